Background: an optimization exercise with open tools, aiming at small area. Do not read the settings as production practice.
At most, simulation tests tie the RTL to the original design; equivalence was not proved.
Order is by start time. A run may have started before the one above it ended, and the first run may already hold edits.
Not every run is shown, and edits may drop behaviour that the tests do not exercise.
The RTL of run 4 was laid out without a check of its function.
Power is estimated from default activity; no workload was simulated. No driver is modelled on the clock port, so clocking that relies on it looks cheaper here than on a real chip.

==> design.v <==
package sd_reg_bank_pkg;
  localparam int REG_ENTRIES  = 16;
  localparam int CMD_W        = 126;
  localparam int DAT_PTR_W    = 3;
  localparam int HOST_STATE_W = 16;
  localparam logic [3:0] IDX_CID_HI = 4'h8;
  localparam logic [3:0] IDX_CSD_HI = 4'hA;
  localparam logic [3:0] IDX_STATUS = 4'hC;
  localparam logic [3:0] IDX_OCR    = 4'hD;
  localparam logic [3:0] IDX_HOST   = 4'hF;
  localparam int         PKT_DATA_WORDS = 8;
  localparam int         PKT_PER_READ   = 2;
  localparam int         PKT_ADR_STEP   = 64;
  localparam logic [3:0] HDR_TAG        = 4'h8;
  localparam logic [2:0] HDR_TYPE       = 3'b010;
  localparam logic [7:0] DATA_TAG       = 8'hFF;
  localparam int         PIPE_SLACK     = 2;
  localparam logic [2:0] IDLE      = 3'd0;
  localparam logic [2:0] ROOM_WAIT = 3'd1;
  localparam logic [2:0] HEADER    = 3'd2;
  localparam logic [2:0] DATA      = 3'd3;
  localparam logic [2:0] STOP      = 3'd4;
endpackage
module reg_write_capture #(
  parameter logic [15:0] HW_VER = 16'd1
) (
  input  logic          CLK,
  input  logic          RST,
  input  logic          i_cmd_en,
  input  logic [125:0]  i_cmd,
  input  logic          i_cmd_sta,
  input  logic          i_cmd_ocr,
  input  logic          i_cmd_cid,
  input  logic          i_cmd_csd,
  input  logic          i_dat_en,
  input  logic [63:0]   i_dat,
  input  logic [2:0]    i_dat_ptr,
  input  logic          i_host_state_en,
  input  logic [15:0]   i_host_state,
  output logic          o_wr_en,
  output logic [3:0]    o_wr_idx,
  output logic [63:0]   o_wr_dat
);
  logic        hi_pend;
  logic [3:0]  hi_idx;
  logic [63:0] hi_dat;
  logic        cmd_pair;
  logic        wr_en_nxt;
  logic [3:0]  wr_idx_nxt;
  logic [63:0] wr_dat_nxt;
  assign cmd_pair = i_cmd_en & (i_cmd_cid | i_cmd_csd);
  always_ff @(posedge CLK or posedge RST) begin
    if (RST) begin
      hi_pend <= 1'b0;
    end else begin
      hi_pend <= cmd_pair;
    end
  end
  always_ff @(posedge CLK) begin
    if (cmd_pair) begin
      hi_idx <= i_cmd_cid ? sd_reg_bank_pkg::IDX_CID_HI : sd_reg_bank_pkg::IDX_CSD_HI;
      hi_dat <= {1'b1, 7'd0, i_cmd[119:64]};
    end
  end
  always_comb begin
    wr_en_nxt  = 1'b0;
    wr_idx_nxt = 4'd0;
    wr_dat_nxt = 64'd0;
    if (i_dat_en) begin
      wr_en_nxt  = 1'b1;
      wr_idx_nxt = {1'b0, ~i_dat_ptr};
      wr_dat_nxt = i_dat;
    end else if (i_cmd_en) begin
      wr_en_nxt = i_cmd_cid | i_cmd_csd | i_cmd_sta | i_cmd_ocr;
      if (i_cmd_cid) begin
        wr_idx_nxt = sd_reg_bank_pkg::IDX_CID_HI + 4'd1;
        wr_dat_nxt = i_cmd[63:0];
      end else if (i_cmd_csd) begin
        wr_idx_nxt = sd_reg_bank_pkg::IDX_CSD_HI + 4'd1;
        wr_dat_nxt = i_cmd[63:0];
      end else if (i_cmd_sta) begin
        wr_idx_nxt = sd_reg_bank_pkg::IDX_STATUS;
        wr_dat_nxt = {32'd0, i_cmd[31:0]};
      end else begin
        wr_idx_nxt = sd_reg_bank_pkg::IDX_OCR;
        wr_dat_nxt = {32'd0, i_cmd[31:0]};
      end
    end else if (hi_pend) begin
      wr_en_nxt  = 1'b1;
      wr_idx_nxt = hi_idx;
      wr_dat_nxt = hi_dat;
    end else if (i_host_state_en) begin
      wr_en_nxt  = 1'b1;
      wr_idx_nxt = sd_reg_bank_pkg::IDX_HOST;
      wr_dat_nxt = {32'd0, HW_VER, i_host_state};
    end
  end
  always_ff @(posedge CLK or posedge RST) begin
    if (RST) begin
      o_wr_en <= 1'b0;
    end else begin
      o_wr_en <= wr_en_nxt;
    end
  end
  always_ff @(posedge CLK) begin
    o_wr_idx <= wr_idx_nxt;
    o_wr_dat <= wr_dat_nxt;
  end
endmodule
module reg_file (
  input  logic        CLK,
  input  logic        RST,
  input  logic        i_wr_en,
  input  logic [3:0]  i_wr_idx,
  input  logic [63:0] i_wr_dat,
  input  logic        i_slot_valid,
  input  logic        i_slot_sof,
  input  logic [3:0]  i_slot_idx,
  output logic [63:0] o_rd_dat,
  output logic        o_rd_en,
  output logic        o_rd_sof
);
  logic [63:0] bank [16];
  always_ff @(posedge CLK or posedge RST) begin
    if (RST) begin
      for (int i = 0; i < 16; i++) begin
        bank[i] <= '1;
      end
    end else if (i_wr_en) begin
      bank[i_wr_idx] <= i_wr_dat;
    end
  end
  always_ff @(posedge CLK) begin
    o_rd_dat <= bank[i_slot_idx];
  end
  always_ff @(posedge CLK or posedge RST) begin
    if (RST) begin
      o_rd_en  <= 1'b0;
      o_rd_sof <= 1'b0;
    end else begin
      o_rd_en  <= i_slot_valid;
      o_rd_sof <= i_slot_valid & i_slot_sof;
    end
  end
endmodule
module read_burst_ctrl (
  input  logic       CLK,
  input  logic       RST,
  input  logic       i_req_rd,
  input  logic       i_room,
  output logic       o_slot_valid,
  output logic       o_slot_sof,
  output logic [3:0] o_slot_idx,
  output logic       o_load_base,
  output logic       o_advance_base,
  output logic       o_req_ack
);
  localparam logic [2:0] IDLE      = sd_reg_bank_pkg::IDLE;
  localparam logic [2:0] ROOM_WAIT = sd_reg_bank_pkg::ROOM_WAIT;
  localparam logic [2:0] HEADER    = sd_reg_bank_pkg::HEADER;
  localparam logic [2:0] DATA      = sd_reg_bank_pkg::DATA;
  localparam logic [2:0] STOP      = sd_reg_bank_pkg::STOP;
  localparam int WORD_W = $clog2(sd_reg_bank_pkg::PKT_DATA_WORDS);
  localparam int PKT_W  = $clog2(sd_reg_bank_pkg::PKT_PER_READ);
  logic [2:0]       state_q;
  logic [2:0]       state_d;
  logic [3:0]       entry_cnt;
  logic [PKT_W-1:0] pkt_cnt;
  logic             last_word;
  logic             last_pkt;
  assign last_word = entry_cnt[WORD_W-1:0] == WORD_W'(sd_reg_bank_pkg::PKT_DATA_WORDS - 1);
  assign last_pkt  = pkt_cnt == PKT_W'(sd_reg_bank_pkg::PKT_PER_READ - 1);
  always_comb begin
    state_d = state_q;
    case (state_q)
      IDLE: begin
        if (i_req_rd) begin
          state_d = ROOM_WAIT;
        end
      end
      ROOM_WAIT: begin
        if (i_room) begin
          state_d = HEADER;
        end
      end
      HEADER: begin
        state_d = DATA;
      end
      DATA: begin
        if (last_word) begin
          state_d = STOP;
        end
      end
      STOP: begin
        state_d = last_pkt ? IDLE : ROOM_WAIT;
      end
      default: begin
        state_d = IDLE;
      end
    endcase
  end
  always_ff @(posedge CLK or posedge RST) begin
    if (RST) begin
      state_q   <= IDLE;
      entry_cnt <= '0;
      pkt_cnt   <= '0;
      o_req_ack <= 1'b0;
    end else begin
      state_q   <= state_d;
      o_req_ack <= (state_q == STOP) & last_pkt;
      case (state_q)
        IDLE: begin
          entry_cnt <= '0;
          pkt_cnt   <= '0;
        end
        DATA: begin
          entry_cnt <= entry_cnt + 4'd1;
        end
        STOP: begin
          pkt_cnt <= pkt_cnt + PKT_W'(1);
        end
        default: begin
          entry_cnt <= entry_cnt;
        end
      endcase
    end
  end
  assign o_slot_valid = (state_q == HEADER) | (state_q == DATA);
  assign o_slot_sof   = state_q == HEADER;
  assign o_slot_idx   = entry_cnt;
  assign o_load_base    = state_q == IDLE;
  assign o_advance_base = state_q == STOP;
endmodule
module packet_former (
  input  logic        CLK,
  input  logic        RST,
  input  logic [38:0] i_req_adr,
  input  logic        i_load_base,
  input  logic        i_advance_base,
  input  logic [63:0] i_rd_dat,
  input  logic        i_rd_en,
  input  logic        i_rd_sof,
  output logic        o_beat_sof,
  output logic [71:0] o_beat_word,
  output logic        o_beat_en
);
  logic [38:0] base_adr;
  logic [71:0] hdr_word;
  logic [71:0] dat_word;
  always_ff @(posedge CLK) begin
    if (i_load_base) begin
      base_adr <= i_req_adr;
    end else if (i_advance_base) begin
      base_adr <= base_adr + 39'(sd_reg_bank_pkg::PKT_ADR_STEP);
    end
  end
  assign hdr_word = {sd_reg_bank_pkg::HDR_TAG, 28'd0, 1'b1, base_adr[38:3], sd_reg_bank_pkg::HDR_TYPE};
  assign dat_word = {sd_reg_bank_pkg::DATA_TAG, i_rd_dat};
  always_ff @(posedge CLK or posedge RST) begin
    if (RST) begin
      o_beat_en <= 1'b0;
    end else begin
      o_beat_en <= i_rd_en;
    end
  end
  always_ff @(posedge CLK) begin
    o_beat_sof  <= i_rd_sof;
    o_beat_word <= i_rd_sof ? hdr_word : dat_word;
  end
endmodule
module out_fifo #(
  parameter int FIFO_DEPTH = 16
) (
  input  logic        CLK,
  input  logic        RST,
  input  logic        i_beat_sof,
  input  logic [71:0] i_beat_word,
  input  logic        i_beat_en,
  input  logic        i_ack,
  output logic        o_beat_sof,
  output logic [71:0] o_beat_word,
  output logic        o_stb,
  output logic        o_room
);
  localparam int PTR_W    = $clog2(FIFO_DEPTH);
  localparam int CNT_W    = $clog2(FIFO_DEPTH + 1);
  localparam int ROOM_MAX = FIFO_DEPTH - (sd_reg_bank_pkg::PKT_DATA_WORDS + 1 + sd_reg_bank_pkg::PIPE_SLACK);
  logic [72:0]      mem [FIFO_DEPTH];
  logic [PTR_W-1:0] wr_ptr;
  logic [PTR_W-1:0] rd_ptr;
  logic [PTR_W-1:0] wr_ptr_nxt;
  logic [PTR_W-1:0] rd_ptr_nxt;
  logic [CNT_W-1:0] count;
  logic             push;
  logic             pop;
  assign push = i_beat_en;
  assign pop  = o_stb & i_ack;
  assign wr_ptr_nxt = (wr_ptr == PTR_W'(FIFO_DEPTH - 1)) ? '0 : wr_ptr + PTR_W'(1);
  assign rd_ptr_nxt = (rd_ptr == PTR_W'(FIFO_DEPTH - 1)) ? '0 : rd_ptr + PTR_W'(1);
  always_ff @(posedge CLK or posedge RST) begin
    if (RST) begin
      wr_ptr <= '0;
      rd_ptr <= '0;
      count  <= '0;
    end else begin
      if (push) begin
        wr_ptr <= wr_ptr_nxt;
      end
      if (pop) begin
        rd_ptr <= rd_ptr_nxt;
      end
      case ({push, pop})
        2'b10:   count <= count + CNT_W'(1);
        2'b01:   count <= count - CNT_W'(1);
        default: count <= count;
      endcase
    end
  end
  always_ff @(posedge CLK) begin
    if (push) begin
      mem[wr_ptr] <= {i_beat_sof, i_beat_word};
    end
  end
  assign {o_beat_sof, o_beat_word} = mem[rd_ptr];
  assign o_stb  = count != '0;
  assign o_room = count <= CNT_W'(ROOM_MAX);
endmodule
module sd_reg_bank #(
  parameter logic [15:0] HW_VER = 16'd1,
  parameter int FIFO_DEPTH = 16
) (
  input  logic          CLK,
  input  logic          RST,
  input  logic          i_req_rd,
  input  logic [38:0]   i_req_adr,
  output logic          o_req_ack,
  input  logic          i_cmd_en,
  input  logic [125:0]  i_cmd,
  input  logic          i_cmd_sta,
  input  logic          i_cmd_ocr,
  input  logic          i_cmd_cid,
  input  logic          i_cmd_csd,
  input  logic          i_dat_en,
  input  logic [63:0]   i_dat,
  input  logic [2:0]    i_dat_ptr,
  input  logic          i_host_state_en,
  input  logic [15:0]   i_host_state,
  output logic [71:0]   o_dat,
  output logic          o_stb,
  output logic          o_sof,
  input  logic          i_ack
);
  logic        wr_en;
  logic [3:0]  wr_idx;
  logic [63:0] wr_dat;
  logic        slot_valid;
  logic        slot_sof;
  logic [3:0]  slot_idx;
  logic [63:0] rd_dat;
  logic        rd_en;
  logic        rd_sof;
  logic        load_base;
  logic        advance_base;
  logic        beat_sof;
  logic [71:0] beat_word;
  logic        beat_en;
  logic        room;
  reg_write_capture #(
    .HW_VER(HW_VER)
  ) u_capture (
    .CLK(CLK), .RST(RST),
    .i_cmd_en(i_cmd_en), .i_cmd(i_cmd),
    .i_cmd_sta(i_cmd_sta), .i_cmd_ocr(i_cmd_ocr),
    .i_cmd_cid(i_cmd_cid), .i_cmd_csd(i_cmd_csd),
    .i_dat_en(i_dat_en), .i_dat(i_dat), .i_dat_ptr(i_dat_ptr),
    .i_host_state_en(i_host_state_en), .i_host_state(i_host_state),
    .o_wr_en(wr_en), .o_wr_idx(wr_idx), .o_wr_dat(wr_dat)
  );
  reg_file u_bank (
    .CLK(CLK), .RST(RST),
    .i_wr_en(wr_en), .i_wr_idx(wr_idx), .i_wr_dat(wr_dat),
    .i_slot_valid(slot_valid), .i_slot_sof(slot_sof), .i_slot_idx(slot_idx),
    .o_rd_dat(rd_dat), .o_rd_en(rd_en), .o_rd_sof(rd_sof)
  );
  read_burst_ctrl u_ctrl (
    .CLK(CLK), .RST(RST),
    .i_req_rd(i_req_rd), .i_room(room),
    .o_slot_valid(slot_valid), .o_slot_sof(slot_sof), .o_slot_idx(slot_idx),
    .o_load_base(load_base), .o_advance_base(advance_base), .o_req_ack(o_req_ack)
  );
  packet_former u_former (
    .CLK(CLK), .RST(RST),
    .i_req_adr(i_req_adr), .i_load_base(load_base), .i_advance_base(advance_base),
    .i_rd_dat(rd_dat), .i_rd_en(rd_en), .i_rd_sof(rd_sof),
    .o_beat_sof(beat_sof), .o_beat_word(beat_word), .o_beat_en(beat_en)
  );
  out_fifo #(
    .FIFO_DEPTH(FIFO_DEPTH)
  ) u_fifo (
    .CLK(CLK), .RST(RST),
    .i_beat_sof(beat_sof), .i_beat_word(beat_word), .i_beat_en(beat_en), .i_ack(i_ack),
    .o_beat_sof(o_sof), .o_beat_word(o_dat), .o_stb(o_stb), .o_room(room)
  );
endmodule
==> run.sh <==
#!/bin/bash
# synth_recipe.tcl (not shown) runs the flow's synth.tcl, then flattens the netlist and writes it again
# the make line also repeats each setting of config.mk as NAME=value (left out here)
make -C /OpenROAD-flow-scripts/flow DESIGN_CONFIG=/design/flow/config.mk WORK_HOME=/design/flow/orfs CLKGATE_MAP_FILE= SYNTH_SCRIPT=/design/flow/synth_recipe.tcl finish
==> config.mk <==
export PLATFORM = sky130hd
export DESIGN_NAME = sd_reg_bank
export DESIGN_NICKNAME = sd_reg_bank
export VERILOG_FILES = /design/flow/design.v
export SDC_FILE = /design/flow/constraint.sdc
export NUM_CORES = 4
export LEC_CHECK = 0
export CAP_MARGIN = 20
export CORE_MARGIN = 2
export CORE_UTILIZATION = 30
export PLACE_DENSITY = 0.5
export SLEW_MARGIN = 20
==> constraint.sdc <==
create_clock -name core_clock -period 6.0 [get_ports {CLK}]
set_input_delay 1.2000 -clock core_clock [delete_from_list [all_inputs] [get_ports {CLK}]]
set_output_delay 1.2000 -clock core_clock [all_outputs]
set_load 0.01 [all_outputs]
==> impl_metrics.toml, run 1 <==
[outcome]
outcome = "finished clean"

[clock_network]
holdBufCountCts = 0
path_clk_slew_ns = 0.06
htreeDepth = 5
cts_tree = "built"
cts-root-buf = "clkbuf_16"
clock_latency_ns = 0.85
clkSinkCount = 2398
post_cts_resize_count = 0
numCtsBuffers = 273
post_cts_buffers = 0
cts_buffer_depth = 4

[power]
leakagePower_nw = 40.5
peakVddDrop_v = 0.000385
power_density_nw_per_um2 = 537

[routing]
drt_first_pass_iters = 10
avgViaCountPerCell = 5.16
drc = 0
detail_route.iter0.violations = 4650
dr_total_vias = 57900
wl_per_cell_um = 26.7
ant_nets = 0
drt_wl_total_um = 299000

[global_route]
first_global_vias = 59900
grt_util_all_layers = 0.176
grt_max_degree = 145
grt_first_pass_wirelength_um = 431000
grt_overflow = 0
antenna_found_initial = 19

[place]
dp_slack_ns = 1.53
gp_congestion = 0.763
io_buffers = 323
dp_hpwl_um = 164000

[critical_path]
cp-start-kind = "register"
cp_num_buf_inv = 2
crit_required_ns = 4.80
rr_worst_depth = 5
arrival_ns = 4.10
path_cells = "nor2b_4 -> buf_12 -> a221oi_1 -> a22oi_1 -> nand2_1 -> clkdlybuf4s50_1"
worstSetupEndpointType = "output port"
r2r_start = "u_ctrl.entry_cnt[2]"
crit_path_max_incr_delay_ns = 0.89
critPathTopFamily = "simple AND/OR/NAND/NOR gates"
cp_max_fo = 39
critPathSlowestCell = "dfrtp_4"
regToRegEndpoint = "u_bank.o_rd_dat[27]"
r2r_setup_slack_ns = 1.81
setup.worst_path.class = "reg -> out"

[worst_hold_path]
hold_start = "u_bank.o_rd_en"
min_delay_path_depth = 0
holdPathEnd = "u_former.o_beat_en"
min_path_type = "reg -> reg"

[synth]
yosysUniqueCellTypes = 72
synth_seq_cells = 2398
synth_nets = 6710
synth_area_um2 = 98800
synthFlopType = "edfxtp_1"
ys_seq_area_frac = 0.669
avgSynthCellArea_um2 = 15.3
yosys_warnings = 6
synth_edf_count = 1149
syn_inst = 6435
ys_async_sr_fraction = 0.438

[timing]
slew_headroom = 0.147
timing.final.crit_share = 0.883
max_slew.worst_pin.slew_ns = 1.27
setup_slack_ns = 0.704
fmax_mhz = 189
slew_viol_final = 0
clock_skew_ns = 0.0318
finalCriticalPeriod_ns = 5.30
rsz0062_at_grt = "no"
finalSetupViolations = 0
hold_viol = 0

[die]
die-area_um2 = 334000
rows = 210
core_um2 = 327000
die_h_um = 578
die_width_um = 578
start_util = 0.302
ios = 334

[cells_and_area]
utilization = 0.354
fin_nets = 6938
area.growth.synth_to_final_pct = 17.3
layout-drive-gt1-share = 0.424
nFillCells = 31300
final_common_cell = "edfxtp_1"
layout_common_cells = "1149 x edfxtp_1, 1138 x mux2_2, 1024 x dfstp_2"

[flow_run]
maxCapViolCount = 0
==> state kept, by name, indices dropped and copies added, names as in the netlist <==
| signal | flops |
|---|---|
| u_fifo.mem | 1056 |
| u_bank.bank | 1024 |
| u_former.o_beat_word | 65 |
| u_bank.o_rd_dat | 64 |
| u_capture.o_wr_dat | 64 |
| u_capture.hi_dat | 56 |
| u_former.base_adr | 36 |
| u_fifo.count | 5 |
| u_capture.o_wr_idx | 4 |
| u_ctrl.entry_cnt | 4 |
| u_fifo.rd_ptr | 4 |
| u_fifo.wr_ptr | 4 |
| u_ctrl.state_q | 3 |
| u_bank.o_rd_en | 1 |
| u_bank.o_rd_sof | 1 |
| u_capture.hi_idx | 1 |
| u_capture.hi_pend | 1 |
| u_capture.o_wr_en | 1 |
| u_ctrl.o_req_ack | 1 |
| u_ctrl.pkt_cnt | 1 |
| u_former.o_beat_en | 1 |
| u_former.o_beat_sof | 1 |
==> worst max-delay path by stage <==
stage                     start              to  cells after the start
2_1_floorplan               RST  u_bank.o_rd_en                      1
3_3_place_gp   u_fifo.rd_ptr[2]       o_dat[24]                      6
3_5_place_dp   u_fifo.rd_ptr[2]        o_dat[3]                      6
4_1_cts        u_fifo.rd_ptr[2]        o_dat[3]                      6
5_1_grt        u_fifo.rd_ptr[2]        o_dat[3]                      6
6_report       u_fifo.rd_ptr[2]       o_dat[20]                      6
==> through the flow <==
step | cell area (µm²) | hold slack (ns) | power, W | setup TNS (ns) | cells
6_report | 116000 | 0.355 | 0.0623 | 0 | 11200
5_1_grt | 116000 | 0.371 | 0.0652 | 0 | 11200
4_1_cts | 116000 | 0.352 | 0.0628 | 0 | 11200
3_5_place_dp | 107000 | 0.340 | 0.0463 | 0 | 10700
3_3_place_gp | 107000 | 0.336 | 0.0458 | 0 | 10700
2_1_floorplan | 98800 | 0.331 | 0.0378 | -5298.51 | 6435
==> Yosys cell counts (9+ instances only) <==
| cell | count | area (µm²) |
|---|---|---|
| o22a_1 | 9 | 78.8 |
| nor2_1 | 123 | 462 |
| mux2i_1 | 259 | 2590 |
| ha_1 | 15 | 188 |
| buf_2 | 232 | 1160 |
| and3_1 | 23 | 144 |
| a22o_1 | 27 | 236 |
| inv_1 | 21 | 78.8 |
| nor3_1 | 24 | 120 |
| dfstp_2 | 1024 | 26900 |
| nand2_1 | 319 | 1200 |
| a22oi_1 | 238 | 1790 |
| a222oi_1 | 60 | 601 |
| a31oi_1 | 65 | 407 |
| nand3_1 | 103 | 515 |
| a221oi_1 | 135 | 1180 |
| edfxtp_1 | 1149 | 34500 |
| mux4_2 | 137 | 3090 |
| mux2_2 | 1138 | 12800 |
| o221ai_1 | 9 | 78.8 |
| o211ai_1 | 10 | 75.1 |
| a211oi_1 | 11 | 82.6 |
| nor2b_1 | 38 | 238 |
| a311oi_1 | 19 | 166 |
| dfrtp_1 | 27 | 676 |
| xnor2_1 | 18 | 158 |
| o22ai_1 | 33 | 206 |
| clkbuf_1 | 223 | 837 |
| a21oi_1 | 190 | 951 |
| dfxtp_1 | 198 | 3960 |
| buf_1 | 37 | 139 |
| xor2_1 | 19 | 166 |
| o21ai_0 | 340 | 1700 |
| nand4_1 | 15 | 93.8 |
| buf_4 | 27 | 203 |
==> per-layer routing <==
metal / wire [µm] / part of all wire / up-vias / GRT usage
li1: - / - / 25100 / -
met1: 138000 / 0.46 / 31000 / 0.246
met2: 142000 / 0.48 / 1414 / 0.291
met3: 11800 / 0.039 / 387 / 0.0196
met4: 6710 / 0.022 / 0 / 0.0429
met5: 0 / 0 / - / 0
==> worst register-to-register path, cell delays in order, from the launching register on <==
cell and delay (ns):
dfrtp_4 0.71, or2_2 0.59, a2111oi_4 1.05, buf_4 0.64, a21oi_1 0.15, a31oi_1 0.85
==> report_power, final <==
group          switching (W)  total, W  internal (W)
clock                0.00668    0.0163       0.00966
combinational         0.0111    0.0185       0.00745
sequential           0.00312    0.0274        0.0243
==> cells by family after synthesis <==
logic type,count (synthesis),synth area share
AOI/OAI and AO/OA,1206,0.0819
DFF,2398,0.669
other,1,0.0000380
buffers and inverters,545,0.0249
xor gates and xnor gates,37,0.00328
and+or+nand+nor,698,0.0319
muxes,1534,0.187
adders and majority gates,16,0.00210
==> area by class of cell <==
type                       instances  area (µm²)  area share
timing repair buffer             475        4920      0.0425
clock buffer                     403        7990      0.0689
antenna                            6        15.0    0.000130
inverter                          23        90.1    0.000778
clock inverter                    80         709     0.00612
tap                             4346        5440      0.0469
sequential                      2398       66100       0.570
multi-input combinational       3492       30600       0.264
==> inputs of run 2 (changes only) <==
==> design.v (replaced) <==
package sd_reg_bank_pkg;
  localparam int REG_ENTRIES  = 16;
  localparam int CMD_W        = 126;
  localparam int DAT_PTR_W    = 3;
  localparam int HOST_STATE_W = 16;
  localparam logic [3:0] IDX_CID_HI = 4'h8;
  localparam logic [3:0] IDX_CSD_HI = 4'hA;
  localparam logic [3:0] IDX_STATUS = 4'hC;
  localparam logic [3:0] IDX_OCR    = 4'hD;
  localparam logic [3:0] IDX_HOST   = 4'hF;
  localparam logic [3:0] HDR_TAG  = 4'h8;
  localparam logic [2:0] HDR_TYPE = 3'b010;
  localparam logic [7:0] DATA_TAG = 8'hFF;
  localparam int ROOM_MAX = 5;
  localparam logic [2:0] IDLE      = 3'd0;
  localparam logic [2:0] ROOM_WAIT = 3'd1;
  localparam logic [2:0] HEADER    = 3'd2;
  localparam logic [2:0] DATA      = 3'd3;
  localparam logic [2:0] STOP      = 3'd4;
endpackage
module reg_write_capture (
  input  logic          CLK,
  input  logic          RST,
  input  logic          i_cmd_en,
  input  logic [125:0]  i_cmd,
  input  logic          i_cmd_sta,
  input  logic          i_cmd_ocr,
  input  logic          i_cmd_cid,
  input  logic          i_cmd_csd,
  input  logic          i_dat_en,
  input  logic [2:0]    i_dat_ptr,
  input  logic          i_host_state_en,
  output logic [15:0]   o_we,
  output logic [55:0]   o_hi_dat
);
  logic hi_pend;
  logic hi_cid;
  always_ff @(posedge CLK or posedge RST) begin
    if (RST) begin
      hi_pend <= 1'b0;
    end else begin
      hi_pend <= i_cmd_en & (i_cmd_cid | i_cmd_csd);
    end
  end
  always_ff @(posedge CLK) begin
    hi_cid   <= i_cmd_cid;
    o_hi_dat <= i_cmd[119:64];
  end
  always_comb begin
    o_we = 16'd0;
    if (i_dat_en) begin
      o_we[{1'b0, ~i_dat_ptr}] = 1'b1;
    end else if (i_cmd_en) begin
      if (i_cmd_cid) begin
        o_we[9] = 1'b1;
      end else if (i_cmd_csd) begin
        o_we[11] = 1'b1;
      end else if (i_cmd_sta) begin
        o_we[12] = 1'b1;
      end else if (i_cmd_ocr) begin
        o_we[13] = 1'b1;
      end
    end else if (hi_pend) begin
      if (hi_cid) begin
        o_we[8] = 1'b1;
      end else begin
        o_we[10] = 1'b1;
      end
    end else if (i_host_state_en) begin
      o_we[15] = 1'b1;
    end
  end
endmodule
module reg_file #(
  parameter logic [15:0] HW_VER = 16'd1
) (
  input  logic        CLK,
  input  logic        RST,
  input  logic [15:0] i_we,
  input  logic [63:0] i_dat,
  input  logic [63:0] i_cmd_lo,
  input  logic [55:0] i_hi_dat,
  input  logic [15:0] i_host_state,
  input  logic [15:0] i_snap,
  input  logic [3:0]  i_head,
  output logic [63:0] o_head_dat
);
  logic [63:0] bk_st [8];
  logic [55:0] bk_cid_hi, bk_csd_hi;
  logic [63:0] bk_cid_lo, bk_csd_lo;
  logic [31:0] bk_sta, bk_ocr;
  logic [15:0] bk_host;
  logic [15:0] bk_v;      
  logic [63:0] sn_st [8];
  logic [55:0] sn_cid_hi, sn_csd_hi;
  logic [63:0] sn_cid_lo, sn_csd_lo;
  logic [31:0] sn_sta, sn_ocr;
  logic [15:0] sn_host;
  logic [15:0] sn_v;
  logic [63:0] head;
  logic        head_v;
  always_ff @(posedge CLK or posedge RST) begin
    if (RST) begin
      bk_v <= 16'd0;
    end else begin
      bk_v <= bk_v | i_we;
    end
  end
  always_ff @(posedge CLK) begin
    for (int i = 0; i < 8; i++) begin
      if (i_we[i]) bk_st[i] <= i_dat;
    end
    if (i_we[8])  bk_cid_hi <= i_hi_dat;
    if (i_we[9])  bk_cid_lo <= i_cmd_lo;
    if (i_we[10]) bk_csd_hi <= i_hi_dat;
    if (i_we[11]) bk_csd_lo <= i_cmd_lo;
    if (i_we[12]) bk_sta    <= i_cmd_lo[31:0];
    if (i_we[13]) bk_ocr    <= i_cmd_lo[31:0];
    if (i_we[15]) bk_host   <= i_host_state;
  end
  always_ff @(posedge CLK) begin
    for (int i = 0; i < 8; i++) begin
      if (i_snap[i]) sn_st[i] <= bk_st[i];
    end
    if (i_snap[8])  sn_cid_hi <= bk_cid_hi;
    if (i_snap[9])  sn_cid_lo <= bk_cid_lo;
    if (i_snap[10]) sn_csd_hi <= bk_csd_hi;
    if (i_snap[11]) sn_csd_lo <= bk_csd_lo;
    if (i_snap[12]) sn_sta    <= bk_sta;
    if (i_snap[13]) sn_ocr    <= bk_ocr;
    if (i_snap[15]) sn_host   <= bk_host;
    for (int i = 0; i < 16; i++) begin
      if (i != 14 && i_snap[i]) sn_v[i] <= bk_v[i];
    end
  end
  always_comb begin
    head_v = (i_head == 4'd14) | sn_v[i_head];
    case (i_head)
      4'd8:    head = {8'h80, sn_cid_hi};
      4'd9:    head = sn_cid_lo;
      4'd10:   head = {8'h80, sn_csd_hi};
      4'd11:   head = sn_csd_lo;
      4'd12:   head = {32'd0, sn_sta};
      4'd13:   head = {32'd0, sn_ocr};
      4'd14:   head = '1;
      4'd15:   head = {32'd0, HW_VER, sn_host};
      default: head = sn_st[i_head[2:0]];
    endcase
    o_head_dat = head | {64{~head_v}};
  end
endmodule
module read_burst_ctrl (
  input  logic        CLK,
  input  logic        RST,
  input  logic        i_req_rd,
  input  logic        i_room,
  output logic        o_slot_valid,
  output logic        o_header,
  output logic        o_idle,
  output logic        o_pkt,
  output logic [15:0] o_snap,
  output logic        o_req_ack
);
  localparam logic [2:0] IDLE      = sd_reg_bank_pkg::IDLE;
  localparam logic [2:0] ROOM_WAIT = sd_reg_bank_pkg::ROOM_WAIT;
  localparam logic [2:0] HEADER    = sd_reg_bank_pkg::HEADER;
  localparam logic [2:0] DATA      = sd_reg_bank_pkg::DATA;
  localparam logic [2:0] STOP      = sd_reg_bank_pkg::STOP;
  logic [2:0] state_q;
  logic [2:0] state_d;
  logic [3:0] snap_cnt;
  logic       last_word;
  logic       last_pkt;
  logic       snap_en;
  assign last_word = snap_cnt[2:0] == 3'd0;
  assign last_pkt  = ~snap_cnt[3];
  always_comb begin
    state_d = state_q;
    case (state_q)
      IDLE:      if (i_req_rd) state_d = ROOM_WAIT;
      ROOM_WAIT: if (i_room) state_d = HEADER;
      HEADER:    state_d = DATA;
      DATA:      if (last_word) state_d = STOP;
      STOP:      state_d = last_pkt ? IDLE : ROOM_WAIT;
      default:   state_d = IDLE;
    endcase
  end
  assign snap_en = (state_q == HEADER) | ((state_q == DATA) & ~last_word);
  always_ff @(posedge CLK or posedge RST) begin
    if (RST) begin
      state_q   <= IDLE;
      snap_cnt  <= 4'd0;
      o_req_ack <= 1'b0;
    end else begin
      state_q   <= state_d;
      o_req_ack <= (state_q == STOP) & last_pkt;
      if (snap_en) begin
        snap_cnt <= snap_cnt + 4'd1;
      end
    end
  end
  always_comb begin
    o_snap = 16'd0;
    o_snap[snap_cnt] = snap_en;
  end
  assign o_slot_valid = (state_q == HEADER) | (state_q == DATA);
  assign o_header     = state_q == HEADER;
  assign o_idle       = state_q == IDLE;
  assign o_pkt        = snap_cnt[3];
endmodule
module packet_former (
  input  logic        CLK,
  input  logic [38:0] i_req_adr,
  input  logic        i_idle,
  input  logic        i_header,
  input  logic        i_pkt,
  output logic [35:0] o_hdr_adr
);
  logic [35:0] base_adr;
  always_ff @(posedge CLK) begin
    if (i_idle) begin
      base_adr <= i_req_adr[38:3];
    end
  end
  always_ff @(posedge CLK) begin
    if (i_header) begin
      o_hdr_adr <= {base_adr[35:3] + 33'(i_pkt), base_adr[2:0]};
    end
  end
endmodule
module out_fifo (
  input  logic        CLK,
  input  logic        RST,
  input  logic        i_slot_valid,
  input  logic        i_header,
  input  logic        i_ack,
  output logic [3:0]  o_head,
  output logic        o_head_hdr,
  output logic        o_stb,
  output logic        o_room
);
  logic [1:0] beat_pipe;
  logic [3:0] count;
  logic       hdr_in;
  logic       push;
  logic       pop;
  assign push = beat_pipe[1];
  assign pop  = o_stb & i_ack;
  always_ff @(posedge CLK or posedge RST) begin
    if (RST) begin
      beat_pipe <= 2'd0;
      count     <= 4'd0;
      o_head    <= 4'd0;
      hdr_in    <= 1'b0;
    end else begin
      beat_pipe <= {beat_pipe[0], i_slot_valid};
      case ({push, pop})
        2'b10:   count <= count + 4'd1;
        2'b01:   count <= count - 4'd1;
        default: count <= count;
      endcase
      if (pop & ~o_head_hdr) begin
        o_head <= o_head + 4'd1;
      end
      if (i_header) begin
        hdr_in <= 1'b1;
      end else if (pop & o_head_hdr) begin
        hdr_in <= 1'b0;
      end
    end
  end
  assign o_head_hdr = hdr_in & (o_head[2:0] == 3'd0);
  assign o_stb      = count != 4'd0;
  assign o_room     = count <= 4'(sd_reg_bank_pkg::ROOM_MAX);
endmodule
module sd_reg_bank #(
  parameter logic [15:0] HW_VER = 16'd1,
  parameter int FIFO_DEPTH = 16
) (
  input  logic          CLK,
  input  logic          RST,
  input  logic          i_req_rd,
  input  logic [38:0]   i_req_adr,
  output logic          o_req_ack,
  input  logic          i_cmd_en,
  input  logic [125:0]  i_cmd,
  input  logic          i_cmd_sta,
  input  logic          i_cmd_ocr,
  input  logic          i_cmd_cid,
  input  logic          i_cmd_csd,
  input  logic          i_dat_en,
  input  logic [63:0]   i_dat,
  input  logic [2:0]    i_dat_ptr,
  input  logic          i_host_state_en,
  input  logic [15:0]   i_host_state,
  output logic [71:0]   o_dat,
  output logic          o_stb,
  output logic          o_sof,
  input  logic          i_ack
);
  logic [15:0] we;
  logic [55:0] hi_dat;
  logic [15:0] snap;
  logic        slot_valid;
  logic        header;
  logic        idle;
  logic        pkt;
  logic        room;
  logic [3:0]  head;
  logic        head_hdr;
  logic [63:0] head_dat;
  logic [35:0] hdr_adr;
  reg_write_capture u_capture (
    .CLK(CLK), .RST(RST),
    .i_cmd_en(i_cmd_en), .i_cmd(i_cmd),
    .i_cmd_sta(i_cmd_sta), .i_cmd_ocr(i_cmd_ocr),
    .i_cmd_cid(i_cmd_cid), .i_cmd_csd(i_cmd_csd),
    .i_dat_en(i_dat_en), .i_dat_ptr(i_dat_ptr),
    .i_host_state_en(i_host_state_en),
    .o_we(we), .o_hi_dat(hi_dat)
  );
  reg_file #(
    .HW_VER(HW_VER)
  ) u_bank (
    .CLK(CLK), .RST(RST),
    .i_we(we), .i_dat(i_dat), .i_cmd_lo(i_cmd[63:0]), .i_hi_dat(hi_dat),
    .i_host_state(i_host_state),
    .i_snap(snap), .i_head(head), .o_head_dat(head_dat)
  );
  read_burst_ctrl u_ctrl (
    .CLK(CLK), .RST(RST),
    .i_req_rd(i_req_rd), .i_room(room),
    .o_slot_valid(slot_valid), .o_header(header), .o_idle(idle), .o_pkt(pkt),
    .o_snap(snap), .o_req_ack(o_req_ack)
  );
  packet_former u_former (
    .CLK(CLK),
    .i_req_adr(i_req_adr), .i_idle(idle), .i_header(header), .i_pkt(pkt),
    .o_hdr_adr(hdr_adr)
  );
  out_fifo u_fifo (
    .CLK(CLK), .RST(RST),
    .i_slot_valid(slot_valid), .i_header(header), .i_ack(i_ack),
    .o_head(head), .o_head_hdr(head_hdr), .o_stb(o_stb), .o_room(room)
  );
  assign o_sof = head_hdr;
  assign o_dat = head_hdr ? {sd_reg_bank_pkg::HDR_TAG, 28'd0, 1'b1, hdr_adr, sd_reg_bank_pkg::HDR_TYPE}
                          : {sd_reg_bank_pkg::DATA_TAG, head_dat};
endmodule
==> run 2 against run 1 <==
Combinational power fell by 41%; first-iteration DRC count shrank 14%; largest power group unchanged; global-route usage is 1.3 points lower; critical path type unchanged.
==> impl_metrics.toml, run 2 <==
[outcome]
outcome = "finished clean"

[critical_path]
crit_path_max_incr_delay_ns = 0.75
arrival_ns = 4.61
path_cells = "inv_1 -> ha_4 -> nor2b_1 -> buf_4 -> a32o_1 -> nor3_1 -> buf_4 -> o21ai_0 -> clkdlybuf4s50_1"
r2r_start = "u_ctrl.snap_cnt[1]"
critPathSlowestCell = "o21ai_0"
cpMostUsedCell = "buf_4"
setup.worst_path.class = "reg -> out"
crit_required_ns = 4.80
critPathTopFamily = "buffers and inverters"
worstSetupEndpointType = "output port"
r2r_setup_slack_ns = 2.13
cp_max_fo = 15
rr_worst_depth = 8
cp_num_buf_inv = 4
cp-start-kind = "register"
regToRegEndpoint = "u_bank.sn_st[6][63]"

[cells_and_area]
layout.cells.non_filler = 6484
reg.largest.list = "u_bank.bk_st (512), u_bank.sn_st (512)"
area.growth.synth_to_final_pct = 22.6
final_common_cell = "edfxtp_1"
nFillCells = 19000
layout-drive-gt1-share = 0.164
fin_nets = 3797
layout_common_cells = "1751 x edfxtp_1, 323 x clkdlybuf4s50_1, 191 x clkbuf_16"
finish.instance_area_um2 = 76900

[power]
power.internal_w = 0.0260
comb_power_share = 0.285
power.switching_w = 0.0127
power_density_nw_per_um2 = 502
sw_frac_of_total = 0.328
leakagePower_nw = 24.2
power_frac_seq = 0.411
peakVddDrop_v = 0.000408
clkPwrFrac = 0.304

[timing]
hold_viol = 0
slew_headroom = 0.268
max_slew.worst_pin.slew_ns = 1.09
slew_viol_final = 0
setup_slack_ns = 0.188
clock_skew_ns = 0.0487
finalSetupViolations = 0
fmax_mhz = 172
timing.final.crit_share = 0.969
rsz0062_at_grt = "no"
finalCriticalPeriod_ns = 5.81
setup_tns_ns = 0
timing.hold.ws_ns = 0.351

[die]
ios = 334
die_h_um = 461
core_um2 = 207000
die_width_um = 461
rows = 167
die-area_um2 = 213000
start_util = 0.302

[clock_network]
cts_buffer_depth = 3
cts_tree = "built"
clkSinkCount = 1843
clock_latency_ns = 0.82
htreeDepth = 4
cts-root-buf = "clkbuf_16"
holdBufCountCts = 0
numCtsBuffers = 188
path_clk_slew_ns = 0.06

[worst_hold_path]
holdPathEnd = "u_fifo.beat_pipe[1]"
min_delay_path_depth = 0
hold_start = "u_fifo.beat_pipe[0]"
min_path_type = "reg -> reg"

[synth]
ys_top_cells_by_count = "1751 x edfxtp_1, 101 x a21oi_1, 101 x nand2_1"
synth_top_area_share = 0.838
yosysUniqueCellTypes = 72
synth_top_area_cell = "edfxtp_1"
synth_nets = 3295
synth_edf_count = 1751
ys_seq_area_frac = 0.870
yosysMostFrequentCell = "edfxtp_1"
synth_seq_cells = 1843
avgSynthCellArea_um2 = 20.8
syn_inst = 3020
synth_area_leaders = "edfxtp_1 84%, dfxtp_1 1.8%, dfrtp_1 1.4%, a222oi_1 1.3%, mux2_2 1.2%"
ys_async_sr_fraction = 0.0190
synth_area_um2 = 62800
yosys_warnings = 7
synthFlopType = "edfxtp_1"

[global_route]
met2_usage = 0.250
grt_util_all_layers = 0.163
grt_first_pass_wirelength_um = 241000
grt_busiest_layer = "met2"
antenna_found_initial = 60
first_global_vias = 30800
grt_max_degree = 75
met3_usage = 0.0386
grt_overflow = 0
met1_usage = 0.228

[routing]
avgViaCountPerCell = 4.83
ant_nets = 0
drt_first_pass_iters = 6
drt_wl_total_um = 177000
drc = 0
detail_route.iter0.violations = 3997
wl_per_cell_um = 27.3
dr_total_vias = 31300

[place]
io_buffers = 323
gp_congestion = 0.750
dp_hpwl_um = 105000
place_area_um2 = 70400
dp.cells = 6115
dp_slack_ns = 0.622

[flow_run]
maxCapViolCount = 0
run 2: power groups by stage:
| stage | Sequential [W] | Clock (W) | Combinational [W] |
|---|---|---|---|
| final | 0.0159 | 0.0118 | 0.0110 |
| after global routing | 0.0160 | 0.0125 | 0.0116 |
| after CTS | 0.0159 | 0.0120 | 0.0111 |
| after detailed placement | 0.0161 | 0 | 0.0109 |
| after global placement | 0.0161 | 0 | 0.0109 |
| after floorplan | 0.0160 | 0 | 0.00487 |
run 2: layout make-up:
type / count / area (µm²) / share of cell area
repair buffers: 458 / 4560 / 0.0592
multi-input cells: 1017 / 7880 / 0.102
clock inverters: 111 / 1160 / 0.0151
clock buffers: 241 / 5160 / 0.0670
flip-flops and latches: 1843 / 54600 / 0.710
well taps: 2788 / 3490 / 0.0453
inverters: 14 / 52.6 / 0.000683
diodes: 12 / 30.0 / 0.000390
run 2: stage by stage:
stage,power (W),util
2_1_floorplan,0.0209,-
3_3_place_gp,0.0270,0.339
3_5_place_dp,0.0271,0.339
4_1_cts,0.0390,0.370
5_1_grt,0.0401,0.371
6_report,0.0386,0.371
run 2: worst max-delay path by stage:
stage	start	endpoint	slack, ns	cells after the start
floorplan	i_dat_ptr[0]	u_bank.bk_st[5][0]	0.49	4
global placement	u_fifo.o_head[0]	o_dat[0]	0.62	8
detailed placement	u_fifo.o_head[0]	o_dat[30]	0.62	10
CTS	u_fifo.o_head[1]	o_dat[29]	0.005	9
global route	u_fifo.o_head[0]	o_dat[14]	0.07	10
finish	u_fifo.o_head[0]	o_dat[1]	0.19	9
run 2: cell families after synthesis:
family / share of synthesized area
other: 0.0000598
AOI/OAI and AO/OA: 0.0683
buffers and inverters: 0.0125
muxes: 0.0155
xor gates and xnor gates: 0.00572
DFF: 0.870
and+or+nand+nor: 0.0248
adders and majority gates: 0.00319
run 2: routing by layer:
layer / part of all wire / routed length (µm)
met1: 0.44 / 77600
met2: 0.46 / 80600
met3: 0.080 / 14200
met4: 0.026 / 4560
met5: 0.0010 / 180
run 2: what timing repair did:
action | CTS | global route
endpoints found under the setup margin | 51 | 20
gates resized for setup | 9 | 15
setup buffers | 5 | 0
pin swaps | 2 | 0
endpoints found under the hold margin | 0 | 0
==> inputs of run 3 (changes only) <==
--- a/config.mk
+++ b/config.mk
@@ -6,7 +6,9 @@
 export NUM_CORES = 4
 export LEC_CHECK = 0
+export ABC_AREA = 1
 export CAP_MARGIN = 20
 export CORE_MARGIN = 2
-export CORE_UTILIZATION = 30
-export PLACE_DENSITY = 0.5
+export CORE_UTILIZATION = 50
+export CTS_BUF_LIST = sky130_fd_sc_hd__clkbuf_4 sky130_fd_sc_hd__clkbuf_8
+export PLACE_DENSITY = 0.6
 export SLEW_MARGIN = 20
==> run 3 against run 2 <==
Sequential share of layout area is 0.33 points higher; non-clock buffer count shrank 21; maximum frequency up 0.21%; worst hold slack improved by 0.0043 ns; still clean on timing, DRC and antenna; final area shrank 0.47%; critical path type unchanged; global-route usage increased by 8.2 points; synthesized area is 3.3% higher; clock skew decreased by 0.0037 ns.
==> impl_metrics.toml, run 3 <==
[critical_path]
crit_path_max_incr_delay_ns = 0.56
cp_max_fo = 24
r2r_start = "u_ctrl.snap_cnt[0]"
setup.worst_path.class = "reg -> out"
crit_required_ns = 4.80
r2r_setup_slack_ns = 2.27
cpMostUsedCell = "nand2_1"
crit_path_start = "u_fifo.o_head[0]"
worstSetupEndpointType = "output port"
cp-start-kind = "register"
critPathSlowestCell = "dfrtp_2"
arrival_ns = 4.60
path_cells = "ha_1 -> buf_4 -> inv_1 -> nor2_4 -> buf_4 -> nand2_1 -> nand2_1 -> nor2_1 -> nand2_1 -> nand2_1 -> nand2_1 -> nand2_1 -> nand2_1 -> clkdlybuf4s50_1"
rr_worst_depth = 11

[synth]
synth_seq_cells = 1843
synth_area_leaders = "edfxtp_1 81%, nand2_1 6.6%, dfxtp_1 1.8%, nand3_1 1.8%, nor2_1 1.7%"
ys_async_sr_fraction = 0.0190
synth_top_area_share = 0.811
yosysMostFrequentCell = "edfxtp_1"
synth_nets = 4425
synth_top_area_cell = "edfxtp_1"
ys_top_cells_by_count = "1751 x edfxtp_1, 1134 x nand2_1, 298 x nor2_1"
yosys_warnings = 7
ys_seq_area_frac = 0.842
avgSynthCellArea_um2 = 15.6
syn_inst = 4150
synth_edf_count = 1751
synthFlopType = "edfxtp_1"
yosysUniqueCellTypes = 39
synth_area_um2 = 64800

[die]
rows = 132
die_width_um = 364
ios = 334
core_um2 = 129000
die-area_um2 = 133000
start_util = 0.502
die_h_um = 364

[routing]
drt_first_pass_iters = 6
drt_wl_total_um = 163000
avgViaCountPerCell = 5.28
ant_nets = 0
drc = 0
dr_total_vias = 35400
detail_route.iter0.violations = 3579
wl_per_cell_um = 24.3

[cells_and_area]
reg.largest.list = "u_bank.bk_st (512), u_bank.sn_st (512)"
final_common_cell = "edfxtp_1"
layout-drive-gt1-share = 0.131
area.growth.synth_to_final_pct = 18.1
finish.instance_area_um2 = 76600
fin_nets = 5017
layout_common_cells = "1751 x edfxtp_1, 1134 x nand2_1, 323 x clkdlybuf4s50_1"

[timing]
finalCriticalPeriod_ns = 5.80
timing.hold.ws_ns = 0.355
slew_headroom = 0.252
clock_skew_ns = 0.0450
slew_viol_final = 0
timing.final.crit_share = 0.967
setup_tns_ns = 0
finalSetupViolations = 0
hold_viol = 0
fmax_mhz = 172
rsz0062_at_grt = "no"
max_slew.worst_pin.slew_ns = 1.12

[clock_network]
path_clk_slew_ns = 0.06
holdBufCountCts = 0
clkSinkCount = 1843
cts_buffer_depth = 4
cts_tree = "built"
clock_latency_ns = 0.96
htreeDepth = 5
numCtsBuffers = 302
cts-root-buf = "clkbuf_8"

[worst_hold_path]
hold_start = "u_fifo.beat_pipe[0]"
min_delay_path_depth = 0
min_path_type = "reg -> reg"

[power]
power.switching_w = 0.0123
comb_power_share = 0.288
power_frac_seq = 0.430
power.internal_w = 0.0240
leakagePower_nw = 26.8
clkPwrFrac = 0.282
power_density_nw_per_um2 = 473
finalPower_w = 0.0362
sw_frac_of_total = 0.339
peakVddDrop_v = 0.000394

[global_route]
grt_max_degree = 67
first_global_vias = 34600
grt_overflow = 0
antenna_found_initial = 27
grt_util_all_layers = 0.245
grt_first_pass_wirelength_um = 229000

[place]
io_buffers = 323
place_area_um2 = 70700
gp_congestion = 0.876
dp_hpwl_um = 95300

[outcome]
outcome = "finished clean"

[flow_run]
maxCapViolCount = 0
run 3: worst paths after layout:
check | end
hold / removal | u_fifo.beat_pipe[1]
max in group asynchronous | u_fifo.o_head[2]
setup / recovery | o_dat[22]
min in group asynchronous | u_capture.hi_pend
hold reg to reg | u_fifo.beat_pipe[1]
setup reg to reg | u_bank.sn_st[3][43]
run 3: cells by family (layout without fill, tap and decap cells):
family                     after synthesis  in the layout  synth area share
and+or+nand+nor                       1876           1876             0.122
DFF                                   1843           1843             0.842
buffers and inverters                  294           1097            0.0212
AOI/OAI and AO/OA                       78             78           0.00619
xor gates and xnor gates                41             41           0.00565
adders and majority gates               16             16           0.00309
other                                    1              9         0.0000578
muxes                                    1              1          0.000154
run 3: metrics by stage:
| step | std cells | setup WS (ns) | utilization |
|---|---|---|---|
| floorplan | 4150 | -2.74 | - |
| global placement | 6163 | 0.986 | 0.547 |
| detailed placement | 6163 | 0.946 | 0.547 |
| CTS | 6687 | -0.0105 | 0.592 |
| global route | 6697 | 0.00814 | 0.593 |
| finish | 6703 | 0.200 | 0.593 |
run 3: layout make-up:
class / count / area [µm²]
Sequential cell: 1843 / 54600
Inverter: 145 / 547
Multi-Input combinational cell: 2013 / 9180
Fill cell: 9938 / 52600
Clock inverter: 92 / 448
Tap cell: 1742 / 2180
Antenna cell: 8 / 20.0
Timing Repair Buffer: 437 / 4410
Clock buffer: 423 / 5180
run 3: repair_timing:
action | in CTS | in global routing
setup buffers | 9 | 8
setup endpoints to repair | 28 | 42
pin swaps | 2 | 2
gates resized for setup | 4 | 5
run 3: layer usage:
metal  vias to the layer above  wire length (µm)  global-route usage
met1                     17500             67900               0.341
met4                        32              4060              0.0791
li1                      16000                 -                   -
met3                       287             14100              0.0585
met2                      1556             76400               0.386
met5                         -               258                   0
run 3: worst max-delay path, delay by kind of cell (launching register included):
family        cells  cell delay [ns]
simple gates      9             1.24
fa+ha+maj         1             0.32
buf+inv           4             1.51
flops             1             0.56
run 3: power groups by stage:
stage / clock network (W) / registers, W / logic, W
floorplan: 0 / 0.0157 / 0.00502
global placement: 0 / 0.0158 / 0.0102
detailed placement: 0 / 0.0158 / 0.0102
CTS: 0.0104 / 0.0156 / 0.0103
global route: 0.0110 / 0.0156 / 0.0111
finish: 0.0102 / 0.0156 / 0.0104
==> inputs of run 4 (changes only) <==
--- a/design.v
+++ b/design.v
@@ -83,5 +83,10 @@
   input  logic [15:0] i_host_state,
   input  logic [15:0] i_snap,
-  input  logic [3:0]  i_head,
+  input  logic [38:0] i_req_adr,
+  input  logic        i_idle,
+  input  logic        i_hdr0,
+  input  logic        i_hdr1,
+  input  logic [3:0]  i_sel,
+  input  logic        i_hsel,
   output logic [63:0] o_head_dat
 );
@@ -123,6 +128,15 @@
       if (i_snap[i]) sn_st[i] <= bk_st[i];
     end
+    if (i_idle) begin
+      sn_st[0][38:3] <= i_req_adr[38:3];
+    end
+    if (i_hdr1) begin
+      sn_st[1][38:3] <= {sn_cid_lo[38:6] + 33'd1, sn_cid_lo[5:3]};
+    end
     if (i_snap[8])  sn_cid_hi <= bk_cid_hi;
     if (i_snap[9])  sn_cid_lo <= bk_cid_lo;
+    if (i_hdr0) begin
+      sn_cid_lo[38:3] <= sn_st[0][38:3];
+    end
     if (i_snap[10]) sn_csd_hi <= bk_csd_hi;
     if (i_snap[11]) sn_csd_lo <= bk_csd_lo;
@@ -135,6 +149,6 @@
   end
   always_comb begin
-    head_v = (i_head == 4'd14) | sn_v[i_head];
-    case (i_head)
+    head_v = (i_sel == 4'd14) | sn_v[i_sel] | i_hsel;
+    case (i_sel)
       4'd8:    head = {8'h80, sn_cid_hi};
       4'd9:    head = sn_cid_lo;
@@ -145,5 +159,5 @@
       4'd14:   head = '1;
       4'd15:   head = {32'd0, HW_VER, sn_host};
-      default: head = sn_st[i_head[2:0]];
+      default: head = sn_st[i_sel[2:0]];
     endcase
     o_head_dat = head | {64{~head_v}};
@@ -210,22 +224,12 @@
 endmodule
 module packet_former (
-  input  logic        CLK,
-  input  logic [38:0] i_req_adr,
-  input  logic        i_idle,
-  input  logic        i_header,
-  input  logic        i_pkt,
-  output logic [35:0] o_hdr_adr
+  input  logic        i_head_hdr,
+  input  logic [63:0] i_head_dat,
+  output logic [71:0] o_dat,
+  output logic        o_sof
 );
-  logic [35:0] base_adr;
-  always_ff @(posedge CLK) begin
-    if (i_idle) begin
-      base_adr <= i_req_adr[38:3];
-    end
-  end
-  always_ff @(posedge CLK) begin
-    if (i_header) begin
-      o_hdr_adr <= {base_adr[35:3] + 33'(i_pkt), base_adr[2:0]};
-    end
-  end
+  assign o_sof = i_head_hdr;
+  assign o_dat = i_head_hdr ? {sd_reg_bank_pkg::HDR_TAG, 28'd0, 1'b1, i_head_dat[38:3], sd_reg_bank_pkg::HDR_TYPE}
+                            : {sd_reg_bank_pkg::DATA_TAG, i_head_dat};
 endmodule
 module out_fifo (
@@ -235,5 +239,5 @@
   input  logic        i_header,
   input  logic        i_ack,
-  output logic [3:0]  o_head,
+  output logic [3:0]  o_sel,
   output logic        o_head_hdr,
   output logic        o_stb,
@@ -241,4 +245,8 @@
 );
   logic [1:0] beat_pipe;
+  logic [3:0] head;
+  logic [3:0] head_d;
+  logic       hdr_in_d;
+  logic       head_hdr_d;
   logic [3:0] count;
   logic       hdr_in;
@@ -251,6 +259,8 @@
       beat_pipe <= 2'd0;
       count     <= 4'd0;
-      o_head    <= 4'd0;
-      hdr_in    <= 1'b0;
+      head       <= 4'd0;
+      hdr_in     <= 1'b0;
+      o_head_hdr <= 1'b0;
+      o_sel      <= 4'd0;
     end else begin
       beat_pipe <= {beat_pipe[0], i_slot_valid};
@@ -260,15 +270,15 @@
         default: count <= count;
       endcase
-      if (pop & ~o_head_hdr) begin
-        o_head <= o_head + 4'd1;
-      end
-      if (i_header) begin
-        hdr_in <= 1'b1;
-      end else if (pop & o_head_hdr) begin
-        hdr_in <= 1'b0;
-      end
+      head       <= head_d;
+      hdr_in     <= hdr_in_d;
+      o_head_hdr <= head_hdr_d;
+      o_sel      <= head_d ^ {head_hdr_d, 2'b00, head_hdr_d};
     end
   end
-  assign o_head_hdr = hdr_in & (o_head[2:0] == 3'd0);
+  always_comb begin
+    head_d   = head + 4'(pop & ~o_head_hdr);
+    hdr_in_d = i_header | (hdr_in & ~(pop & o_head_hdr));
+    head_hdr_d = hdr_in_d & (head_d[2:0] == 3'd0);
+  end
   assign o_stb      = count != 4'd0;
   assign o_room     = count <= 4'(sd_reg_bank_pkg::ROOM_MAX);
@@ -307,8 +317,7 @@
   logic        pkt;
   logic        room;
-  logic [3:0]  head;
+  logic [3:0]  sel;
   logic        head_hdr;
   logic [63:0] head_dat;
-  logic [35:0] hdr_adr;
   reg_write_capture u_capture (
     .CLK(CLK), .RST(RST),
@@ -326,5 +335,7 @@
     .i_we(we), .i_dat(i_dat), .i_cmd_lo(i_cmd[63:0]), .i_hi_dat(hi_dat),
     .i_host_state(i_host_state),
-    .i_snap(snap), .i_head(head), .o_head_dat(head_dat)
+    .i_snap(snap),
+    .i_req_adr(i_req_adr), .i_idle(idle), .i_hdr0(header & ~pkt), .i_hdr1(header & pkt),
+    .i_sel(sel), .i_hsel(head_hdr), .o_head_dat(head_dat)
   );
   read_burst_ctrl u_ctrl (
@@ -334,16 +345,12 @@
     .o_snap(snap), .o_req_ack(o_req_ack)
   );
-  packet_former u_former (
-    .CLK(CLK),
-    .i_req_adr(i_req_adr), .i_idle(idle), .i_header(header), .i_pkt(pkt),
-    .o_hdr_adr(hdr_adr)
-  );
   out_fifo u_fifo (
     .CLK(CLK), .RST(RST),
     .i_slot_valid(slot_valid), .i_header(header), .i_ack(i_ack),
-    .o_head(head), .o_head_hdr(head_hdr), .o_stb(o_stb), .o_room(room)
+    .o_sel(sel), .o_head_hdr(head_hdr), .o_stb(o_stb), .o_room(room)
+  );
+  packet_former u_former (
+    .i_head_hdr(head_hdr), .i_head_dat(head_dat),
+    .o_dat(o_dat), .o_sof(o_sof)
   );
-  assign o_sof = head_hdr;
-  assign o_dat = head_hdr ? {sd_reg_bank_pkg::HDR_TAG, 28'd0, 1'b1, hdr_adr, sd_reg_bank_pkg::HDR_TYPE}
-                          : {sd_reg_bank_pkg::DATA_TAG, head_dat};
 endmodule
--- a/config.mk
+++ b/config.mk
@@ -6,9 +6,10 @@
 export NUM_CORES = 4
 export LEC_CHECK = 0
-export ABC_AREA = 1
 export CAP_MARGIN = 20
 export CORE_MARGIN = 2
 export CORE_UTILIZATION = 50
-export CTS_BUF_LIST = sky130_fd_sc_hd__clkbuf_4 sky130_fd_sc_hd__clkbuf_8
+export CTS_BUF_LIST = sky130_fd_sc_hd__clkbuf_8 sky130_fd_sc_hd__clkbuf_16
+export CTS_CLUSTER_DIAMETER = 100
+export CTS_CLUSTER_SIZE = 30
 export PLACE_DENSITY = 0.6
 export SLEW_MARGIN = 20
==> run 4 against run 3 <==
Via count decreased by 6.3%; total power decreased by 12%; synthesized area decreased by 3.1%; highest routed layer unchanged; maximum frequency decreased by 2.4%; still clean; critical endpoint is now o_dat[14]; worst hold slack improved by 0.0046 ns; sequential power about the same; core utilization decreased by 2.6 points; largest power group unchanged; final area decreased by 7.2%.
==> impl_metrics.toml, run 4 <==
[synth]
synth_top_area_share = 0.802
yosysUniqueCellTypes = 75
synth_top_area_cell = "edfxtp_1"
synth_area_leaders = "edfxtp_1 80%, mux2i_1 2.3%, mux2_2 1.9%, dfxtp_1 1.8%, dfrtp_1 1.5%"
ys_top_cells_by_count = "1679 x edfxtp_1, 184 x nand2_1, 179 x o21ai_0"
avgSynthCellArea_um2 = 18.9
synth_nets = 3594
synth_edf_count = 1679
yosys_warnings = 6
ys_async_sr_fraction = 0.0214
ys_seq_area_frac = 0.835
synthFlopType = "edfxtp_1"
yosysMostFrequentCell = "edfxtp_1"
synth_area_um2 = 62900
synth_seq_cells = 1774
syn_inst = 3324

[die]
core_um2 = 125000
die-area_um2 = 129000
rows = 130
start_util = 0.502
die_h_um = 359
ios = 334
die_width_um = 359

[clock_network]
htreeDepth = 3
cts-root-buf = "clkbuf_16"
post_cts_resize_count = 0
holdBufCountCts = 0
clock_latency_ns = 0.70
clkSinkCount = 1774
numCtsBuffers = 70
cts_buffer_depth = 3
post_cts_buffers = 0
cts_tree = "built"
path_clk_slew_ns = 0.11

[cells_and_area]
layout-drive-gt1-share = 0.109
layout_common_cells = "1679 x edfxtp_1, 323 x clkdlybuf4s50_1, 183 x nand2_1"
area.growth.synth_to_final_pct = 13.0
utilization = 0.567
fin_nets = 3936
final_common_cell = "edfxtp_1"
reg.largest.list = "u_bank.bk_st (512), u_bank.sn_st (512)"
finish.instance_area_um2 = 71000

[routing]
drt_wl_total_um = 181000
avgViaCountPerCell = 6.18
drc = 0
ant_nets = 0
drt_first_pass_iters = 6
dr_total_vias = 33200
detail_route.iter0.violations = 4406
wl_per_cell_um = 33.6

[timing]
fmax_mhz = 168
finalSetupViolations = 0
timing.final.crit_share = 0.991
max_slew.worst_pin.slew_ns = 1.23
setup_tns_ns = 0
hold_viol = 0
rsz0062_at_grt = "no"
slew_viol_final = 0
slew_headroom = 0.170
finalCriticalPeriod_ns = 5.94
clock_skew_ns = 0.0260

[global_route]
grt_max_degree = 69
grt_overflow = 0
antenna_found_initial = 19
first_global_vias = 32800
grt_util_all_layers = 0.279
grt_first_pass_wirelength_um = 247000

[power]
power_density_nw_per_um2 = 448
leakagePower_nw = 22.7
peakVddDrop_v = 0.000403

[outcome]
outcome = "finished clean"

[flow_run]
maxCapViolCount = 0

[critical_path]
worstSetupEndpointType = "output port"
cp_max_fo = 48
rr_worst_depth = 7
crit_required_ns = 4.80
setup.worst_path.class = "reg -> out"
arrival_ns = 4.74
cp-start-kind = "register"

[worst_hold_path]
min_path_type = "reg -> reg"
min_delay_path_depth = 0

[place]
dp_hpwl_um = 108000
gp_congestion = 0.851
io_buffers = 323
place_area_um2 = 68900
## run 4: cell count changes after synthesis, moves of 37 or more
cell / change
mux2_2: +108
nand2_1: -950
nand4_1: -138
a21oi_1: +37
edfxtp_1: -72
o221ai_1: +47
o22ai_1: +37
inv_1: -116
clkbuf_1: +76
a22oi_1: +58
nor2_1: -218
o21ai_0: +167
mux2i_1: +141
nand3_1: -197
## run 4: layout make-up
type | count | area, µm²
Antenna cell | 5 | 12.5
Clock inverter | 42 | 264
Tap cell | 1650 | 2060
Clock buffer | 74 | 1850
Inverter | 21 | 78.8
Multi-Input combinational cell | 1357 | 9820
Fill cell | 9511 | 54200
Timing Repair Buffer | 442 | 4420
Sequential cell | 1774 | 52500
## run 4: critical path: stages (launching register included)
cell	delay [ns]
dfrtp_4	1.02
buf_4	0.34
mux2_2	0.37
o22a_1	0.22
a221o_2	0.64
buf_4	0.40
o211ai_1	0.32
clkdlybuf4s50_1	0.64
## run 4: power by group
group / switching (W) / total, W / internal (W) / leakage (nW)
Sequential: 0.000741 / 0.0156 / 0.0149 / 16.1
Combinational: 0.00672 / 0.0103 / 0.00353 / 5.43
Clock: 0.00361 / 0.00595 / 0.00234 / 1.15
Total: 0.0111 / 0.0318 / 0.0208 / 22.7
## run 4: routing by layer
layer	track usage	vias to the layer above	share of wire
met4	0.0823	14	0.030
met1	0.384	17400	0.39
met5	0	-	0.00048
met3	0.0427	253	0.088
li1	-	13700	-
met2	0.465	1736	0.49
## run 4: logic make-up (layout without fill, tap and decap cells)
kind of cell | count (synthesis) | in the layout | share of synthesized area
compound gates | 607 | 607 | 0.0642
xor+xnor | 43 | 43 | 0.00599
fa+ha+maj | 11 | 11 | 0.00219
buf+inv | 193 | 579 | 0.0136
flops | 1774 | 1774 | 0.835
mux | 261 | 261 | 0.0457
other cells | 1 | 6 | 0.0000597
simple gates | 434 | 434 | 0.0328
## run 4: metrics by stage
stage	total power (W)	worst slack, ns	std cells	hold WS, ns
final	0.0318	0.0560	5365	0.360
after detailed placement	0.0261	0.806	5244	0.335
after floorplan	0.0206	0.111	3324	0.331
after global placement	0.0259	0.831	5241	0.340
after CTS	0.0319	0.00628	5360	0.361
after global routing	0.0329	0.00431	5361	0.363
## run 4: worst paths after layout
check	from	endpoint	slack, ns
worst max register to register	u_ctrl.snap_cnt[1]	u_bank.sn_st[5][46]	1.97
worst min register to register	u_fifo.beat_pipe[0]	u_fifo.beat_pipe[1]	0.36
worst min-delay path	u_fifo.beat_pipe[0]	u_fifo.beat_pipe[1]	0.36
max in group asynchronous	RST	u_fifo.o_sel[3]	4.58
min in group asynchronous	RST	u_ctrl.o_req_ack	0.94
worst max-delay path	u_fifo.o_sel[0]	o_dat[14]	0.06
==> inputs of run 5 (changes only) <==
--- a/design.v
+++ b/design.v
@@ -83,10 +83,5 @@
   input  logic [15:0] i_host_state,
   input  logic [15:0] i_snap,
-  input  logic [38:0] i_req_adr,
-  input  logic        i_idle,
-  input  logic        i_hdr0,
-  input  logic        i_hdr1,
-  input  logic [3:0]  i_sel,
-  input  logic        i_hsel,
+  input  logic [15:0] i_head,
   output logic [63:0] o_head_dat
 );
@@ -128,15 +123,6 @@
       if (i_snap[i]) sn_st[i] <= bk_st[i];
     end
-    if (i_idle) begin
-      sn_st[0][38:3] <= i_req_adr[38:3];
-    end
-    if (i_hdr1) begin
-      sn_st[1][38:3] <= {sn_cid_lo[38:6] + 33'd1, sn_cid_lo[5:3]};
-    end
     if (i_snap[8])  sn_cid_hi <= bk_cid_hi;
     if (i_snap[9])  sn_cid_lo <= bk_cid_lo;
-    if (i_hdr0) begin
-      sn_cid_lo[38:3] <= sn_st[0][38:3];
-    end
     if (i_snap[10]) sn_csd_hi <= bk_csd_hi;
     if (i_snap[11]) sn_csd_lo <= bk_csd_lo;
@@ -148,17 +134,23 @@
     end
   end
+  logic [15:0] oh;
+  logic [63:0] slot [16];
   always_comb begin
-    head_v = (i_sel == 4'd14) | sn_v[i_sel] | i_hsel;
-    case (i_sel)
-      4'd8:    head = {8'h80, sn_cid_hi};
-      4'd9:    head = sn_cid_lo;
-      4'd10:   head = {8'h80, sn_csd_hi};
-      4'd11:   head = sn_csd_lo;
-      4'd12:   head = {32'd0, sn_sta};
-      4'd13:   head = {32'd0, sn_ocr};
-      4'd14:   head = '1;
-      4'd15:   head = {32'd0, HW_VER, sn_host};
-      default: head = sn_st[i_sel[2:0]];
-    endcase
+    for (int i = 0; i < 8; i++) slot[i] = sn_st[i];
+    slot[8]  = {8'h80, sn_cid_hi};
+    slot[9]  = sn_cid_lo;
+    slot[10] = {8'h80, sn_csd_hi};
+    slot[11] = sn_csd_lo;
+    slot[12] = {32'd0, sn_sta};
+    slot[13] = {32'd0, sn_ocr};
+    slot[14] = '1;
+    slot[15] = {32'd0, HW_VER, sn_host};
+    oh = i_head;
+    head   = '0;
+    head_v = oh[14];
+    for (int i = 0; i < 16; i++) begin
+      head = head | (slot[i] & {64{oh[i]}});
+      if (i != 14) head_v = head_v | (sn_v[i] & oh[i]);
+    end
     o_head_dat = head | {64{~head_v}};
   end
@@ -224,12 +216,22 @@
 endmodule
 module packet_former (
-  input  logic        i_head_hdr,
-  input  logic [63:0] i_head_dat,
-  output logic [71:0] o_dat,
-  output logic        o_sof
+  input  logic        CLK,
+  input  logic [38:0] i_req_adr,
+  input  logic        i_idle,
+  input  logic        i_header,
+  input  logic        i_pkt,
+  output logic [35:0] o_hdr_adr
 );
-  assign o_sof = i_head_hdr;
-  assign o_dat = i_head_hdr ? {sd_reg_bank_pkg::HDR_TAG, 28'd0, 1'b1, i_head_dat[38:3], sd_reg_bank_pkg::HDR_TYPE}
-                            : {sd_reg_bank_pkg::DATA_TAG, i_head_dat};
+  logic [35:0] base_adr;
+  always_ff @(posedge CLK) begin
+    if (i_idle) begin
+      base_adr <= i_req_adr[38:3];
+    end
+  end
+  always_ff @(posedge CLK) begin
+    if (i_header) begin
+      o_hdr_adr <= {base_adr[35:3] + 33'(i_pkt), base_adr[2:0]};
+    end
+  end
 endmodule
 module out_fifo (
@@ -239,5 +241,5 @@
   input  logic        i_header,
   input  logic        i_ack,
-  output logic [3:0]  o_sel,
+  output logic [15:0] o_head,
   output logic        o_head_hdr,
   output logic        o_stb,
@@ -245,8 +247,4 @@
 );
   logic [1:0] beat_pipe;
-  logic [3:0] head;
-  logic [3:0] head_d;
-  logic       hdr_in_d;
-  logic       head_hdr_d;
   logic [3:0] count;
   logic       hdr_in;
@@ -259,8 +257,6 @@
       beat_pipe <= 2'd0;
       count     <= 4'd0;
-      head       <= 4'd0;
-      hdr_in     <= 1'b0;
-      o_head_hdr <= 1'b0;
-      o_sel      <= 4'd0;
+      o_head    <= 16'd1;
+      hdr_in    <= 1'b0;
     end else begin
       beat_pipe <= {beat_pipe[0], i_slot_valid};
@@ -270,15 +266,15 @@
         default: count <= count;
       endcase
-      head       <= head_d;
-      hdr_in     <= hdr_in_d;
-      o_head_hdr <= head_hdr_d;
-      o_sel      <= head_d ^ {head_hdr_d, 2'b00, head_hdr_d};
+      if (pop & ~o_head_hdr) begin
+        o_head <= {o_head[14:0], o_head[15]};
+      end
+      if (i_header) begin
+        hdr_in <= 1'b1;
+      end else if (pop & o_head_hdr) begin
+        hdr_in <= 1'b0;
+      end
     end
   end
-  always_comb begin
-    head_d   = head + 4'(pop & ~o_head_hdr);
-    hdr_in_d = i_header | (hdr_in & ~(pop & o_head_hdr));
-    head_hdr_d = hdr_in_d & (head_d[2:0] == 3'd0);
-  end
+  assign o_head_hdr = hdr_in & (o_head[0] | o_head[8]);
   assign o_stb      = count != 4'd0;
   assign o_room     = count <= 4'(sd_reg_bank_pkg::ROOM_MAX);
@@ -317,7 +313,8 @@
   logic        pkt;
   logic        room;
-  logic [3:0]  sel;
+  logic [15:0] head;
   logic        head_hdr;
   logic [63:0] head_dat;
+  logic [35:0] hdr_adr;
   reg_write_capture u_capture (
     .CLK(CLK), .RST(RST),
@@ -335,7 +332,5 @@
     .i_we(we), .i_dat(i_dat), .i_cmd_lo(i_cmd[63:0]), .i_hi_dat(hi_dat),
     .i_host_state(i_host_state),
-    .i_snap(snap),
-    .i_req_adr(i_req_adr), .i_idle(idle), .i_hdr0(header & ~pkt), .i_hdr1(header & pkt),
-    .i_sel(sel), .i_hsel(head_hdr), .o_head_dat(head_dat)
+    .i_snap(snap), .i_head(head), .o_head_dat(head_dat)
   );
   read_burst_ctrl u_ctrl (
@@ -345,12 +340,16 @@
     .o_snap(snap), .o_req_ack(o_req_ack)
   );
+  packet_former u_former (
+    .CLK(CLK),
+    .i_req_adr(i_req_adr), .i_idle(idle), .i_header(header), .i_pkt(pkt),
+    .o_hdr_adr(hdr_adr)
+  );
   out_fifo u_fifo (
     .CLK(CLK), .RST(RST),
     .i_slot_valid(slot_valid), .i_header(header), .i_ack(i_ack),
-    .o_sel(sel), .o_head_hdr(head_hdr), .o_stb(o_stb), .o_room(room)
-  );
-  packet_former u_former (
-    .i_head_hdr(head_hdr), .i_head_dat(head_dat),
-    .o_dat(o_dat), .o_sof(o_sof)
+    .o_head(head), .o_head_hdr(head_hdr), .o_stb(o_stb), .o_room(room)
   );
+  assign o_sof = head_hdr;
+  assign o_dat = head_hdr ? {sd_reg_bank_pkg::HDR_TAG, 28'd0, 1'b1, hdr_adr, sd_reg_bank_pkg::HDR_TYPE}
+                          : {sd_reg_bank_pkg::DATA_TAG, head_dat};
 endmodule
==> run 5 against run 4 <==
Still clean; final area down 1.8%; non-clock buffer count down 43; synthesized cell count down 13%; combinational power down 82%; final cell count down 8.3%; maximum frequency up 11%; core utilization up 0.38 points; clock skew up 0.010 ns; largest power group unchanged.
==> impl_metrics.toml, run 5 <==
[synth]
syn_inst = 2888
synth_top_area_share = 0.851
yosys_warnings = 8
synth_top_area_cell = "edfxtp_1"
synth_area_leaders = "edfxtp_1 85%, a22oi_1 2.6%, dfrtp_1 1.9%, dfxtp_1 1.8%, a221oi_1 1.3%"
synth_area_um2 = 61800
synth_seq_cells = 1855
ys_top_cells_by_count = "1751 x edfxtp_1, 214 x a22oi_1, 93 x a221oi_1"
synth_edf_count = 1751
yosysUniqueCellTypes = 57
ys_async_sr_fraction = 0.0253
avgSynthCellArea_um2 = 21.4
synthFlopType = "edfxtp_1"
ys_seq_area_frac = 0.889
synth_nets = 3161
yosysMostFrequentCell = "edfxtp_1"

[clock_network]
clock_latency_ns = 0.69
cts_buffer_depth = 3
numCtsBuffers = 73
path_clk_slew_ns = 0.11
htreeDepth = 3
holdBufCountCts = 0
cts-root-buf = "clkbuf_16"
cts_tree = "built"
clkSinkCount = 1855
post_cts_resize_count = 0
post_cts_buffers = 0

[timing]
max_slew.worst_pin.slew_ns = 1.20
slew_headroom = 0.199
finalSetupViolations = 0
clock_skew_ns = 0.0360
hold_viol = 0
rsz0062_at_grt = "no"
finalCriticalPeriod_ns = 5.35
timing.final.crit_share = 0.892
slew_viol_final = 0
setup_tns_ns = 0
fmax_mhz = 187

[worst_hold_path]
min_delay_path_depth = 0
holdPathEnd = "u_fifo.beat_pipe[1]"
min_path_type = "reg -> reg"
hold_start = "u_fifo.beat_pipe[0]"

[global_route]
grt_util_all_layers = 0.267
grt_overflow = 0
grt_first_pass_wirelength_um = 232000
first_global_vias = 30700
grt_max_degree = 67
antenna_found_initial = 9

[routing]
ant_nets = 0
wl_per_cell_um = 34.5
drt_wl_total_um = 170000
detail_route.iter0.violations = 4217
drc = 0
drt_first_pass_iters = 8
dr_total_vias = 30600
avgViaCountPerCell = 6.22

[cells_and_area]
final_common_cell = "edfxtp_1"
layout.cells.non_filler = 4920
nFillCells = 8905
seqCellArea_um2 = 54900
multi_input_area_um2 = 6490
layout-drive-gt1-share = 0.0756
area.growth.synth_to_final_pct = 12.9
reg.largest.list = "u_bank.bk_st (512), u_bank.sn_st (512)"
layout_common_cells = "1751 x edfxtp_1, 323 x clkdlybuf4s50_1, 214 x a22oi_1"
fin_nets = 3509

[critical_path]
arrival_ns = 4.15
setup.worst_path.class = "reg -> out"
rr_worst_depth = 7
r2r_start = "u_ctrl.snap_cnt[0]"
cp-start-kind = "register"
cp_max_fo = 45
worstSetupEndpointType = "output port"
r2r_setup_slack_ns = 2.00
crit_required_ns = 4.80
regToRegEndpoint = "u_bank.sn_st[7][46]"

[place]
io_buffers = 323
gp_congestion = 0.790
dp.cells = 4785
dp_hpwl_um = 94000

[die]
ios = 334
rows = 128
core_um2 = 122000
start_util = 0.506
die_width_um = 356
die_h_um = 356
die-area_um2 = 126000

[flow_run]
maxCapViolCount = 0

[power]
peakVddDrop_v = 0.000217
power_density_nw_per_um2 = 340
leakagePower_nw = 22.1

[outcome]
outcome = "finished clean"
[run 5: changes by cell type after synthesis, moves of 29 or more]
cell / previous run / this run
o21ai_0: 179 / 9
edfxtp_1: 1679 / 1751
o22ai_1: 39 / 0
a22oi_1: 58 / 214
mux2i_1: 142 / 2
a22o_1: 15 / 89
mux2_2: 108 / 14
buf_2: 43 / 14
nand2_1: 184 / 81
a221oi_1: 23 / 93
o221ai_1: 48 / 0
a21oi_1: 96 / 34
[run 5: area by class of cell]
type | instances | share of cell area
Antenna cell | 3 | 0.000108
Clock buffer | 77 | 0.0276
Clock inverter | 54 | 0.00396
Inverter | 25 | 0.00136
Multi-Input combinational cell | 882 | 0.0930
Sequential cell | 1855 | 0.788
Tap cell | 1625 | 0.0291
Timing Repair Buffer | 399 | 0.0572
[run 5: power breakdown]
group          total [W]  internal (W)  leakage [nW]  switching, W
Clock            0.00614       0.00239          1.24       0.00375
Sequential        0.0158        0.0153          16.9      0.000415
Combinational    0.00181      0.000437          3.95       0.00137
Total             0.0237        0.0182          22.1       0.00554
[run 5: worst max path at each step]
| stage | start | endpoint | cells after the start |
|---|---|---|---|
| floorplan | i_cmd_en | u_bank.bk_csd_hi[0] | 3 |
| global placement | u_fifo.o_head[2] | o_dat[61] | 6 |
| detailed placement | u_fifo.o_head[2] | o_dat[61] | 6 |
| CTS | u_fifo.o_head[2] | o_dat[61] | 6 |
| global route | u_fifo.o_head[2] | o_dat[61] | 6 |
| finish | u_fifo.o_head[2] | o_dat[32] | 6 |
[run 5: kinds of logic (layout without fill, tap and decap cells)]
kind of cell / count (synthesis) / after routing / share of synthesized area
muxes: 18 / 18 / 0.00324
other: 1 / 4 / 0.0000607
AOI/OAI and AO/OA: 504 / 504 / 0.0643
adders and majority gates: 14 / 14 / 0.00296
DFF: 1855 / 1855 / 0.889
buffers and inverters: 151 / 555 / 0.0101
and+or+nand+nor: 308 / 308 / 0.0255
xor gates and xnor gates: 37 / 37 / 0.00524
[run 5: metrics by stage]
stage / total power, W / utilization / worst slack, ns / hold WS, ns / cell area, µm²
after CTS: 0.0238 / 0.571 / 0.563 / 0.360 / 69700
after global placement: 0.0177 / 0.552 / 1.35 / 0.343 / 67500
after floorplan: 0.0167 / - / 0.0638 / 0.331 / 61800
final: 0.0237 / 0.571 / 0.649 / 0.357 / 69800
after detailed placement: 0.0179 / 0.553 / 1.36 / 0.335 / 67500
after global routing: 0.0244 / 0.571 / 0.543 / 0.378 / 69800
[run 5: worst max-delay path: stages, from the launching register on]
cell             delay, ns
dfrtp_4               0.80
a22o_1                0.32
a221oi_1              0.46
a31oi_4               0.41
buf_12                0.34
a31oi_1               0.47
clkdlybuf4s50_1       0.64
[run 5: routing by layer]
metal  GRT usage  vias to the layer above  routed length [µm]
li1            -                    12400                   -
met1       0.370                    16100               65100
met2       0.435                     1911               82300
met3      0.0522                      233               18000
met4      0.0769                       12                4500
met5           0                        -                  77
==> inputs of run 6 (changes only) <==
==> flow/run.sh (new file) <==
#!/bin/bash
# Standard layout, with the port buffers made of the smallest buffer and
# no dummy loads in the clock tree.
set -e
export BUFFER_PORTS_ARGS="-buffer_cell sky130_fd_sc_hd__buf_1"
export CTS_ARGS="-sink_clustering_enable -repair_clock_nets -sink_clustering_size 30 -sink_clustering_max_diameter 100 -buf_list {sky130_fd_sc_hd__clkbuf_8 sky130_fd_sc_hd__clkbuf_16} -dont_use_dummy_load"
bash standard.sh > standard.log 2>&1
==> standard.sh (new file) <==
#!/bin/bash
# synth_recipe.tcl (not shown) runs the flow's synth.tcl, then flattens the netlist and writes it again
# the make line also repeats each setting of config.mk as NAME=value (left out here)
make -C /OpenROAD-flow-scripts/flow DESIGN_CONFIG=/design/flow/config.mk WORK_HOME=/design/flow/orfs CLKGATE_MAP_FILE= SYNTH_SCRIPT=/design/flow/synth_recipe.tcl "${@:-finish}"
--- a/config.mk
+++ b/config.mk
@@ -6,10 +6,10 @@
 export NUM_CORES = 4
 export LEC_CHECK = 0
-export CAP_MARGIN = 20
+export CAP_MARGIN = 10
 export CORE_MARGIN = 2
-export CORE_UTILIZATION = 50
+export CORE_UTILIZATION = 65
 export CTS_BUF_LIST = sky130_fd_sc_hd__clkbuf_8 sky130_fd_sc_hd__clkbuf_16
 export CTS_CLUSTER_DIAMETER = 100
 export CTS_CLUSTER_SIZE = 30
-export PLACE_DENSITY = 0.6
-export SLEW_MARGIN = 20
+export PLACE_DENSITY = 0.75
+export SLEW_MARGIN = 10
removed: run.sh
==> run 6 against run 5 <==
Core utilization up 13 points; synthesized cell count did not move; synthesized area did not move; maximum frequency increased by 4.6%; clock power is 8.5% lower; count of clock-buffer cells in the layout shrank 5; final cell count fell by 8.5%; critical endpoint is now o_dat[26].
==> impl_metrics.toml, run 6 <==
[synth]
synth_top_area_share = 0.851
synth_top_area_cell = "edfxtp_1"
synth_edf_count = 1751
synthFlopType = "edfxtp_1"
synth_area_um2 = 61800
yosysUniqueCellTypes = 57
synth_seq_cells = 1855
ys_async_sr_fraction = 0.0253
synth_nets = 3161
ys_top_cells_by_count = "1751 x edfxtp_1, 214 x a22oi_1, 93 x a221oi_1"
yosys_warnings = 8
yosysMostFrequentCell = "edfxtp_1"
avgSynthCellArea_um2 = 21.4
synth_area_leaders = "edfxtp_1 85%, a22oi_1 2.6%, dfrtp_1 1.9%, dfxtp_1 1.8%, a221oi_1 1.3%"
ys_seq_area_frac = 0.889
syn_inst = 2888

[place]
gp_congestion = 0.843
io_buffers = 323
dp_hpwl_um = 88600

[outcome]
outcome = "finished clean"

[global_route]
antenna_found_initial = 12
grt_first_pass_wirelength_um = 219000
grt_util_all_layers = 0.322
first_global_vias = 30900
grt_overflow = 0
grt_max_degree = 53

[cells_and_area]
utilization = 0.705
layout_common_cells = "1751 x edfxtp_1, 323 x buf_1, 214 x a22oi_1"
area.growth.synth_to_final_pct = 7.98
layout-drive-gt1-share = 0.0724
final_common_cell = "edfxtp_1"
fin_nets = 3506
nFillCells = 5492
reg.largest.list = "u_bank.bk_st (512), u_bank.sn_st (512)"

[routing]
detail_route.iter0.violations = 5619
dr_total_vias = 31000
avgViaCountPerCell = 6.89
ant_nets = 0
wl_per_cell_um = 35.0
drt_first_pass_iters = 7
drc = 0
drt_wl_total_um = 158000

[critical_path]
path_cells = "o21ai_4 -> clkinv_2 -> nor4_1 -> a21oi_1 -> buf_1"
cp-start-kind = "register"
crit_required_ns = 4.80
worstSetupEndpointType = "output port"
crit_path_max_incr_delay_ns = 1.21
critPathSlowestCell = "nor4_1"
critPathTopFamily = "simple AND/OR/NAND/NOR gates"
setup.worst_path.class = "reg -> out"
arrival_ns = 3.91
cp_num_buf_inv = 2
cp_max_fo = 37

[die]
start_util = 0.653
die_width_um = 312
die-area_um2 = 97500
die_h_um = 312
core_um2 = 94600
rows = 113
ios = 334

[clock_network]
post_cts_resize_count = 0
post_cts_buffers = 0
path_clk_slew_ns = 0.11
holdBufCountCts = 0
numCtsBuffers = 72
cts_tree = "built"
cts-root-buf = "clkbuf_16"
clock_latency_ns = 0.69
clkSinkCount = 1855
htreeDepth = 3
cts_buffer_depth = 3

[timing]
timing.final.crit_share = 0.852
clock_skew_ns = 0.0616
finalCriticalPeriod_ns = 5.11
rsz0062_at_grt = "no"
setup_tns_ns = 0
fmax_mhz = 196
slew_headroom = 0.169
slew_viol_final = 0
finalSetupViolations = 0
max_slew.worst_pin.slew_ns = 1.24
hold_viol = 0

[power]
leakagePower_nw = 20.7
peakVddDrop_v = 0.000244
power_density_nw_per_um2 = 345

[flow_run]
maxCapViolCount = 0

[worst_hold_path]
min_path_type = "reg -> reg"
## run 6: cell counts after synthesis
No cell type changed its count.
## run 6: metrics by stage
stage	cell area (µm²)	hold slack (ns)	power, W	std cells	setup WS, ns
global placement	64900	0.336	0.0175	4424	1.69
finish	66700	0.357	0.0230	4503	0.886
CTS	66700	0.353	0.0231	4496	0.977
detailed placement	64900	0.354	0.0177	4424	1.71
global route	66700	0.374	0.0236	4501	0.803
floorplan	61800	0.331	0.0167	2888	0.0638
## run 6: kinds of logic after synthesis
| group | share of synthesized area |
|---|---|
| DFF | 0.889 |
| AOI/OAI and AO/OA | 0.0643 |
| and+or+nand+nor | 0.0255 |
| buffers and inverters | 0.0101 |
| xor gates and xnor gates | 0.00524 |
| muxes | 0.00324 |
| adders and majority gates | 0.00296 |
| other | 0.0000607 |
## run 6: final cells by class
cell class              count  area, µm²  share of cell area
diodes                      7       17.5            0.000263
clock buffers              72       1800              0.0270
inverters                  25       95.1             0.00143
multi-input cells         882       6480              0.0971
flip-flops and latches   1855      54900               0.824
well taps                1265       1580              0.0237
repair buffers            397       1790              0.0269
## run 6: worst register-to-register path: stages (launching register included)
cell,delay [ns]
dfrtp_1,0.48
inv_1,0.12
ha_1,0.25
ha_1,0.22
a21oi_1,0.51
nand3_1,0.43
nor2_4,0.94
buf_4,0.62
## run 6: path summary, 6_finish.rpt
kind / cells after the start / endpoint / startpoint / slack (ns)
min in group asynchronous: 2 / u_fifo.hdr_in / RST / 0.90
worst min register to register: 0 / u_bank.sn_csd_hi[44] / u_bank.bk_csd_hi[44] / 0.36
worst min-delay path: 0 / u_bank.sn_csd_hi[44] / u_bank.bk_csd_hi[44] / 0.36
worst max-delay path: 5 / o_dat[26] / u_fifo.o_head[8] / 0.89
max in group asynchronous: 2 / u_fifo.o_head[4] / RST / 4.29
worst max register to register: 7 / u_bank.sn_csd_lo[44] / u_ctrl.snap_cnt[0] / 1.97
## run 6: power breakdown
| group | switching, W | internal, W |
|---|---|---|
| sequential | 0.000404 | 0.0153 |
| combinational | 0.00137 | 0.000319 |
| clock | 0.00344 | 0.00217 |
## run 6: routing by layer
layer,global-route usage,share of wire
met1,0.456,0.35
met2,0.522,0.48
met3,0.0613,0.14
met4,0.0989,0.029
met5,0,0.00030
==> inputs of run 7 (changes only) <==
--- a/config.mk
+++ b/config.mk
@@ -6,10 +6,10 @@
 export NUM_CORES = 4
 export LEC_CHECK = 0
-export CAP_MARGIN = 10
+export CAP_MARGIN = 20
 export CORE_MARGIN = 2
-export CORE_UTILIZATION = 65
+export CORE_UTILIZATION = 50
 export CTS_BUF_LIST = sky130_fd_sc_hd__clkbuf_8 sky130_fd_sc_hd__clkbuf_16
 export CTS_CLUSTER_DIAMETER = 100
 export CTS_CLUSTER_SIZE = 30
-export PLACE_DENSITY = 0.75
-export SLEW_MARGIN = 10
+export PLACE_DENSITY = 0.6
+export SLEW_MARGIN = 20
==> run 7 against run 6 <==
Critical path depth is 1 higher; final area is 0.80% higher; core utilization is 16 points lower; sequential share of layout area is 0.65 points lower; worst setup slack worse by 0.19 ns; maximum frequency is 3.6% lower; largest cell class unchanged; still clean on timing, DRC and antenna; largest power group unchanged; flip-flop and latch count stayed put; first-iteration DRC count is 24% lower.
==> impl_metrics.toml, run 7 <==
[routing]
avgViaCountPerCell = 6.26
wl_met2_um = 82700
wl_met3_um = 16500
detail_route.iter0.violations = 4283
wl_per_cell_um = 34.6
highest_layer = "met5"
drt_first_pass_iters = 8
drc = 0
ant_nets = 0
drt_wl_total_um = 168000
dr_total_vias = 30400
m1WireLength_um = 65400

[cells_and_area]
nFillCells = 9195
fin_nets = 3505
reg.largest.list = "u_bank.bk_st (512), u_bank.sn_st (512)"
final_common_cell = "edfxtp_1"
area.growth.synth_to_final_pct = 8.84
layout-drive-gt1-share = 0.0728
layout_common_cells = "1751 x edfxtp_1, 323 x buf_1, 214 x a22oi_1"

[synth]
yosys_warnings = 8
synth_edf_count = 1751
yosysMostFrequentCell = "edfxtp_1"
ys_seq_area_frac = 0.889
ys_top_cells_by_count = "1751 x edfxtp_1, 214 x a22oi_1, 93 x a221oi_1"
yosysUniqueCellTypes = 57
synth_top_area_share = 0.851
synthFlopType = "edfxtp_1"
synth_top_area_cell = "edfxtp_1"
ys_async_sr_fraction = 0.0253
avgSynthCellArea_um2 = 21.4
synth_nets = 3161
synth_area_um2 = 61800
synth_area_leaders = "edfxtp_1 85%, a22oi_1 2.6%, dfrtp_1 1.9%, dfxtp_1 1.8%, a221oi_1 1.3%"
synth_seq_cells = 1855
syn_inst = 2888

[global_route]
antenna_found_initial = 12
grt_overflow = 0
grt_util_all_layers = 0.263
grt_max_degree = 66
grt_first_pass_wirelength_um = 231000
first_global_vias = 30400

[clock_network]
cts_tree = "built"
clock_latency_ns = 0.70
cts_buffer_depth = 3
path_clk_slew_ns = 0.11
cts-root-buf = "clkbuf_16"
holdBufCountCts = 0
htreeDepth = 3
clkSinkCount = 1855
post_cts_buffers = 0
numCtsBuffers = 73
post_cts_resize_count = 0

[timing]
finalCriticalPeriod_ns = 5.30
fmax_mhz = 189
slew_viol_final = 0
hold_viol = 0
max_slew.worst_pin.slew_ns = 1.13
finalSetupViolations = 0
rsz0062_at_grt = "no"
slew_headroom = 0.250
clock_skew_ns = 0.0934
timing.final.crit_share = 0.884
setup_slack_ns = 0.697
setup_tns_ns = 0

[critical_path]
cp-start-kind = "register"
path_cells = "a22oi_1 -> and3_1 -> a31oi_4 -> buf_12 -> nand4_1 -> buf_1"
arrival_ns = 4.10
setup.worst_path.class = "reg -> out"
cp_max_fo = 45
worstSetupEndpointType = "output port"
crit_path_max_incr_delay_ns = 1.03
crit_required_ns = 4.80
critPathSlowestCell = "dfrtp_4"

[place]
gp_congestion = 0.807
dp_slack_ns = 1.39
io_buffers = 323
dp_hpwl_um = 93800

[worst_hold_path]
min_path_type = "reg -> reg"

[power]
peakVddDrop_v = 0.000240
leakagePower_nw = 20.7
power_density_nw_per_um2 = 345

[flow_run]
maxCapViolCount = 0

[outcome]
outcome = "finished clean"

[die]
die_width_um = 356
ios = 334
rows = 128
start_util = 0.506
die-area_um2 = 126000
die_h_um = 356
core_um2 = 122000
## run 7: cell counts after synthesis
No cell type changed its count.
## run 7: stage by stage
stage	instance area (µm²)	util	hold slack [ns]	total power [W]	std cells
3_3_place_gp	65400	0.535	0.334	0.0176	4782
6_report	67300	0.550	0.363	0.0232	4858
5_1_grt	67200	0.550	0.376	0.0239	4855
4_1_cts	67200	0.550	0.364	0.0233	4855
3_5_place_dp	65400	0.535	0.344	0.0177	4782
2_1_floorplan	61800	-	0.331	0.0167	2888
## run 7: report_power, final
group	internal, W	switching [W]
Clock	0.00221	0.00359
Combinational	0.000317	0.00136
Sequential	0.0153	0.000414
Total	0.0179	0.00536
## run 7: logic make-up after synthesis
| family | Yosys count | share of synthesized area |
|---|---|---|
| AOI/OAI and AO/OA | 504 | 0.0643 |
| adders and majority gates | 14 | 0.00296 |
| muxes | 18 | 0.00324 |
| buffers and inverters | 151 | 0.0101 |
| DFF | 1855 | 0.889 |
| other | 1 | 0.0000607 |
| and+or+nand+nor | 308 | 0.0255 |
| xor gates and xnor gates | 37 | 0.00524 |
## run 7: final timing paths
check	depth (start not counted)	endpoint	startpoint	slack, ns
max	6	o_dat[1]	u_fifo.o_head[4]	0.70
max in group asynchronous	3	u_fifo.o_head[1]	RST	4.65
min reg2reg	0	u_fifo.beat_pipe[1]	u_fifo.beat_pipe[0]	0.36
min	0	u_fifo.beat_pipe[1]	u_fifo.beat_pipe[0]	0.36
min in group asynchronous	3	u_fifo.count[0]	RST	0.72
max reg2reg	7	u_bank.sn_st[7][19]	u_ctrl.snap_cnt[0]	2.23
## run 7: final cells by class
| cell class | count | area, µm² | area share |
|---|---|---|---|
| clock buffers | 73 | 1830 | 0.0272 |
| multi-input cells | 882 | 6490 | 0.0965 |
| flip-flops and latches | 1855 | 54900 | 0.817 |
| well taps | 1625 | 2030 | 0.0302 |
| repair buffers | 395 | 1850 | 0.0276 |
| inverters | 25 | 95.1 | 0.00141 |
| diodes | 3 | 7.51 | 0.000112 |
## run 7: layer usage
layer / vias to the layer above / track usage
met5: - / 0
met4: 14 / 0.0506
met3: 204 / 0.0467
met2: 1831 / 0.440
met1: 16000 / 0.367
li1: 12300 / -
## run 7: worst max-delay path, delay by kind of cell (launching register included)
family,cells,cell delay [ns]
AOI/OAI and AO/OA,2,1.07
buffers and inverters,2,0.62
DFF,1,1.03
and+or+nand+nor,2,0.64
==> inputs of run 8 (changes only) <==
--- a/design.v
+++ b/design.v
@@ -83,5 +83,10 @@
   input  logic [15:0] i_host_state,
   input  logic [15:0] i_snap,
+  input  logic [38:0] i_req_adr,
+  input  logic        i_idle,
+  input  logic        i_hdr0,
+  input  logic        i_hdr1,
   input  logic [15:0] i_head,
+  input  logic        i_hsel,
   output logic [63:0] o_head_dat
 );
@@ -123,6 +128,15 @@
       if (i_snap[i]) sn_st[i] <= bk_st[i];
     end
+    if (i_idle) begin
+      sn_st[0][38:3] <= i_req_adr[38:3];
+    end
+    if (i_hdr1) begin
+      sn_st[1][38:3] <= {sn_cid_lo[38:6] + 33'd1, sn_cid_lo[5:3]};
+    end
     if (i_snap[8])  sn_cid_hi <= bk_cid_hi;
     if (i_snap[9])  sn_cid_lo <= bk_cid_lo;
+    if (i_hdr0) begin
+      sn_cid_lo[38:3] <= sn_st[0][38:3];
+    end
     if (i_snap[10]) sn_csd_hi <= bk_csd_hi;
     if (i_snap[11]) sn_csd_lo <= bk_csd_lo;
@@ -147,4 +161,10 @@
     slot[15] = {32'd0, HW_VER, sn_host};
     oh = i_head;
+    if (i_hsel) begin
+      oh[0] = 1'b0;
+      oh[8] = 1'b0;
+      oh[9] = i_head[9] | i_head[0];
+      oh[1] = i_head[1] | i_head[8];
+    end
     head   = '0;
     head_v = oh[14];
@@ -153,5 +173,5 @@
       if (i != 14) head_v = head_v | (sn_v[i] & oh[i]);
     end
-    o_head_dat = head | {64{~head_v}};
+    o_head_dat = head | {64{~head_v & ~i_hsel}};
   end
 endmodule
@@ -216,22 +236,12 @@
 endmodule
 module packet_former (
-  input  logic        CLK,
-  input  logic [38:0] i_req_adr,
-  input  logic        i_idle,
-  input  logic        i_header,
-  input  logic        i_pkt,
-  output logic [35:0] o_hdr_adr
+  input  logic        i_head_hdr,
+  input  logic [63:0] i_head_dat,
+  output logic [71:0] o_dat,
+  output logic        o_sof
 );
-  logic [35:0] base_adr;
-  always_ff @(posedge CLK) begin
-    if (i_idle) begin
-      base_adr <= i_req_adr[38:3];
-    end
-  end
-  always_ff @(posedge CLK) begin
-    if (i_header) begin
-      o_hdr_adr <= {base_adr[35:3] + 33'(i_pkt), base_adr[2:0]};
-    end
-  end
+  assign o_sof = i_head_hdr;
+  assign o_dat = i_head_hdr ? {sd_reg_bank_pkg::HDR_TAG, 28'd0, 1'b1, i_head_dat[38:3], sd_reg_bank_pkg::HDR_TYPE}
+                            : {sd_reg_bank_pkg::DATA_TAG, i_head_dat};
 endmodule
 module out_fifo (
@@ -316,5 +326,4 @@
   logic        head_hdr;
   logic [63:0] head_dat;
-  logic [35:0] hdr_adr;
   reg_write_capture u_capture (
     .CLK(CLK), .RST(RST),
@@ -332,5 +341,7 @@
     .i_we(we), .i_dat(i_dat), .i_cmd_lo(i_cmd[63:0]), .i_hi_dat(hi_dat),
     .i_host_state(i_host_state),
-    .i_snap(snap), .i_head(head), .o_head_dat(head_dat)
+    .i_snap(snap),
+    .i_req_adr(i_req_adr), .i_idle(idle), .i_hdr0(header & ~pkt), .i_hdr1(header & pkt),
+    .i_head(head), .i_hsel(head_hdr), .o_head_dat(head_dat)
   );
   read_burst_ctrl u_ctrl (
@@ -340,9 +351,4 @@
     .o_snap(snap), .o_req_ack(o_req_ack)
   );
-  packet_former u_former (
-    .CLK(CLK),
-    .i_req_adr(i_req_adr), .i_idle(idle), .i_header(header), .i_pkt(pkt),
-    .o_hdr_adr(hdr_adr)
-  );
   out_fifo u_fifo (
     .CLK(CLK), .RST(RST),
@@ -350,6 +356,7 @@
     .o_head(head), .o_head_hdr(head_hdr), .o_stb(o_stb), .o_room(room)
   );
-  assign o_sof = head_hdr;
-  assign o_dat = head_hdr ? {sd_reg_bank_pkg::HDR_TAG, 28'd0, 1'b1, hdr_adr, sd_reg_bank_pkg::HDR_TYPE}
-                          : {sd_reg_bank_pkg::DATA_TAG, head_dat};
+  packet_former u_former (
+    .i_head_hdr(head_hdr), .i_head_dat(head_dat),
+    .o_dat(o_dat), .o_sof(o_sof)
+  );
 endmodule
--- a/config.mk
+++ b/config.mk
@@ -6,10 +6,10 @@
 export NUM_CORES = 4
 export LEC_CHECK = 0
-export CAP_MARGIN = 20
+export CAP_MARGIN = 10
 export CORE_MARGIN = 2
-export CORE_UTILIZATION = 50
+export CORE_UTILIZATION = 65
 export CTS_BUF_LIST = sky130_fd_sc_hd__clkbuf_8 sky130_fd_sc_hd__clkbuf_16
 export CTS_CLUSTER_DIAMETER = 100
 export CTS_CLUSTER_SIZE = 30
-export PLACE_DENSITY = 0.6
-export SLEW_MARGIN = 20
+export PLACE_DENSITY = 0.75
+export SLEW_MARGIN = 10
==> run 8 against run 7 <==
Critical path type unchanged; clock skew shrank 0.033 ns; register-to-register slack worse by 0.17 ns; routed wire length is 9.6% lower; critical path depth did not move; sequential share of layout area down 0.89 points; count of clock-buffer cells in the layout decreased by 4; flip-flop and latch count is 72 lower; non-clock buffer count increased by 5; combinational power is 22% higher.
==> impl_metrics.toml, run 8 <==
[outcome]
outcome = "finished clean"

[synth]
synthFlopType = "edfxtp_1"
avgSynthCellArea_um2 = 20.9
synth_top_area_share = 0.837
syn_inst = 2881
synth_edf_count = 1679
ys_async_sr_fraction = 0.0264
yosysMostFrequentCell = "edfxtp_1"
yosys_warnings = 7
ys_seq_area_frac = 0.875
synth_top_area_cell = "edfxtp_1"
synth_nets = 3150
synth_area_um2 = 60300
synth_seq_cells = 1783
synth_area_leaders = "edfxtp_1 84%, a22oi_1 3.0%, dfrtp_1 1.9%, dfxtp_1 1.9%, mux2_2 1.7%"
ys_top_cells_by_count = "1679 x edfxtp_1, 242 x a22oi_1, 124 x nand2_1"
yosysUniqueCellTypes = 58

[cells_and_area]
area.growth.synth_to_final_pct = 8.32
layout-drive-gt1-share = 0.0978
utilization = 0.711
final_common_cell = "edfxtp_1"
layout_common_cells = "1679 x edfxtp_1, 323 x buf_1, 242 x a22oi_1"
layout.cells.non_filler = 4468
finish.instance_area_um2 = 65300
fin_nets = 3493
reg.largest.list = "u_bank.bk_st (512), u_bank.sn_st (512)"

[flow_run]
maxCapViolCount = 0

[clock_network]
path_clk_slew_ns = 0.12
htreeDepth = 3
clkSinkCount = 1783
cts-root-buf = "clkbuf_16"
post_cts_resize_count = 0
post_cts_buffers = 0
clock_latency_ns = 0.68
holdBufCountCts = 0
cts_tree = "built"
cts_buffer_depth = 3
numCtsBuffers = 69

[die]
start_util = 0.656
die-area_um2 = 95200
ios = 334
core_um2 = 91800
rows = 111
die_h_um = 308
die_width_um = 308

[timing]
fmax_mhz = 196
rsz0062_at_grt = "no"
slew_headroom = 0.0992
setup_slack_ns = 0.890
setup_tns_ns = 0
clock_skew_ns = 0.0604
finalCriticalPeriod_ns = 5.11
finalSetupViolations = 0
timing.final.crit_share = 0.852
hold_viol = 0
slew_viol_final = 0
max_slew.worst_pin.slew_ns = 1.34

[power]
power_density_nw_per_um2 = 348
peakVddDrop_v = 0.000314
leakagePower_nw = 20.0

[global_route]
grt_overflow = 0
grt_util_all_layers = 0.319
antenna_found_initial = 7
grt_max_degree = 70
grt_first_pass_wirelength_um = 211000
first_global_vias = 30600

[routing]
detail_route.iter0.violations = 5617
drt_wl_total_um = 152000
drt_first_pass_iters = 6
wl_per_cell_um = 34.0
avgViaCountPerCell = 6.89
drc = 0
ant_nets = 0
dr_total_vias = 30800

[critical_path]
cp_max_fo = 37
worstSetupEndpointType = "output port"
cp-start-kind = "register"
arrival_ns = 3.91
r2r_setup_slack_ns = 2.06
setup.worst_path.class = "reg -> out"
crit_required_ns = 4.80

[place]
gp_congestion = 0.839
dp_hpwl_um = 85700
dp_slack_ns = 1.69
io_buffers = 323
dp.cells = 4396
place_area_um2 = 63500

[worst_hold_path]
min_path_type = "reg -> reg"
==> run 8: changes by cell type in the layout (fill, tap and decap cells not counted), moves of 13 or more <==
cell,delta
a222oi_1,+13
nand2_1,+42
a22o_1,-67
a22oi_1,+28
o21ai_0,+25
edfxtp_1,-72
mux2_2,+78
a21oi_1,-18
and3_1,-16
nor4_1,-25
a41oi_1,-19
nand4_1,+63
nor2_1,-39
==> run 8: layout make-up <==
cell class              instances  area (µm²)
diodes                          3        7.51
clock buffers                  69        1730
fillers                      5322       26500
inverters                      17        63.8
multi-input cells             953        7240
flip-flops and latches       1783       52800
well taps                    1243        1560
repair buffers                400        1930
==> run 8: cell families (layout without fill, tap and decap cells) <==
| family | Yosys count | in the layout | share of synthesized area |
|---|---|---|---|
| AOI/OAI and AO/OA | 486 | 486 | 0.0617 |
| xor gates and xnor gates | 38 | 38 | 0.00552 |
| adders and majority gates | 10 | 10 | 0.00220 |
| buffers and inverters | 145 | 486 | 0.00992 |
| DFF | 1783 | 1783 | 0.875 |
| muxes | 93 | 93 | 0.0174 |
| other | 1 | 4 | 0.0000622 |
| and+or+nand+nor | 325 | 325 | 0.0282 |
==> run 8: worst paths after layout <==
| path | startpoint | end | depth (start not counted) |
|---|---|---|---|
| worst max-delay path | u_fifo.o_head[5] | o_dat[38] | 6 |
| worst min-delay path | u_fifo.beat_pipe[0] | u_fifo.beat_pipe[1] | 0 |
| worst max register to register | u_ctrl.snap_cnt[1] | u_bank.sn_st[3][52] | 7 |
| worst min register to register | u_fifo.beat_pipe[0] | u_fifo.beat_pipe[1] | 0 |
| max in group asynchronous | RST | u_fifo.o_head[11] | 3 |
| min in group asynchronous | RST | u_ctrl.o_req_ack | 3 |
==> run 8: layer usage <==
metal | track usage | wire [µm] | share of wire | up-vias
met5 | 0 | 20 | 0.00013 | -
met4 | 0.107 | 5190 | 0.034 | 4
met3 | 0.0547 | 19500 | 0.13 | 317
met2 | 0.526 | 74400 | 0.49 | 2567
met1 | 0.442 | 52700 | 0.35 | 15500
li1 | - | - | - | 12300
==> run 8: critical path, cell delays in order, from the launching register on <==
cell and delay [ns]:
dfrtp_2 1.20, a22oi_1 0.17, and4_1 0.29, a21oi_4 0.73, buf_4 0.42, nand4_1 0.23, buf_1 0.19
==> run 8: through the flow <==
stage / power (W) / hold slack (ns)
after CTS: 0.0227 / 0.363
after global placement: 0.0174 / 0.336
after detailed placement: 0.0175 / 0.336
after floorplan: 0.0164 / 0.331
after global routing: 0.0232 / 0.377
final: 0.0227 / 0.374
==> run 8: power breakdown <==
group          internal, W  total, W  leakage (nW)  switching [W]
logic             0.000472   0.00204          2.92        0.00157
clock network      0.00209   0.00540         0.850        0.00332
registers           0.0148    0.0153          16.2       0.000455
total               0.0174    0.0227          20.0        0.00534
==> inputs of run 9 (changes only) <==
==> flow/run.sh (replaced) <==
#!/bin/bash
# Standard layout, with the port buffers made of the smallest buffer and
# no dummy loads in the clock tree.
set -e
export BUFFER_PORTS_ARGS="-buffer_cell sky130_fd_sc_hd__buf_1"
export CTS_ARGS="-sink_clustering_enable -repair_clock_nets -sink_clustering_size 32 -sink_clustering_max_diameter 90 -buf_list {sky130_fd_sc_hd__clkbuf_8 sky130_fd_sc_hd__clkbuf_16} -dont_use_dummy_load"
bash standard.sh > standard.log 2>&1
--- a/config.mk
+++ b/config.mk
@@ -6,10 +6,10 @@
 export NUM_CORES = 4
 export LEC_CHECK = 0
-export CAP_MARGIN = 10
+export CAP_MARGIN = 5
 export CORE_MARGIN = 2
-export CORE_UTILIZATION = 65
+export CORE_UTILIZATION = 70
 export CTS_BUF_LIST = sky130_fd_sc_hd__clkbuf_8 sky130_fd_sc_hd__clkbuf_16
 export CTS_CLUSTER_DIAMETER = 100
 export CTS_CLUSTER_SIZE = 30
-export PLACE_DENSITY = 0.75
-export SLEW_MARGIN = 10
+export PLACE_DENSITY = 0.8
+export SLEW_MARGIN = 5
==> run 9 against run 8 <==
Via count increased by 1.8%; register-to-register slack got worse by 0.03 ns; final cell count decreased by 2.4%; count of clock-buffer cells in the layout decreased by 3; first-iteration DRC count increased by 9.3%; largest cell class unchanged; highest routed layer unchanged; combinational power increased by 2%.
==> impl_metrics.toml, run 9 <==
[synth]
yosysUniqueCellTypes = 58
synthFlopType = "edfxtp_1"
synth_compound_area_frac = 0.0617
ys_seq_area_frac = 0.875
syn_inst = 2881
synth_top_area_cell = "edfxtp_1"
synth_top_area_share = 0.837
synth_fa_ha_area_frac = 0.00220
yosysMostFrequentCell = "edfxtp_1"
muxShareOfSynthArea = 0.0174
ys_top_cells_by_count = "1679 x edfxtp_1, 242 x a22oi_1, 124 x nand2_1"
synth_area_um2 = 60300
avgSynthCellArea_um2 = 20.9
synth-simple-area-share = 0.0282
synth_edf_count = 1679
yosys_warnings = 7
ys_async_sr_fraction = 0.0264
synth_nets = 3150
synth_seq_cells = 1783
synth_comb_area_leader = "compound AO/OA/AOI/OAI gates"
synth_area_leaders = "edfxtp_1 84%, a22oi_1 3.0%, dfrtp_1 1.9%, dfxtp_1 1.9%, mux2_2 1.7%"
synth-xor-area-share = 0.00552

[global_route]
grt_max_degree = 66
grt_first_pass_wirelength_um = 216000
grt_overflow = 0
antenna_found_initial = 6
first_global_vias = 31500
grt_util_all_layers = 0.348

[cells_and_area]
area.growth.synth_to_final_pct = 7.97
fin_nets = 3487
layout-drive-gt1-share = 0.0964
multi_input_area_um2 = 7250
seqCellArea_um2 = 52800
nFillCells = 4306
layout_common_cells = "1679 x edfxtp_1, 323 x buf_1, 242 x a22oi_1"
final_common_cell = "edfxtp_1"
reg.largest.list = "u_bank.bk_st (512), u_bank.sn_st (512)"

[critical_path]
setup.worst_path.class = "reg -> out"
cp-start-kind = "register"
cp_max_fo = 30
worstSetupEndpointType = "output port"
crit_required_ns = 4.80
arrival_ns = 3.72

[routing]
drc = 0
dr_total_vias = 31300
ant_nets = 0
wl_per_cell_um = 35.2
avgViaCountPerCell = 7.18
detail_route.iter0.violations = 6142
drt_wl_total_um = 154000
drt_first_pass_iters = 7

[worst_hold_path]
min_path_type = "reg -> reg"

[timing]
slew_headroom = 0.0762
slew_viol_final = 0
setup_tns_ns = 0
finalCriticalPeriod_ns = 4.92
max_slew.worst_pin.slew_ns = 1.38
hold_viol = 0
finalSetupViolations = 0
rsz0062_at_grt = "no"
timing.hold.ws_ns = 0.383
fmax_mhz = 203
clock_skew_ns = 0.0472
timing.final.crit_share = 0.820

[clock_network]
numCtsBuffers = 66
cts-root-buf = "clkbuf_16"
cts_tree = "built"
path_clk_slew_ns = 0.11
clock_latency_ns = 0.67
holdBufCountCts = 0
cts_buffer_depth = 3
clkSinkCount = 1783
htreeDepth = 3
post_cts_resize_count = 0
post_cts_buffers = 0

[power]
power.internal_w = 0.0173
sw_frac_of_total = 0.236
clkPwrFrac = 0.233
power_frac_seq = 0.675
comb_power_share = 0.092
leakagePower_nw = 19.9
peakVddDrop_v = 0.000377
power_density_nw_per_um2 = 348
power.switching_w = 0.00535

[flow_run]
maxCapViolCount = 0

[place]
gp_congestion = 0.846
io_buffers = 323
dp_hpwl_um = 85000

[die]
die_width_um = 297
die_h_um = 297
ios = 334
die-area_um2 = 88500
core_um2 = 85300
rows = 107
start_util = 0.707

[outcome]
outcome = "finished clean"
==> run 9: layout make-up <==
cell class,count,area share
sequential,1783,0.811
multi-input combinational,953,0.111
timing repair buffer,397,0.0293
clock buffer,66,0.0254
tap,1144,0.0220
inverter,17,0.000981
antenna,3,0.000115
==> run 9: logic make-up after synthesis <==
family,after synthesis
and+or+nand+nor,325
xor gates and xnor gates,38
muxes,93
buffers and inverters,145
adders and majority gates,10
DFF,1783
other,1
AOI/OAI and AO/OA,486
==> run 9: power by group through the flow <==
stage / registers (W) / clock network (W) / logic (W)
5_1_grt: 0.0153 / 0.00564 / 0.00215
3_3_place_gp: 0.0155 / 0 / 0.00192
2_1_floorplan: 0.0154 / 0 / 0.00103
6_report: 0.0153 / 0.00529 / 0.00208
4_1_cts: 0.0153 / 0.00528 / 0.00204
3_5_place_dp: 0.0155 / 0 / 0.00201
==> run 9: worst paths after layout <==
| path | start | to | slack [ns] | depth (start not counted) |
|---|---|---|---|---|
| max in group asynchronous | RST | u_fifo.o_head[11] | 4.68 | 3 |
| min reg2reg | u_bank.bk_cid_hi[52] | u_bank.sn_cid_hi[52] | 0.38 | 0 |
| min | u_bank.bk_cid_hi[52] | u_bank.sn_cid_hi[52] | 0.38 | 0 |
| min in group asynchronous | RST | u_fifo.beat_pipe[0] | 0.74 | 3 |
| max | u_fifo.o_head[2] | o_dat[63] | 1.08 | 6 |
| max reg2reg | u_ctrl.snap_cnt[0] | u_bank.sn_st[2][15] | 2.03 | 8 |
==> run 9: per-layer routing <==
metal	global-route usage	routed length, µm
met3	0.0798	23700
met5	0	40
met2	0.551	72800
met4	0.139	6320
met1	0.481	50800
==> run 9: through the flow <==
step / instance area, µm² / setup slack [ns] / cells / power, W / util
4_1_cts: 65100 / 1.16 / 4360 / 0.0226 / 0.763
2_1_floorplan: 60300 / -0.865 / 2881 / 0.0164 / -
3_5_place_dp: 63400 / 1.69 / 4294 / 0.0175 / 0.743
6_report: 65100 / 1.08 / 4363 / 0.0227 / 0.763
3_3_place_gp: 63400 / 1.84 / 4294 / 0.0174 / 0.743
5_1_grt: 65100 / 1.11 / 4363 / 0.0231 / 0.763
==> run 9: critical path, cell delays in order (launching register included) <==
cell and delay [ns]:
dfrtp_2 0.99, a22oi_1 0.26, and4_1 0.31, a21oi_4 0.67
buf_4 0.44, a31oi_1 0.20, buf_1 0.18
==> inputs of run 10 (changes only) <==
==> flow/run.sh (replaced) <==
#!/bin/bash
# Standard layout, with the port buffers made of the smallest buffer and
# no dummy loads in the clock tree.
set -e
export BUFFER_PORTS_ARGS="-buffer_cell sky130_fd_sc_hd__buf_1"
export CTS_ARGS="-sink_clustering_enable -repair_clock_nets -sink_clustering_size 30 -sink_clustering_max_diameter 100 -buf_list {sky130_fd_sc_hd__clkbuf_8 sky130_fd_sc_hd__clkbuf_16} -dont_use_dummy_load"
bash standard.sh > standard.log 2>&1
--- a/config.mk
+++ b/config.mk
@@ -6,10 +6,10 @@
 export NUM_CORES = 4
 export LEC_CHECK = 0
-export CAP_MARGIN = 5
+export CAP_MARGIN = 0
 export CORE_MARGIN = 2
-export CORE_UTILIZATION = 70
+export CORE_UTILIZATION = 65
 export CTS_BUF_LIST = sky130_fd_sc_hd__clkbuf_8 sky130_fd_sc_hd__clkbuf_16
 export CTS_CLUSTER_DIAMETER = 100
 export CTS_CLUSTER_SIZE = 30
-export PLACE_DENSITY = 0.8
-export SLEW_MARGIN = 5
+export PLACE_DENSITY = 0.75
+export SLEW_MARGIN = 0
==> run 10 against run 9 <==
Die area up 7.6%; worst setup slack got worse by 0.20 ns; sequential share of layout area is 0.25 points lower; core utilization down 5.2 points; count of clock-buffer cells in the layout is 3 higher; final area rose by 0.31%; flip-flop and latch count is the same; clock skew increased by 0.014 ns; total power grew 0.34%; synthesized area did not move; global-route usage down 2.9 points; clock power grew 2%; largest cell class unchanged; largest power group unchanged.
==> impl_metrics.toml, run 10 <==
[routing]
ant_nets = 0
wl_per_cell_um = 34.0
drt_first_pass_iters = 6
avgViaCountPerCell = 6.90
dr_total_vias = 30800
detail_route.iter0.violations = 5617
drt_wl_total_um = 152000
drc = 0

[synth]
synthFlopType = "edfxtp_1"
yosys_warnings = 7
synth_top_area_share = 0.837
synth_edf_count = 1679
synth_seq_cells = 1783
yosysUniqueCellTypes = 58
synth_area_leaders = "edfxtp_1 84%, a22oi_1 3.0%, dfrtp_1 1.9%, dfxtp_1 1.9%, mux2_2 1.7%"
syn_inst = 2881
ys_async_sr_fraction = 0.0264
ys_top_cells_by_count = "1679 x edfxtp_1, 242 x a22oi_1, 124 x nand2_1"
synth_nets = 3150
avgSynthCellArea_um2 = 20.9
yosysMostFrequentCell = "edfxtp_1"
ys_seq_area_frac = 0.875
synth_top_area_cell = "edfxtp_1"
synth_area_um2 = 60300

[timing]
slew_headroom = 0.0833
finalSetupViolations = 0
hold_viol = 0
finalCriticalPeriod_ns = 5.11
clock_skew_ns = 0.0609
max_slew.worst_pin.slew_ns = 1.37
fmax_mhz = 196
slew_viol_final = 0
timing.final.crit_share = 0.852
rsz0062_at_grt = "no"

[critical_path]
arrival_ns = 3.91
r2r_setup_slack_ns = 2.06
r2r_start = "u_ctrl.snap_cnt[1]"
regToRegEndpoint = "u_bank.sn_st[3][52]"
worstSetupEndpointType = "output port"
cp-start-kind = "register"
rr_worst_depth = 7
cp_max_fo = 37
crit_required_ns = 4.80
setup.worst_path.class = "reg -> out"

[global_route]
grt_max_degree = 70
first_global_vias = 30600
grt_overflow = 0
grt_first_pass_wirelength_um = 211000
antenna_found_initial = 7
grt_util_all_layers = 0.319

[flow_run]
maxCapViolCount = 0

[worst_hold_path]
min_delay_path_depth = 0
holdPathEnd = "u_fifo.beat_pipe[1]"
min_path_type = "reg -> reg"
hold_start = "u_fifo.beat_pipe[0]"

[cells_and_area]
utilization = 0.711
layout-drive-gt1-share = 0.0978
layout.cells.non_filler = 4468
layout_common_cells = "1679 x edfxtp_1, 323 x buf_1, 242 x a22oi_1"
final_common_cell = "edfxtp_1"
reg.largest.list = "u_bank.bk_st (512), u_bank.sn_st (512)"
nFillCells = 5321
area.growth.synth_to_final_pct = 8.30
finish.instance_area_um2 = 65300
fin_nets = 3493

[die]
die_width_um = 308
ios = 334
die_h_um = 308
die-area_um2 = 95200
core_um2 = 91800
start_util = 0.656
rows = 111

[place]
dp_hpwl_um = 85700
io_buffers = 323
dp.cells = 4396
place_area_um2 = 63500
gp_congestion = 0.839

[clock_network]
clkSinkCount = 1783
post_cts_resize_count = 0
holdBufCountCts = 0
cts_tree = "built"
clock_latency_ns = 0.68
cts-root-buf = "clkbuf_16"
htreeDepth = 3
post_cts_buffers = 0
numCtsBuffers = 69
cts_buffer_depth = 3
path_clk_slew_ns = 0.12

[power]
finalPower_w = 0.0227
power_density_nw_per_um2 = 348
leakagePower_nw = 20.0
peakVddDrop_v = 0.000314

[outcome]
outcome = "finished clean"
==> run 10: report_power, final <==
| group | switching, W | internal [W] | leakage (nW) | total, W |
|---|---|---|---|---|
| registers | 0.000456 | 0.0148 | 16.2 | 0.0153 |
| clock network | 0.00332 | 0.00209 | 0.850 | 0.00540 |
| logic | 0.00157 | 0.000472 | 2.92 | 0.00205 |
==> run 10: cells by family after synthesis <==
logic type	share of synthesized area
DFF	0.875
AOI/OAI and AO/OA	0.0617
and+or+nand+nor	0.0282
buffers and inverters	0.00992
muxes	0.0174
xor gates and xnor gates	0.00552
adders and majority gates	0.00220
other	0.0000622
==> run 10: through the flow <==
stage	worst slack (ns)	hold WS, ns	TNS (ns)
after CTS	0.946	0.363	0
after global placement	1.71	0.336	0
final	0.887	0.374	0
after detailed placement	1.69	0.336	0
after global routing	0.859	0.377	0
after floorplan	-0.865	0.331	-208.19
==> run 10: worst max-delay path, cell delays in order (launching register included) <==
cell	delay [ns]
dfrtp_2	1.20
a22oi_1	0.17
and4_1	0.29
a21oi_4	0.72
buf_4	0.42
nand4_1	0.23
buf_1	0.19
==> run 10: area by class of cell <==
| type | instances | area [µm²] | share of cell area |
|---|---|---|---|
| sequential | 1783 | 52800 | 0.808 |
| multi-input combinational | 953 | 7230 | 0.111 |
| timing repair buffer | 400 | 1930 | 0.0295 |
| clock buffer | 69 | 1730 | 0.0265 |
| tap | 1243 | 1560 | 0.0238 |
| inverter | 17 | 63.8 | 0.000978 |
| antenna | 3 | 7.51 | 0.000115 |
==> run 10: how the worst max path moves through the flow <==
| stage | cells past startpoint | from | slack [ns] | endpoint |
|---|---|---|---|---|
| final | 6 | u_fifo.o_head[5] | 0.89 | o_dat[38] |
| after global routing | 6 | u_fifo.o_head[5] | 0.86 | o_dat[38] |
| after CTS | 6 | u_fifo.o_head[5] | 0.95 | o_dat[38] |
| after detailed placement | 6 | u_fifo.o_head[5] | 1.69 | o_dat[38] |
| after global placement | 6 | u_fifo.o_head[5] | 1.71 | o_dat[38] |
| after floorplan | 5 | i_dat_ptr[0] | -0.86 | u_bank.bk_v[1] |
==> run 10: layer usage <==
| metal | up-vias | GRT usage | share of wire |
|---|---|---|---|
| met4 | 4 | 0.107 | 0.034 |
| met3 | 315 | 0.0547 | 0.13 |
| met2 | 2552 | 0.526 | 0.49 |
| li1 | 12300 | - | - |
| met5 | - | 0 | 0.00013 |
| met1 | 15600 | 0.442 | 0.35 |
==> inputs of run 11 (changes only) <==
==> flow/run.sh (replaced) <==
#!/bin/bash
# Standard layout, with the port buffers made of the smallest buffer and
# no dummy loads in the clock tree.
set -e
export BUFFER_PORTS_ARGS="-buffer_cell sky130_fd_sc_hd__buf_1"
export CTS_ARGS="-sink_clustering_enable -repair_clock_nets -sink_clustering_size 36 -sink_clustering_max_diameter 50 -buf_list {sky130_fd_sc_hd__clkbuf_8 sky130_fd_sc_hd__clkbuf_16} -dont_use_dummy_load"
bash standard.sh > standard.log 2>&1
--- a/config.mk
+++ b/config.mk
@@ -6,10 +6,10 @@
 export NUM_CORES = 4
 export LEC_CHECK = 0
-export CAP_MARGIN = 0
+export CAP_MARGIN = 5
 export CORE_MARGIN = 2
-export CORE_UTILIZATION = 65
+export CORE_UTILIZATION = 70
 export CTS_BUF_LIST = sky130_fd_sc_hd__clkbuf_8 sky130_fd_sc_hd__clkbuf_16
 export CTS_CLUSTER_DIAMETER = 100
 export CTS_CLUSTER_SIZE = 30
-export PLACE_DENSITY = 0.75
-export SLEW_MARGIN = 0
+export PLACE_DENSITY = 0.8
+export SLEW_MARGIN = 5
==> run 11 against run 10 <==
Still clean; first-iteration DRC count is 13% higher; synthesized area is the same; combinational power grew 3%; non-clock buffer count shrank 3; clock power up 42%; register-to-register slack worse by 0.04 ns; core utilization up 7.2 points; clock skew increased by 0.013 ns; sequential power barely moved; critical path type unchanged; largest cell class unchanged; largest power group unchanged.
==> impl_metrics.toml, run 11 <==
[flow_run]
maxCapViolCount = 0

[cells_and_area]
layout-drive-gt1-share = 0.115
reg.largest.list = "u_bank.bk_st (512), u_bank.sn_st (512)"
final_common_cell = "edfxtp_1"
nFillCells = 3976
seqCellArea_um2 = 52800
layout.cells.non_filler = 4434
multi_input_area_um2 = 7250
fin_nets = 3554
layout_common_cells = "1679 x edfxtp_1, 323 x buf_1, 242 x a22oi_1"
finish.instance_area_um2 = 66800
area.growth.synth_to_final_pct = 10.8
utilization = 0.783

[synth]
syn_inst = 2881
avgSynthCellArea_um2 = 20.9
yosys_warnings = 7
synthFlopType = "edfxtp_1"
synth_seq_cells = 1783
ys_seq_area_frac = 0.875
yosysMostFrequentCell = "edfxtp_1"
ys_async_sr_fraction = 0.0264
synth_area_um2 = 60300
synth_nets = 3150
synth_top_area_share = 0.837
synth_top_area_cell = "edfxtp_1"
ys_top_cells_by_count = "1679 x edfxtp_1, 242 x a22oi_1, 124 x nand2_1"
synth_area_leaders = "edfxtp_1 84%, a22oi_1 3.0%, dfrtp_1 1.9%, dfxtp_1 1.9%, mux2_2 1.7%"
yosysUniqueCellTypes = 58
synth_edf_count = 1679

[routing]
drt_wl_total_um = 162000
ant_nets = 0
wl_per_cell_um = 36.6
avgViaCountPerCell = 7.33
dr_total_vias = 32500
drt_first_pass_iters = 12
detail_route.iter0.violations = 6371
drc = 0

[critical_path]
critPathTopFamily = "compound AO/OA/AOI/OAI gates"
cp_max_fo = 30
crit_path_max_incr_delay_ns = 0.99
worstSetupEndpointType = "output port"
critPathSlowestCell = "dfrtp_2"
crit_required_ns = 4.80
setup.worst_path.class = "reg -> out"
cp-start-kind = "register"
arrival_ns = 3.78
path_cells = "a22oi_1 -> and4_1 -> a21oi_4 -> buf_4 -> a31oi_1 -> buf_1"
cp_num_buf_inv = 2

[clock_network]
path_clk_slew_ns = 0.06
cts_buffer_depth = 3
clkSinkCount = 1783
post_cts_resize_count = 0
htreeDepth = 4
cts_tree = "built"
post_cts_buffers = 0
clock_latency_ns = 0.76
holdBufCountCts = 0
numCtsBuffers = 133
cts-root-buf = "clkbuf_16"

[timing]
fmax_mhz = 201
hold_viol = 0
max_slew.worst_pin.slew_ns = 1.39
clock_skew_ns = 0.0739
finalSetupViolations = 0
timing.final.crit_share = 0.831
rsz0062_at_grt = "no"
finalCriticalPeriod_ns = 4.98
slew_viol_final = 0
slew_headroom = 0.0733

[die]
start_util = 0.707
ios = 334
die_h_um = 297
core_um2 = 85300
die-area_um2 = 88500
rows = 107
die_width_um = 297

[global_route]
grt_util_all_layers = 0.370
grt_overflow = 0
grt_first_pass_wirelength_um = 228000
grt_max_degree = 66
first_global_vias = 33300
antenna_found_initial = 8

[place]
gp_congestion = 0.846
dp_hpwl_um = 85000
io_buffers = 323
place_area_um2 = 63400
dp.cells = 4294

[power]
power_density_nw_per_um2 = 376
leakagePower_nw = 20.8
peakVddDrop_v = 0.000332

[worst_hold_path]
min_path_type = "reg -> reg"

[outcome]
outcome = "finished clean"
[run 11: final cells by class]
| cell class | count | share of cell area |
|---|---|---|
| clock buffers | 133 | 0.0499 |
| inverters | 17 | 0.000956 |
| repair buffers | 397 | 0.0285 |
| flip-flops and latches | 1783 | 0.790 |
| well taps | 1144 | 0.0214 |
| multi-input cells | 953 | 0.109 |
| diodes | 7 | 0.000262 |
[run 11: logic make-up after synthesis]
group | share of synthesized area
other | 0.0000622
flip-flops | 0.875
adder cells (fa/ha/maj) | 0.00220
buffers and inverters | 0.00992
XOR/XNOR | 0.00552
AND/OR/NAND/NOR | 0.0282
multiplexers | 0.0174
AO/OA/AOI/OAI | 0.0617
[run 11: power by group]
group          switching (W)  internal (W)
clock                0.00377       0.00391
combinational        0.00163      0.000478
sequential          0.000490        0.0148
total                0.00589        0.0192
[run 11: final timing paths]
| kind | from | end | slack [ns] | cells after the start |
|---|---|---|---|---|
| setup / recovery | u_fifo.o_head[2] | o_dat[41] | 1.02 | 6 |
| hold / removal | u_fifo.beat_pipe[0] | u_fifo.beat_pipe[1] | 0.35 | 0 |
| setup reg to reg | u_ctrl.snap_cnt[1] | u_bank.sn_st[2][15] | 2.02 | 8 |
| hold reg to reg | u_fifo.beat_pipe[0] | u_fifo.beat_pipe[1] | 0.35 | 0 |
| max in group asynchronous | RST | u_fifo.o_head[11] | 4.73 | 3 |
| min in group asynchronous | RST | u_fifo.count[3] | 0.66 | 3 |
[run 11: metrics by stage]
stage          setup slack [ns]  hold slack [ns]  power, W  TNS (ns)
3_3_place_gp               1.84            0.335    0.0174         0
3_5_place_dp               1.69            0.345    0.0175         0
5_1_grt                    1.05            0.359    0.0256         0
2_1_floorplan            -0.865            0.331    0.0164   -208.19
6_report                   1.02            0.353    0.0251         0
4_1_cts                    1.06            0.352    0.0250         0
[run 11: per-layer routing]
layer,vias up,GRT usage,wire [µm]
met4,2,0.176,8020
li1,12500,-,-
met2,3494,0.574,76800
met1,15900,0.495,51700
met3,563,0.104,25900
met5,-,0,13

separate check: timing with driven ports:
How much do the figures lean on ideal ports? The routed layouts below were timed once more, with nothing changed but the port constraints. Step 1: set_driving_cell puts a clkbuf_16 on CLK and a buf_2 on each other input, an assumption about the parent block. Step 2 moves the port delays by t, midway between the first and last clock arrival at a register: inputs arrive t later, outputs are due t later. That takes back most of the time a late clock gives input paths. Three values: ideal ports, drivers, drivers and shift; two values: the first two.
run | shift t [ns] | slack for setup (ns) | worst hold slack (ns)
run 1 | 0.934 | 0.704 / 0.600 / 1.535 | 0.355 / 0.355 / 0.355
run 2 | 0.885 | 0.188 / 0.104 / 0.989 | 0.351 / 0.351 / 0.351
run 3 | 1.022 | 0.200 / 0.128 / 1.149 | 0.355 / 0.355 / 0.355
run 4 | 0.763 | 0.056 / -0.024 / 0.739 | 0.360 / 0.360 / 0.360
run 5 | 0.746 | 0.649 / 0.581 / 1.328 | 0.357 / 0.357 / 0.357
run 6 | 0.732 | 0.886 / 0.809 / 1.541 | 0.357 / 0.357 / 0.357
run 7 | 0.723 | 0.697 / 0.626 / 1.349 | 0.363 / 0.363 / 0.363
run 8 | 0.719 | 0.890 / 0.819 / 1.538 | 0.374 / 0.374 / 0.374
run 9 | 0.715 | 1.083 / 1.010 / 1.613 | 0.383 / 0.383 / 0.383
run 10 | 0.720 | 0.887 / 0.816 / 1.537 | 0.374 / 0.374 / 0.374
run 11 | 0.786 | 1.017 / 0.949 / 1.511 | 0.353 / 0.353 / 0.353
After both steps setup and hold are still met in every run listed.
